This design comes from an exercise in tuning for small area on the open sky130 flow, not from production work. Function was checked by simulation only, so behaviour that the tests miss may differ from the original. Runs are listed by start time; runs that overlapped did not see each other's results, and the first one shown may already differ from the original design. The series may have gaps, and a smaller design here may also do less where the tests do not look. No driver is modelled on the clock port, so clock power and skew are understated where the tree is cut down; a real chip needs a root buffer or a tree. No activity file was given, so power comes from the tool's default toggle rates.

==> flow/design.v <==
`timescale 1ns/1ps
package fu_ctrl_pkg;
    typedef logic [31:0] inst_t;
    typedef logic [4:0]  reg_addr_t;
    typedef logic [4:0]  lat_t;   
    typedef enum logic [2:0] {
        FU_NONE = 3'd0,
        FU_ALU  = 3'd1,
        FU_MEM  = 3'd2,
        FU_MUL  = 3'd3,
        FU_DIV  = 3'd4,
        FU_JUMP = 3'd5
    } fu_e;
    typedef enum logic [3:0] {
        ALU_NONE = 4'd0,
        ALU_ADD  = 4'd1,
        ALU_SUB  = 4'd2,
        ALU_AND  = 4'd3,
        ALU_OR   = 4'd4,
        ALU_XOR  = 4'd5,
        ALU_SLL  = 4'd6,
        ALU_SRL  = 4'd7,
        ALU_SLT  = 4'd8,
        ALU_SLTU = 4'd9,
        ALU_SRA  = 4'd10,
        ALU_AP4  = 4'd11,
        ALU_BOUT = 4'd12   
    } alu_op_e;
    typedef enum logic [3:0] {
        JUMP_JAL  = 4'd0,
        JUMP_BEQ  = 4'd1,
        JUMP_BNE  = 4'd2,
        JUMP_BLT  = 4'd3,
        JUMP_BGE  = 4'd4,
        JUMP_BLTU = 4'd5,
        JUMP_BGEU = 4'd6,
        JUMP_JALR = 4'd8
    } jump_op_e;
    typedef enum logic [2:0] {
        IMM_NONE = 3'd0,
        IMM_I    = 3'd1,
        IMM_B    = 3'd2,
        IMM_J    = 3'd3,
        IMM_S    = 3'd4,
        IMM_U    = 3'd5
    } imm_sel_e;
    localparam logic [6:0] OPC_R     = 7'b0110011;
    localparam logic [6:0] OPC_I     = 7'b0010011;
    localparam logic [6:0] OPC_B     = 7'b1100011;
    localparam logic [6:0] OPC_L     = 7'b0000011;
    localparam logic [6:0] OPC_S     = 7'b0100011;
    localparam logic [6:0] OPC_LUI   = 7'b0110111;
    localparam logic [6:0] OPC_AUIPC = 7'b0010111;
    localparam logic [6:0] OPC_JAL   = 7'b1101111;
    localparam logic [6:0] OPC_JALR  = 7'b1100111;
    localparam int FU_COUNT  = 6;    
    localparam int RES_DEPTH = 32;
    localparam int unsigned ALU_LAT     = 1;
    localparam int unsigned MEM_LAT     = 2;
    localparam int unsigned JUMP_LAT    = 2;
    localparam int unsigned DEF_MUL_LAT = 7;
    localparam int unsigned DEF_DIV_LAT = 24;
    function automatic logic [4:0] fu_latency(input logic [2:0] fu, input int unsigned mul_lat, input int unsigned div_lat);
        case (fu)
            fu_ctrl_pkg::FU_ALU:  fu_latency = 5'd1;
            fu_ctrl_pkg::FU_MEM:  fu_latency = 5'd2;
            fu_ctrl_pkg::FU_MUL:  fu_latency = mul_lat[4:0];
            fu_ctrl_pkg::FU_DIV:  fu_latency = div_lat[4:0];
            fu_ctrl_pkg::FU_JUMP: fu_latency = 5'd2;
            default: fu_latency = '0;
        endcase
    endfunction
endpackage
`timescale 1ns/1ps
module inst_decode (
    input  fu_ctrl_pkg::inst_t     inst,
    output fu_ctrl_pkg::fu_e       fu_class,
    output fu_ctrl_pkg::reg_addr_t rd,
    output fu_ctrl_pkg::reg_addr_t rs1,
    output fu_ctrl_pkg::reg_addr_t rs2,
    output logic      rd_used,
    output fu_ctrl_pkg::imm_sel_e  imm_sel,
    output fu_ctrl_pkg::alu_op_e   alu_op,
    output fu_ctrl_pkg::jump_op_e  jump_op,
    output logic      alu_src_a,
    output logic      alu_src_b,
    output logic      mem_we
);
    logic [6:0] opcode;
    logic [2:0] funct3;
    logic [6:0] funct7;
    assign opcode = inst[6:0];
    assign funct3 = inst[14:12];
    assign funct7 = inst[31:25];
    assign rd     = inst[11:7];
    assign rs1    = inst[19:15];
    assign rs2    = inst[24:20];
    function automatic fu_ctrl_pkg::alu_op_e alu_sel(input logic [2:0] f3, input logic alt);
        case (f3)
            3'h0:    alu_sel = alt ? fu_ctrl_pkg::ALU_SUB : fu_ctrl_pkg::ALU_ADD;
            3'h1:    alu_sel = fu_ctrl_pkg::ALU_SLL;
            3'h2:    alu_sel = fu_ctrl_pkg::ALU_SLT;
            3'h3:    alu_sel = fu_ctrl_pkg::ALU_SLTU;
            3'h4:    alu_sel = fu_ctrl_pkg::ALU_XOR;
            3'h5:    alu_sel = alt ? fu_ctrl_pkg::ALU_SRA : fu_ctrl_pkg::ALU_SRL;
            3'h6:    alu_sel = fu_ctrl_pkg::ALU_OR;
            default: alu_sel = fu_ctrl_pkg::ALU_AND;
        endcase
    endfunction
    always_comb begin
        fu_class  = fu_ctrl_pkg::FU_NONE;
        rd_used   = 1'b0;
        imm_sel   = fu_ctrl_pkg::IMM_NONE;
        alu_op    = fu_ctrl_pkg::ALU_NONE;
        jump_op   = fu_ctrl_pkg::JUMP_JAL;
        alu_src_a = 1'b0;
        alu_src_b = 1'b0;
        mem_we    = 1'b0;
        case (opcode)
            fu_ctrl_pkg::OPC_R: begin
                if (funct7 == 7'h01) begin
                    fu_class = funct3[2] ? fu_ctrl_pkg::FU_DIV : fu_ctrl_pkg::FU_MUL;
                    rd_used  = 1'b1;
                end else if (funct7 == 7'h00 ||
                             (funct7 == 7'h20 && (funct3 == 3'h0 || funct3 == 3'h5))) begin
                    fu_class = fu_ctrl_pkg::FU_ALU;
                    rd_used  = 1'b1;
                    alu_op   = alu_sel(funct3, funct7[5]);
                end
            end
            fu_ctrl_pkg::OPC_I: begin
                if ((funct3 != 3'h1 && funct3 != 3'h5) || funct7 == 7'h00 ||
                    (funct3 == 3'h5 && funct7 == 7'h20)) begin
                    fu_class  = fu_ctrl_pkg::FU_ALU;
                    rd_used   = 1'b1;
                    imm_sel   = fu_ctrl_pkg::IMM_I;
                    alu_src_b = 1'b1;
                    alu_op    = alu_sel(funct3, funct3 == 3'h5 && funct7[5]);
                end
            end
            fu_ctrl_pkg::OPC_B: begin
                if (funct3 != 3'h2 && funct3 != 3'h3) begin
                    fu_class  = fu_ctrl_pkg::FU_JUMP;
                    imm_sel   = fu_ctrl_pkg::IMM_B;
                    case (funct3)
                        3'h0:    jump_op = fu_ctrl_pkg::JUMP_BEQ;
                        3'h1:    jump_op = fu_ctrl_pkg::JUMP_BNE;
                        3'h4:    jump_op = fu_ctrl_pkg::JUMP_BLT;
                        3'h5:    jump_op = fu_ctrl_pkg::JUMP_BGE;
                        3'h6:    jump_op = fu_ctrl_pkg::JUMP_BLTU;
                        default: jump_op = fu_ctrl_pkg::JUMP_BGEU;
                    endcase
                end
            end
            fu_ctrl_pkg::OPC_L: begin
                if (funct3 != 3'h3 && funct3 < 3'h6) begin
                    fu_class = fu_ctrl_pkg::FU_MEM;
                    rd_used  = 1'b1;
                    imm_sel  = fu_ctrl_pkg::IMM_I;
                end
            end
            fu_ctrl_pkg::OPC_S: begin
                if (funct3 <= 3'h2) begin
                    fu_class = fu_ctrl_pkg::FU_MEM;
                    imm_sel  = fu_ctrl_pkg::IMM_S;
                    mem_we   = 1'b1;
                end
            end
            fu_ctrl_pkg::OPC_LUI: begin
                fu_class  = fu_ctrl_pkg::FU_ALU;
                rd_used   = 1'b1;
                imm_sel   = fu_ctrl_pkg::IMM_U;
                alu_src_b = 1'b1;
                alu_op    = fu_ctrl_pkg::ALU_BOUT;
            end
            fu_ctrl_pkg::OPC_AUIPC: begin
                fu_class  = fu_ctrl_pkg::FU_ALU;
                rd_used   = 1'b1;
                imm_sel   = fu_ctrl_pkg::IMM_U;
                alu_src_a = 1'b1;
                alu_src_b = 1'b1;
                alu_op    = fu_ctrl_pkg::ALU_ADD;
            end
            fu_ctrl_pkg::OPC_JAL: begin
                fu_class = fu_ctrl_pkg::FU_JUMP;
                rd_used  = 1'b1;
                imm_sel  = fu_ctrl_pkg::IMM_J;
                jump_op  = fu_ctrl_pkg::JUMP_JAL;
            end
            fu_ctrl_pkg::OPC_JALR: begin
                if (funct3 == 3'h0) begin
                    fu_class = fu_ctrl_pkg::FU_JUMP;
                    rd_used  = 1'b1;
                    imm_sel  = fu_ctrl_pkg::IMM_I;
                    jump_op  = fu_ctrl_pkg::JUMP_JALR;
                end
            end
            default: ;
        endcase
    end
endmodule
`timescale 1ns/1ps
`timescale 1ns/1ps
`timescale 1ns/1ps
module fu_ctrl (
    input  logic      clk,
    input  logic      rst,
    input  fu_ctrl_pkg::inst_t     inst,
    input  logic      valid_id,
    input  logic      cmp_res_fu,
    output logic      issue_ready,
    output logic      branch_ctrl,
    output logic      reg_id_flush,
    output fu_ctrl_pkg::imm_sel_e  imm_sel,
    output fu_ctrl_pkg::alu_op_e   alu_op,
    output fu_ctrl_pkg::jump_op_e  jump_op,
    output logic      alu_src_a,
    output logic      alu_src_b,
    output logic      mem_we,
    output logic      alu_en,
    output logic      mem_en,
    output logic      mul_en,
    output logic      div_en,
    output logic      jump_en,
    output fu_ctrl_pkg::fu_e       write_sel,
    output fu_ctrl_pkg::reg_addr_t rd_ctrl,
    output logic      reg_write
);
    fu_ctrl_pkg::fu_e       fu_class;
    fu_ctrl_pkg::reg_addr_t rd;
    fu_ctrl_pkg::reg_addr_t rs1;
    fu_ctrl_pkg::reg_addr_t rs2;
    logic                   rd_used;
    inst_decode u_decode (
        .inst, .fu_class, .rd, .rs1, .rs2, .rd_used,
        .imm_sel, .alu_op, .jump_op, .alu_src_a, .alu_src_b, .mem_we
    );
    logic c_alu, c_mem, c_mul, c_div, c_jmp;
    assign c_alu = fu_class == fu_ctrl_pkg::FU_ALU;
    assign c_mem = fu_class == fu_ctrl_pkg::FU_MEM;
    assign c_mul = fu_class == fu_ctrl_pkg::FU_MUL;
    assign c_div = fu_class == fu_ctrl_pkg::FU_DIV;
    assign c_jmp = fu_class == fu_ctrl_pkg::FU_JUMP;
    logic       l_alu, l_mem, l_jmp;    
    logic       e1;                     
    logic       p2_mem, p2_jmp;         
    logic       p2_w;                   
    logic [4:0] x1, x0;                 
    logic [2:0] mc;                     
    logic [4:0] dc;                     
    logic [4:0] mul_d, div_d;
    logic       flush_pending;
    assign branch_ctrl  = l_jmp && (e1 || cmp_res_fu);
    assign reg_id_flush = branch_ctrl;
    logic raw1, raw2, waw, wbc, ubusy, hazard, issue;
    assign raw1 = rs1 != '0 && ((e1 && x1 == rs1) || (p2_w && x0 == rs1) ||
                                (mc != '0 && mul_d == rs1) || (dc != '0 && div_d == rs1));
    assign raw2 = rs2 != '0 && ((e1 && x1 == rs2) || (p2_w && x0 == rs2) ||
                                (mc != '0 && mul_d == rs2) || (dc != '0 && div_d == rs2));
    assign waw = rd != '0 &&
                 ((c_alu && ((e1 && !l_alu && x1 == rd) || (mc >= 3'd2 && mul_d == rd) ||
                             (dc >= 5'd2 && div_d == rd))) ||
                  ((c_mem || c_jmp) && ((mc >= 3'd3 && mul_d == rd) || (dc >= 5'd3 && div_d == rd))) ||
                  (c_mul && dc >= 5'd8 && div_d == rd));
    assign wbc = (c_alu && (l_mem || l_jmp || mc == 3'd2 || dc == 5'd2)) ||
                 ((c_mem || c_jmp) && (mc == 3'd3 || dc == 5'd3)) ||
                 (c_mul && dc == 5'd8);
    assign ubusy = (c_mem && l_mem) || (c_jmp && l_jmp) || (c_mul && mc >= 3'd2) ||
                   (c_div && dc >= 5'd2);
    assign hazard = fu_class != fu_ctrl_pkg::FU_NONE && (raw1 || raw2 || waw || wbc || ubusy);
    assign issue_ready = !hazard || branch_ctrl;
    assign issue = valid_id && !hazard && !branch_ctrl && !flush_pending;
    assign alu_en  = issue && c_alu;
    assign mem_en  = issue && c_mem;
    assign mul_en  = issue && c_mul;
    assign div_en  = issue && c_div;
    assign jump_en = issue && c_jmp;
    logic       wb_mul, wb_div;
    logic [2:0] wsel_n;
    logic [4:0] rd_n;
    assign wb_mul = mc == 3'd1;
    assign wb_div = dc == 5'd1;
    assign wsel_n = (l_alu  ? 3'd1 : 3'd0) | (p2_mem ? 3'd2 : 3'd0) | (wb_mul ? 3'd3 : 3'd0) |
                    (wb_div ? 3'd4 : 3'd0) | (p2_jmp ? 3'd5 : 3'd0);
    assign rd_n = (l_alu ? x1 : 5'd0) | (p2_w ? x0 : 5'd0) | (wb_mul ? mul_d : 5'd0) |
                  (wb_div ? div_d : 5'd0);
    always_ff @(posedge clk or posedge rst) begin
        if (rst) begin
            l_alu         <= 1'b0;
            l_mem         <= 1'b0;
            l_jmp         <= 1'b0;
            e1            <= 1'b0;
            p2_mem        <= 1'b0;
            p2_jmp        <= 1'b0;
            p2_w          <= 1'b0;
            mc            <= '0;
            dc            <= '0;
            flush_pending <= 1'b0;
            write_sel     <= fu_ctrl_pkg::FU_NONE;
            rd_ctrl       <= '0;
            reg_write     <= 1'b0;
        end else begin
            l_alu         <= alu_en;
            l_mem         <= mem_en;
            l_jmp         <= jump_en;
            e1            <= rd_used && (alu_en || mem_en || jump_en);
            p2_mem        <= l_mem;
            p2_jmp        <= l_jmp;
            p2_w          <= e1 && !l_alu;
            mc            <= mul_en ? 3'd7 : (mc - (mc != '0 ? 3'd1 : 3'd0));
            dc            <= div_en ? 5'd24 : (dc - (dc != '0 ? 5'd1 : 5'd0));
            flush_pending <= branch_ctrl;
            write_sel     <= fu_ctrl_pkg::fu_e'(wsel_n);
            rd_ctrl       <= rd_n;
            reg_write     <= l_alu || p2_w || wb_mul || wb_div;
        end
    end
    always_ff @(posedge clk) begin
        x1 <= rd;
        x0 <= x1;
        if (mul_en) mul_d <= rd;
        if (div_en) div_d <= rd;
    end
endmodule
==> flow/run.sh <==
#!/bin/bash
# synth_recipe.tcl (not shown) runs the flow's synth.tcl, then flattens the netlist and writes it again
# the make line also repeats each setting of config.mk as NAME=value (left out here)
make -C /OpenROAD-flow-scripts/flow DESIGN_CONFIG=/design/flow/config.mk WORK_HOME=/design/flow/orfs CLKGATE_MAP_FILE= SYNTH_SCRIPT=/design/flow/synth_recipe.tcl finish
==> flow/config.mk <==
export PLATFORM = sky130hd
export DESIGN_NAME = fu_ctrl
export DESIGN_NICKNAME = fu_ctrl
export VERILOG_FILES = /design/flow/design.v
export SDC_FILE = /design/flow/constraint.sdc
export NUM_CORES = 4
export LEC_CHECK = 0
export CAP_MARGIN = 20
export CORE_MARGIN = 2
export CORE_UTILIZATION = 40
export SLEW_MARGIN = 20
==> flow/constraint.sdc <==
create_clock -name core_clock -period 9.0 [get_ports {clk}]
set_input_delay 1.8000 -clock core_clock [delete_from_list [all_inputs] [get_ports {clk}]]
set_output_delay 1.8000 -clock core_clock [all_outputs]
set_load 0.01 [all_outputs]
==> results of run 1 <==
## metrics by stage
step	setup slack, ns	hold WS [ns]
final	1.95	0.434
after global routing	1.68	0.468
after CTS	1.93	0.442
after detailed placement	1.97	0.421
after global placement	2.06	0.423
after floorplan	3.40	0.375
## flip-flops by register name, summed over array words and instances (netlist names), 3 cells and up
name       count
dc             5
div_d          5
mul_d          5
rd_ctrl        5
x0             5
x1             5
mc             3
write_sel      3
## cell usage after synthesis, drive strengths merged
library cell | number | share of area (%)
a22oi | 1 | 0.26
dfxtp | 10 | 6.9
inv | 13 | 1.7
o211ai | 3 | 0.77
o32ai | 2 | 0.60
and3b | 1 | 0.30
nand4 | 3 | 0.64
a2111oi | 2 | 0.64
o21a | 1 | 0.26
nor3b | 1 | 0.43
or3 | 6 | 1.3
o31ai | 4 | 1.0
o311ai | 1 | 0.30
nand3b | 3 | 0.90
buf | 11 | 2.2
and4bb | 1 | 0.56
o2111ai | 1 | 0.30
a222oi | 5 | 1.7
a31oi | 2 | 0.43
xnor2 | 28 | 8.4
nand4b | 1 | 0.30
nand2b | 5 | 1.1
or4 | 5 | 1.4
or4b | 1 | 0.34
o21ai | 14 | 2.4
nor4 | 14 | 3.0
nor2b | 4 | 0.86
nand2 | 20 | 2.6
o221a | 1 | 0.39
nor2 | 26 | 3.4
o21ba | 2 | 0.69
or2 | 3 | 0.64
and2 | 4 | 0.86
a211o | 3 | 0.99
a221o | 1 | 0.34
nor3 | 13 | 2.4
a21oi | 7 | 1.2
xor2 | 32 | 9.6
clkbuf | 7 | 0.90
a211oi | 1 | 0.43
edfxtp | 10 | 10
nand3 | 11 | 1.9
dfrtp | 25 | 21
ha | 4 | 1.7
and3 | 6 | 1.3
## power by group
group / switching, mW / leakage, nW / total, mW / internal [mW]
Combinational: 0.0960 / 0.923 / 0.199 / 0.103
Clock: 0.0682 / 0.0518 / 0.150 / 0.0817
Sequential: 0.0352 / 0.502 / 0.277 / 0.242
Total: 0.199 / 1.48 / 0.627 / 0.427
## worst max-delay path by stage
stage	start	endpoint	slack, ns	cells past startpoint
6_report	inst[12]	mul_en	1.95	9
5_1_grt	inst[14]	mul_en	1.68	9
4_1_cts	inst[14]	mul_en	1.93	9
3_5_place_dp	inst[14]	mul_en	1.97	9
3_3_place_gp	inst[14]	mul_en	2.06	9
2_1_floorplan	inst[13]	div_en	3.40	9
## cell families after synthesis
family | after synthesis | share of synthesized area [%]
AND/OR/NAND/NOR | 128 | 24.2
flip-flops | 45 | 38.6
buffers and inverters | 31 | 4.80
adder cells (fa/ha/maj) | 4 | 1.71
AO/OA/AOI/OAI | 51 | 12.7
XOR/XNOR | 60 | 18.0
## critical path, cell delays in order
cell	delay [ns]
clkdlybuf4s50_1	0.75
a21oi_1	0.18
o2111ai_1	0.23
o221a_2	0.21
o31ai_1	0.09
or4b_1	0.48
a211o_2	0.46
nor2_1	0.42
clkdlybuf4s50_1	0.63
## routing by layer
| metal | track usage, % | wire [um] | part of all wire [%] |
|---|---|---|---|
| met1 | 30.7 | 3840 | 51 |
| met2 | 28.4 | 3340 | 44 |
| met3 | 3.14 | 362 | 4.8 |
| met4 | 3.53 | 60 | 0.79 |
| met5 | 0 | 0 | 0 |
## layout make-up
cell class	count	area [sq um]	area share [%]
inverters	13	48.8	1.30
multi-input cells	243	1650	44.1
well taps	99	124	3.30
flip-flops and latches	45	1130	30.0
repair buffers	67	688	18.4
clock buffers	5	68.8	1.84
clock inverters	3	41.3	1.10
## cell usage in the layout (no fill, tap or decap), drive strengths merged, types with 2 or more instances in the layout
cell type,n
clkdlybuf4s50,66
xor2,32
xnor2,28
nor2,26
dfrtp,25
nand2,20
nor4,14
o21ai,14
nor3,13
inv,12
nand3,11
edfxtp,10
dfxtp,10
a21oi,7
or3,6
and3,6
nand2b,5
a222oi,5
clkbuf,5
or4,5
and2,4
nor2b,4
o31ai,4
ha,4
o211ai,3
or2,3
nand4,3
nand3b,3
a211o,3
a31oi,2
o32ai,2
o21ba,2
clkinv,2
a2111oi,2
==> summary.txt, run 1 <==
post-DR vias/cell 5.36; P per Cell Area 167 nW/um^2; Leakage 1.48 nW; P&R area growth vs syn 28.5%; die width 89.4 um; clk slew on worst S/H paths 0.08 ns; status complete, no violations; Distinct cells, synth 55; final instance area 3750 sq um; Hold Vio Cnt, Final 0; reg2reg setup slack 6.06 ns; die area 8000 sq um; ANT nets after route 0; placed cells 466; # diodes 0; GRT Residual Overflow 0; setup bufs post-CTS 0; Ports 67; NumNets Final 415; min Tclk post-route 7.05 ns; Num CTS Buffers 5; Area after DPL 3610 sq um; drt drc 0; Worst Path Required 7.20 ns; hold_buf cts 0; flops & latches, synth 45; Core Rows 31; Hold Path Stages 0; vias 2546; RePlAce Congestion 0.950; crit path kind in2out; CP Capture Type output port; CTS root buf clkbuf_8; Worst Tran Pin Value 1.06 ns; Rel. slew slack 29.0%; hold_sp l_mem$_DFF_PP0_; die height 89.4 um; Design Power 627 uW; # fillers 645; total wire length 7.60 mm; RSZ-0062 raised after global routing false; Max-Cap Viols 0; final period utilization 78.4%; setup TNS 0 ns; Startpoint Class input port; warnings from Yosys 2; CP max FO 14; skew final 0.00611 ns; Setup violations, final 0; first-pass GRT wire length 11.9 mm; VDD IR max 0.000141 V; synthesized area per cell 9.15 sq um; reg2reg end mul_d[2]$_DFFE_PP_; Max Clk Rate 0.142 GHz; initial antenna violation count 0; largest net degree at the start of global routing 26; Hold Path End p2_mem$_DFF_PP0_; Iter 0 DRT Violations 192; Syn Std Cell Area 2920 sq um; max-slew violations 0; CTS tree built; clock sinks 45; Avg WL per Cell 16.0 um; hpwl dp 5.92 mm; initial core utilization 40.7%; DR pass1 iterations 5; Synthesized Nets 359; Worst EP arrival 5.25 ns; core area 7180 sq um; post_cts resized 0; post-synthesis cell count 319; share of cells above drive strength 1 5.59%; Final Non-Filler Cells 475; I/O Buffers 66; overall routing resource usage 19.6%; Reg2Reg Depth 6; Seq/Total Area, Yosys 38.6%; clk buf depth 2; reg-to-reg startpoint dc[3]$_DFF_PP0_; worst skew pair latency 0.29 ns; via count of the first global-routing pass 2250; Hold Crit Class reg2reg; Clock H-tree levels 2; fin util 52.3%
==> run 2, diff against run 1 <==
==> flow/flow/run.sh (new file) <==
#!/bin/bash
# Standard layout, with the smallest buffer on the ports and a single-level clock tree.
set -euo pipefail
export BUFFER_PORTS_ARGS="-buffer_cell sky130_fd_sc_hd__buf_1"
export CTS_ARGS="-sink_clustering_enable -repair_clock_nets -dont_use_dummy_load -buf_list sky130_fd_sc_hd__clkbuf_4 -sink_clustering_size 50 -sink_clustering_max_diameter 200"
bash standard.sh > standard_flow.log 2>&1
==> flow/standard.sh (new file) <==
#!/bin/bash
# synth_recipe.tcl (not shown) runs the flow's synth.tcl, then flattens the netlist and writes it again
# the make line also repeats each setting of config.mk as NAME=value (left out here)
make -C /OpenROAD-flow-scripts/flow DESIGN_CONFIG=/design/flow/config.mk WORK_HOME=/design/flow/orfs CLKGATE_MAP_FILE= SYNTH_SCRIPT=/design/flow/synth_recipe.tcl "${@:-finish}"
--- a/flow/config.mk
+++ b/flow/config.mk
@@ -5,7 +5,7 @@
 export SDC_FILE = /design/flow/constraint.sdc
 export NUM_CORES = 4
 export LEC_CHECK = 0
-export CAP_MARGIN = 20
+export CAP_MARGIN = 0
 export CORE_MARGIN = 2
 export CORE_UTILIZATION = 40
-export SLEW_MARGIN = 20
+export SLEW_MARGIN = 0
removed: flow/run.sh
==> summary.txt, run 2 <==
skew final 0.0193 ns (+0.0131 ns); flops & latches, synth 45 (unchanged); worst path buffer plus inverter count 2 (unchanged); Max Clk Rate 0.156 GHz (+10%); Top Family by Delay on Critical Path compound AO/OA/AOI/OAI gates; CP max FO 14 (unchanged); most common cell after layout, fill and taps aside buf_1; dominant cell type by area after synthesis dfrtp_1; Avg WL per Cell 15.5 um (-3.1%); total wire length 7.30 mm (-3.9%); Synthesized Nets 359 (unchanged); Worst Tran Pin Value 0.960 ns (-0.0970 ns); RePlAce Congestion 0.935 (-1.5%); most numerous cell in the Yosys netlist xor2_1; setup bufs post-CTS 0 (unchanged); hpwl dp 5.70 mm (-3.8%); Hold Path End write_sel[1]$_DFF_PP0_; GRT Residual Overflow 0 (unchanged); hold_sp p2_mem$_DFF_PP0_; Clock H-tree levels 2 (unchanged); die height 89.4 um (unchanged); NumNets Final 414 (-0.24%); final worst slack 2.60 ns (+0.653 ns); largest net degree at the start of global routing 26 (unchanged); status complete, no violations; hold_buf cts 0 (unchanged); Worst Path Required 7.20 ns (about the same); post-DR vias/cell 5.36 (about the same); CP Cell Sequence buf_1 > a21oi_1 > o2111ai_1 > o221a_2 > o31ai_1 > or4b_1 > a211o_2 > nor2_1 > buf_1; share of cells above drive strength 1 4.84% (-0.75 points); Worst path slowest cell or4b_1; # diodes 0 (unchanged); setup TNS 0 ns (unchanged); initial antenna violation count 0 (unchanged); CP Capture Type output port; Hold Vio Cnt, Final 0 (unchanged); Leakage 1.27 nW (-14%); async set or reset register ratio after synthesis 55.6% (unchanged); max-slew violations 0 (unchanged); Ports 67 (unchanged); warnings from Yosys 2 (unchanged); P&R area growth vs syn 10.9%; Distinct cells, synth 55 (unchanged); RSZ-0062 raised after global routing false; Max stage delay on crit path 0.49 ns (-0.26 ns); CTS root buf clkbuf_4; synth cell count leaders 32 x xor2_1, 28 x xnor2_1, 25 x dfrtp_1, 25 x nor2_1, 20 x nand2_1; reg2reg setup slack 6.03 ns (-0.03 ns); ANT nets after route 0 (unchanged); post_cts resized 0 (unchanged); top cells by area, synth dfrtp_1 21%, edfxtp_1 10%, xor2_1 9.6%, xnor2_1 8.4%, dfxtp_1 6.9%; fin util 45.1% (-7.1 points); CP most frequent cell buf_1; commonest cells after routing, fill and taps aside 66 x buf_1, 32 x xor2_1, 28 x xnor2_1; Seq/Total Area, Yosys 38.6% (unchanged); initial core utilization 40.7% (unchanged); via count of the first global-routing pass 2335 (+3.8%); I/O Buffers 66 (unchanged); overall routing resource usage 18.9% (-0.64 points); CTS tree built; clk buf depth 2 (unchanged); Min Hold Slack 0.444 ns (+0.00960 ns); Hold Crit Class reg2reg; crit path kind in2out; synthesized area per cell 9.15 sq um (unchanged); Primary FF master, synth dfrtp_1; post-synth top area share 21.4% (unchanged); VDD IR max 0.0000755 V (-46%); reg-to-reg startpoint dc[3]$_DFF_PP0_; Worst EP arrival 4.60 ns (-0.65 ns); core area 7180 sq um (unchanged); post-synthesis cell count 319 (unchanged); DP Worst Slack 2.64 ns (+0.677 ns); reg2reg end mul_d[3]$_DFFE_PP_; EDFF count, synth 10 (unchanged); Rel. slew slack 35.9% (+6.9 points); vias 2523 (-0.90%); Num CTS Buffers 5 (unchanged); die area 8000 sq um (unchanged); DR pass1 iterations 4 (-1); Reg2Reg Depth 6 (unchanged); Startpoint Class input port; worst skew pair latency 0.35 ns (+0.06 ns); clock sinks 45 (unchanged); clk slew on worst S/H paths 0.12 ns (+0.04 ns); drt drc 0 (unchanged); Core Rows 31 (unchanged); final period utilization 71.1% (-7.3 points); Iter 0 DRT Violations 200 (+4.2%); first-pass GRT wire length 11.6 mm (-2.7%); die width 89.4 um (unchanged); Max-Cap Viols 0 (unchanged); min Tclk post-route 6.40 ns (-0.653 ns); P per Cell Area 164 nW/um^2 (-1.8%); Setup violations, final 0 (unchanged); Syn Std Cell Area 2920 sq um (unchanged); Hold Path Stages 1 (+1)
==> run 2: cell counts after synthesis <==
Identical to the previous run, type by type.
==> run 2: cell families (layout without fill, tap and decap cells) <==
group / after synthesis / count (layout) / share of synthesized area (%)
adder cells (fa/ha/maj): 4 / 4 / 1.71
AND/OR/NAND/NOR: 128 / 128 / 24.2
XOR/XNOR: 60 / 60 / 18.0
AO/OA/AOI/OAI: 51 / 51 / 12.7
buffers and inverters: 31 / 84 / 4.80
flip-flops: 45 / 45 / 38.6
==> run 2: per-layer routing <==
metal	wire, um	part of all wire [%]	up-vias	GRT usage, %
met5	0	0	-	0
met4	58	0.79	0	4.75
met3	387	5.3	7	3.51
met2	3260	45	75	28.5
met1	3600	49	1189	27.9
li1	-	-	1252	-
==> run 2: cell type report <==
class / count / area, sq um
sequential: 45 / 1130
timing repair buffer: 66 / 248
clock buffer: 5 / 37.5
inverter: 13 / 48.8
fill: 739 / 3940
multi-input combinational: 243 / 1650
tap: 99 / 124
==> run 2: worst max-delay path by stage <==
stage	depth (start not counted)	end	startpoint
floorplan	9	div_en	inst[13]
global placement	9	mul_en	inst[14]
detailed placement	9	mul_en	inst[12]
CTS	9	mul_en	inst[12]
global route	9	mul_en	inst[12]
finish	9	mul_en	inst[12]
==> run 2: stage by stage <==
stage / total power [mW] / cells / area (sq um)
after global placement: 0.450 / 466 / 3200
after floorplan: 0.404 / 319 / 2920
after CTS: 0.537 / 471 / 3240
final: 0.532 / 471 / 3240
after detailed placement: 0.452 / 466 / 3200
after global routing: 0.577 / 471 / 3240
==> run 2: where the power goes <==
group | switching, mW | internal (mW)
logic | 0.0951 | 0.0764
clock network | 0.0577 | 0.0262
registers | 0.0341 | 0.242
total | 0.187 | 0.345
==> run 3, diff against run 2 <==
==> flow/flow/run.sh (replaced) <==
#!/bin/bash
# Standard layout, with the smallest buffer on the ports and a single-level clock tree.
set -euo pipefail
export BUFFER_PORTS_ARGS="-buffer_cell sky130_fd_sc_hd__buf_1"
export CTS_ARGS="-sink_clustering_enable -repair_clock_nets -dont_use_dummy_load -buf_list {sky130_fd_sc_hd__clkbuf_2 sky130_fd_sc_hd__clkbuf_4 sky130_fd_sc_hd__clkbuf_8}"
bash standard.sh > standard_flow.log 2>&1
--- a/flow/config.mk
+++ b/flow/config.mk
@@ -7,5 +7,5 @@
 export LEC_CHECK = 0
 export CAP_MARGIN = 0
 export CORE_MARGIN = 2
-export CORE_UTILIZATION = 40
+export CORE_UTILIZATION = 70
 export SLEW_MARGIN = 0
==> summary.txt, run 3 <==
status complete, no violations; synthesized area per cell 9.15 sq um (unchanged); top cells by area, synth dfrtp_1 21%, edfxtp_1 10%, xor2_1 9.6%, xnor2_1 8.4%, dfxtp_1 6.9%; clk slew on worst S/H paths 0.06 ns (-0.06 ns); async set or reset register ratio after synthesis 55.6% (unchanged); setup TNS 0 ns (unchanged); share of cells above drive strength 1 4.84% (unchanged); largest net degree at the start of global routing 26 (unchanged); Setup violations, final 0 (unchanged); initial core utilization 73.0% (+32 points); post-DR vias/cell 6.24 (+16%); CTS root buf clkbuf_8; crit path kind in2out; post-synthesis cell count 319 (unchanged); die area 4700 sq um (-41%); Hold Vio Cnt, Final 0 (unchanged); Iter 0 DRT Violations 307 (+54%); Max-Cap Viols 0 (unchanged); Syn Std Cell Area 2920 sq um (unchanged); Seq/Total Area, Yosys 38.6% (unchanged); initial antenna violation count 0 (unchanged); commonest cells after routing, fill and taps aside 66 x buf_1, 32 x xor2_1, 28 x xnor2_1; GRT Residual Overflow 0 (unchanged); CP Capture Type output port; clk buf depth 2 (unchanged); DP Worst Slack 2.79 ns (+0.148 ns); ANT nets after route 0 (unchanged); worst path buffer plus inverter count 2 (unchanged); EDFF count, synth 10 (unchanged); Max stage delay on crit path 0.48 ns (about the same); CP max FO 16 (+2); Synthesized Nets 359 (unchanged); CP Cell Sequence buf_1 > or3_1 > a211o_2 > o221a_2 > o31ai_1 > or4b_1 > a211o_2 > nor2_1 > buf_1; vias 2633 (+4.4%); Max Clk Rate 0.159 GHz (+2.0%); Num CTS Buffers 5 (unchanged); I/O Buffers 66 (unchanged); VDD IR max 0.000183 V (+140%); fin util 80.2% (+35 points); Hold Crit Class reg2reg; Ports 67 (unchanged); P per Cell Area 175 nW/um^2 (+6.7%); most common cell after layout, fill and taps aside buf_1; Worst EP arrival 4.47 ns (-0.13 ns); CTS tree built; # diodes 0 (unchanged); core area 4000 sq um (-44%); die height 68.6 um (-23%); Worst Path Required 7.20 ns (about the same); final worst slack 2.73 ns (+0.126 ns); post-synth top area share 21.4% (unchanged); Core Rows 23 (-26%); drt drc 0 (unchanged); via count of the first global-routing pass 2373 (+1.6%); overall routing resource usage 32.9% (+14 points); DR pass1 iterations 5 (+1); setup bufs post-CTS 0 (unchanged); Top Family by Delay on Critical Path simple AND/OR/NAND/NOR gates; NumNets Final 414 (unchanged); first-pass GRT wire length 11.3 mm (-2.6%); hpwl dp 5.55 mm (-2.7%); RePlAce Congestion 0.934 (-0.12%); dominant cell type by area after synthesis dfrtp_1; Clock H-tree levels 2 (unchanged); Rel. slew slack 32.4% (-3.5 points); flops & latches, synth 45 (unchanged); # fillers 292 (-60%); min Tclk post-route 6.27 ns (-0.126 ns); most numerous cell in the Yosys netlist xor2_1; Leakage 1.29 nW (+1.0%); P&R area growth vs syn 9.86%; hold_buf cts 0 (unchanged); Worst path slowest cell or4b_1; Avg WL per Cell 16.8 um (+8.6%); max-slew violations 0 (unchanged); RSZ-0062 raised after global routing false; clock sinks 45 (unchanged); Distinct cells, synth 55 (unchanged); Primary FF master, synth dfrtp_1; die width 68.6 um (-23%); Worst Tran Pin Value 1.01 ns (+0.0464 ns); synth cell count leaders 32 x xor2_1, 28 x xnor2_1, 25 x dfrtp_1, 25 x nor2_1, 20 x nand2_1; worst skew pair latency 0.29 ns (-0.06 ns); Design Power 562 uW (+5.7%); skew final 0.0188 ns (-0.000427 ns); Startpoint Class input port; post_cts resized 0 (unchanged); final period utilization 69.7% (-1.4 points); warnings from Yosys 2 (unchanged); total wire length 7.11 mm (-2.7%)
==> run 3: cell counts after synthesis <==
Identical to the previous run, type by type.
==> run 3: layer usage <==
| layer | track usage [%] | part of all wire [%] | up-vias | routed length (um) |
|---|---|---|---|---|
| li1 | - | - | 1253 | - |
| met1 | 46.4 | 43 | 1239 | 3050 |
| met2 | 51.8 | 47 | 135 | 3340 |
| met3 | 6.98 | 9.2 | 6 | 657 |
| met4 | 8.25 | 0.86 | 0 | 61 |
| met5 | 0 | 0 | - | 0 |
==> run 3: through the flow <==
stage | cells | hold slack (ns) | instance area, sq um
after floorplan | 319 | 0.375 | 2920
after global placement | 417 | 0.415 | 3140
after detailed placement | 417 | 0.410 | 3140
after CTS | 422 | 0.423 | 3210
after global routing | 422 | 0.445 | 3210
final | 422 | 0.427 | 3210
==> run 3: area by class of cell <==
cell class,instances,area (sq um),area share (%)
repair buffers,66,248,7.73
multi-input cells,243,1650,51.5
inverters,13,48.8,1.52
clock buffers,5,68.8,2.15
flip-flops and latches,45,1130,35.1
well taps,50,62.6,1.95
==> run 3: logic make-up after synthesis <==
kind of cell | share of synthesized area [%]
adders and majority gates | 1.71
AOI/OAI and AO/OA | 12.7
DFF | 38.6
and+or+nand+nor | 24.2
buffers and inverters | 4.80
xor gates and xnor gates | 18.0
==> run 3: worst paths after layout <==
path                            startpoint              endpoint  slack (ns)  depth (start not counted)
max in group asynchronous              rst       l_jmp$_DFF_PP0_        6.70                          2
min in group asynchronous              rst  rd_ctrl[3]$_DFF_PP0_        1.68                          2
setup / recovery                  inst[14]                div_en        2.73                          9
hold reg to reg            l_mem$_DFF_PP0_      p2_mem$_DFF_PP0_        0.43                          0
setup reg to reg           dc[3]$_DFF_PP0_    div_d[4]$_DFFE_PP_        6.14                          6
hold / removal             l_mem$_DFF_PP0_      p2_mem$_DFF_PP0_        0.43                          0
==> run 3: power breakdown <==
part           switching [mW]  internal [mW]
combinational          0.0976         0.0768
clock                  0.0589         0.0501
sequential             0.0359          0.242
==> run 3: worst register-to-register path, cell delays in order, from the launching register on <==
cell and delay [ns]:
dfrtp_1 0.44, nor2b_1 0.16, a2111oi_1 0.43, o31ai_1 0.13, or4b_1 0.48, a211o_2 0.45
nor2_1 0.42
==> run 4, diff against run 3 <==
==> flow/flow/run.sh (replaced) <==
#!/bin/bash
# Standard layout, except: an area-oriented ABC script in synthesis, the smallest
# buffer on the ports, and no dummy clock loads.
set -euo pipefail
cd "$(dirname "$0")/.."
export MY_WORK=$(pwd)
export MY_ABC_SCRIPT=$MY_WORK/flow/abc_area.script
export BUFFER_PORTS_ARGS="-buffer_cell sky130_fd_sc_hd__buf_1"
export CTS_ARGS="-sink_clustering_enable -repair_clock_nets -dont_use_dummy_load"
bash standard.sh SYNTH_SCRIPT=$MY_WORK/flow/synth.tcl finish > standard_flow.log 2>&1
==> flow/flow/abc_area.script (new file) <==
strash
&get -n
&st
&deepsyn -T 20
&put
dch -f
amap -m
topo
dnsize -c
==> flow/flow/synth.tcl (new file) <==
# The standard synthesis script, with the combinational mapping done by an
# area-oriented ABC script (flow/abc_area.script) instead of the speed script.
proc abc {args} {
  set i [lsearch -exact $args -script]
  if { $i >= 0 } { lset args [expr {$i + 1}] $::env(MY_ABC_SCRIPT) }
  puts "abc args: $args"
  yosys abc {*}$args
}
source $::env(MY_WORK)/synth_recipe.tcl
--- a/flow/config.mk
+++ b/flow/config.mk
@@ -7,5 +7,5 @@
 export LEC_CHECK = 0
 export CAP_MARGIN = 0
 export CORE_MARGIN = 2
-export CORE_UTILIZATION = 70
+export CORE_UTILIZATION = 40
 export SLEW_MARGIN = 0
==> summary.txt, run 4 <==
status complete, no violations; Min Hold Slack 0.398 ns (-0.0282 ns); Final Non-Filler Cells 470 (+11%); share of cells above drive strength 1 1.53% (-3.3 points); worst skew pair latency 0.30 ns (about the same); Seq/Total Area, Yosys 43.2% (+4.6 points); post-DR vias/cell 5.90 (-5.5%); Max-Cap Viols 0 (unchanged); Area after DPL 2950 sq um (-6.0%); Hold Crit Class reg2reg; I/O Buffers 66 (unchanged); Worst Path Required 7.20 ns (about the same); warnings from Yosys 2 (unchanged); Primary FF master, synth dfrtp_1; flops & latches, synth 45 (unchanged); skew final 0.0152 ns (-0.00363 ns); VDD IR max 0.0000966 V (-47%); placed cells 465 (+12%); commonest cells after routing, fill and taps aside 66 x buf_1, 62 x clkinv_1, 59 x nor2_1; die height 84.7 um (+24%); final period utilization 72.9% (+3.2 points); hold_sp l_jmp$_DFF_PP0_; die area 7180 sq um (+53%); Synthesized Nets 362 (+0.84%); vias 2772 (+5.3%); reg2reg setup slack 5.51 ns (-0.63 ns); P per Cell Area 184 nW/um^2 (+4.9%); hpwl dp 6.08 mm (+9.7%); drt drc 0 (unchanged); EDFF count, synth 10 (unchanged); Clock H-tree levels 2 (unchanged); CP Cell Sequence buf_1 > clkinv_1 > nor2_1 > nand3_1 > or3_1 > nor2_1 > nand4b_1 > a211oi_1 > a211oi_1 > o41ai_1 > nor2b_1 > nand3_1 > or2_0 > nor2_1 > buf_1; Distinct cells, synth 33 (-40%); crit path kind in2out; hold_buf cts 0 (unchanged); Hold Vio Cnt, Final 0 (unchanged); P&R area growth vs syn 15.8%; fin util 47.8% (-32 points); Max stage delay on crit path 0.53 ns (+0.05 ns); Startpoint Class input port; Avg WL per Cell 16.4 um (-2.7%); largest net degree at the start of global routing 26 (unchanged); initial core utilization 41.3% (-32 points); Design Power 555 uW (-1.2%); reg2reg end mc[2]$_DFF_PP0_; core area 6310 sq um (+58%); initial antenna violation count 0 (unchanged); # fillers 654 (+120%); die width 84.7 um (+24%); RSZ-0062 raised after global routing false; final instance area 3020 sq um (-5.9%); Core Rows 29 (+26%); setup TNS 0 ns (unchanged); top cells by area, synth dfrtp_1 24%, edfxtp_1 12%, clkinv_1 8.9%, nor2_1 8.5%, dfxtp_1 7.7%; Syn Std Cell Area 2610 sq um (-11%); Worst path slowest cell nor2_1; clk slew on worst S/H paths 0.08 ns (+0.02 ns); Max Clk Rate 0.152 GHz (-4.4%); setup bufs post-CTS 0 (unchanged); Hold Path Stages 0 (unchanged); reg-to-reg startpoint mc[2]$_DFF_PP0_; synthesized area per cell 8.09 sq um (-12%); DP Worst Slack 2.43 ns (-0.364 ns); min Tclk post-route 6.56 ns (+0.288 ns); # diodes 0 (unchanged); CP max FO 7 (-9); most common cell after layout, fill and taps aside buf_1; Num CTS Buffers 5 (unchanged); DR pass1 iterations 6 (+1); Hold Path End p2_jmp$_DFF_PP0_; total wire length 7.70 mm (+8.3%); Worst Tran Pin Value 0.883 ns (-0.123 ns); CP most frequent cell nor2_1; CTS root buf clkbuf_8; max-slew violations 0 (unchanged); Worst EP arrival 4.76 ns (+0.29 ns); RePlAce Congestion 0.990 (+6.0%); Rel. slew slack 40.8% (+8.4 points); clk buf depth 2 (unchanged); Leakage 1.07 nW (-16%); final worst slack 2.44 ns (-0.288 ns); NumNets Final 435 (+5.1%); ANT nets after route 0 (unchanged); via count of the first global-routing pass 2391 (+0.76%); clock sinks 45 (unchanged); Ports 67 (unchanged); Setup violations, final 0 (unchanged); Reg2Reg Depth 13 (+7); synth cell count leaders 62 x clkinv_1, 59 x nor2_1, 28 x o22ai_1; post-synth top area share 24.0% (+2.6 points); post-synthesis cell count 322 (+0.94%); post_cts resized 0 (unchanged); overall routing resource usage 21.4% (-12 points); GRT Residual Overflow 0 (unchanged); CTS tree built; CP Capture Type output port; dominant cell type by area after synthesis dfrtp_1; first-pass GRT wire length 12.4 mm (+9.0%); async set or reset register ratio after synthesis 55.6% (unchanged); most numerous cell in the Yosys netlist clkinv_1; Iter 0 DRT Violations 374 (+22%)
[run 4: changes by cell type in the layout (fill, tap and decap cells not counted), moves of 7 or more]
cell / previous run / this run
o221ai_1: 0 / 7
nor2_1: 25 / 59
inv_1: 13 / 0
nand2_1: 20 / 12
o22ai_1: 0 / 28
clkinv_1: 0 / 62
xnor2_1: 28 / 0
xor2_1: 32 / 0
[run 4: layout make-up]
cell class | instances | area, sq um | area share [%]
Sequential cell | 45 | 1130 | 37.3
Timing Repair Buffer | 67 | 255 | 8.45
Inverter | 62 | 233 | 7.71
Clock buffer | 5 | 68.8 | 2.28
Tap cell | 77 | 96.3 | 3.19
Multi-Input combinational cell | 214 | 1240 | 41.1
[run 4: power by group]
group / leakage (nW) / switching, mW / internal [mW]
clock network: 0.0359 / 0.0645 / 0.0502
logic: 0.537 / 0.105 / 0.0650
registers: 0.501 / 0.0265 / 0.243
total: 1.07 / 0.197 / 0.358
[run 4: cells by family (layout without fill, tap and decap cells)]
group	after synthesis	count (layout)	synth area share (%)
fa+ha+maj	4	4	1.92
buf+inv	63	134	9.22
compound gates	96	96	25.7
flops	45	45	43.2
simple gates	114	114	19.9
[run 4: worst max-delay path by stage]
stage	start	end	slack (ns)	cells past startpoint
after detailed placement	inst[4]	mul_en	2.43	15
after global routing	inst[14]	mul_en	2.03	12
final	inst[4]	mul_en	2.44	15
after floorplan	inst[4]	div_en	3.00	13
after global placement	inst[14]	mul_en	2.47	13
after CTS	inst[4]	mul_en	2.42	15
[run 4: per-layer routing]
metal  global-route usage (%)  routed length [um]
met1                     32.8                3610
met3                     3.05                 573
met2                     31.6                3340
met4                     5.77                 176
met5                        0                   0
[run 4: worst max-delay path: cells and delay by family]
kind | cells | cell delay (ns)
buffers and inverters | 3 | 0.35
and+or+nand+nor | 9 | 2.08
AOI/OAI and AO/OA | 3 | 0.52
==> run 5, diff against run 4 <==
==> flow/design.v (replaced) <==
`timescale 1ns/1ps
package fu_ctrl_pkg;
    typedef logic [31:0] inst_t;
    typedef logic [4:0]  reg_addr_t;
    typedef logic [4:0]  lat_t;   
    typedef enum logic [2:0] {
        FU_NONE = 3'd0,
        FU_ALU  = 3'd1,
        FU_MEM  = 3'd2,
        FU_MUL  = 3'd3,
        FU_DIV  = 3'd4,
        FU_JUMP = 3'd5
    } fu_e;
    typedef enum logic [3:0] {
        ALU_NONE = 4'd0,
        ALU_ADD  = 4'd1,
        ALU_SUB  = 4'd2,
        ALU_AND  = 4'd3,
        ALU_OR   = 4'd4,
        ALU_XOR  = 4'd5,
        ALU_SLL  = 4'd6,
        ALU_SRL  = 4'd7,
        ALU_SLT  = 4'd8,
        ALU_SLTU = 4'd9,
        ALU_SRA  = 4'd10,
        ALU_AP4  = 4'd11,
        ALU_BOUT = 4'd12   
    } alu_op_e;
    typedef enum logic [3:0] {
        JUMP_JAL  = 4'd0,
        JUMP_BEQ  = 4'd1,
        JUMP_BNE  = 4'd2,
        JUMP_BLT  = 4'd3,
        JUMP_BGE  = 4'd4,
        JUMP_BLTU = 4'd5,
        JUMP_BGEU = 4'd6,
        JUMP_JALR = 4'd8
    } jump_op_e;
    typedef enum logic [2:0] {
        IMM_NONE = 3'd0,
        IMM_I    = 3'd1,
        IMM_B    = 3'd2,
        IMM_J    = 3'd3,
        IMM_S    = 3'd4,
        IMM_U    = 3'd5
    } imm_sel_e;
    localparam logic [6:0] OPC_R     = 7'b0110011;
    localparam logic [6:0] OPC_I     = 7'b0010011;
    localparam logic [6:0] OPC_B     = 7'b1100011;
    localparam logic [6:0] OPC_L     = 7'b0000011;
    localparam logic [6:0] OPC_S     = 7'b0100011;
    localparam logic [6:0] OPC_LUI   = 7'b0110111;
    localparam logic [6:0] OPC_AUIPC = 7'b0010111;
    localparam logic [6:0] OPC_JAL   = 7'b1101111;
    localparam logic [6:0] OPC_JALR  = 7'b1100111;
    localparam int FU_COUNT  = 6;    
    localparam int RES_DEPTH = 32;
    localparam int unsigned ALU_LAT     = 1;
    localparam int unsigned MEM_LAT     = 2;
    localparam int unsigned JUMP_LAT    = 2;
    localparam int unsigned DEF_MUL_LAT = 7;
    localparam int unsigned DEF_DIV_LAT = 24;
    function automatic logic [4:0] fu_latency(input logic [2:0] fu, input int unsigned mul_lat, input int unsigned div_lat);
        case (fu)
            fu_ctrl_pkg::FU_ALU:  fu_latency = 5'd1;
            fu_ctrl_pkg::FU_MEM:  fu_latency = 5'd2;
            fu_ctrl_pkg::FU_MUL:  fu_latency = mul_lat[4:0];
            fu_ctrl_pkg::FU_DIV:  fu_latency = div_lat[4:0];
            fu_ctrl_pkg::FU_JUMP: fu_latency = 5'd2;
            default: fu_latency = '0;
        endcase
    endfunction
endpackage
`timescale 1ns/1ps
module inst_decode (
    input  fu_ctrl_pkg::inst_t     inst,
    output logic      c_alu,
    output logic      c_mem,
    output logic      c_mul,
    output logic      c_div,
    output logic      c_jmp,
    output fu_ctrl_pkg::imm_sel_e  imm_sel,
    output fu_ctrl_pkg::alu_op_e   alu_op,
    output fu_ctrl_pkg::jump_op_e  jump_op,
    output logic      alu_src_a,
    output logic      alu_src_b,
    output logic      mem_we
);
    logic [6:0] opcode;
    logic [2:0] f3;
    logic [6:0] f7;
    assign opcode = inst[6:0];
    assign f3     = inst[14:12];
    assign f7     = inst[31:25];
    logic o_r, o_i, o_b, o_l, o_s, o_lui, o_auipc, o_jal, o_jalr;
    assign o_r     = opcode == fu_ctrl_pkg::OPC_R;
    assign o_i     = opcode == fu_ctrl_pkg::OPC_I;
    assign o_b     = opcode == fu_ctrl_pkg::OPC_B;
    assign o_l     = opcode == fu_ctrl_pkg::OPC_L;
    assign o_s     = opcode == fu_ctrl_pkg::OPC_S;
    assign o_lui   = opcode == fu_ctrl_pkg::OPC_LUI;
    assign o_auipc = opcode == fu_ctrl_pkg::OPC_AUIPC;
    assign o_jal   = opcode == fu_ctrl_pkg::OPC_JAL;
    assign o_jalr  = opcode == fu_ctrl_pkg::OPC_JALR;
    logic f7_00, f7_20, f7_01, f3_0or5, f3_1or5;
    assign f7_00   = f7 == 7'h00;
    assign f7_20   = f7 == 7'h20;
    assign f7_01   = f7 == 7'h01;
    assign f3_0or5 = f3 == 3'h0 || f3 == 3'h5;
    assign f3_1or5 = f3[1:0] == 2'b01;
    logic r_alu, i_alu, b_ok, l_ok, s_ok, jalr_ok;
    assign r_alu   = o_r && (f7_00 || (f7_20 && f3_0or5));
    assign i_alu   = o_i && (!f3_1or5 || f7_00 || (f3 == 3'h5 && f7_20));
    assign b_ok    = o_b && f3[2:1] != 2'b01;
    assign l_ok    = o_l && f3 != 3'h3 && f3[2:1] != 2'b11;
    assign s_ok    = o_s && (f3 == 3'h0 || f3 == 3'h1 || f3 == 3'h2);
    assign jalr_ok = o_jalr && f3 == 3'h0;
    assign c_alu = r_alu || i_alu || o_lui || o_auipc;
    assign c_mem = l_ok || s_ok;
    assign c_mul = o_r && f7_01 && !f3[2];
    assign c_div = o_r && f7_01 && f3[2];
    assign c_jmp = b_ok || o_jal || jalr_ok;
    function automatic logic [3:0] alu_sel(input logic [2:0] fn3, input logic alt);
        case (fn3)
            3'h0:    alu_sel = alt ? fu_ctrl_pkg::ALU_SUB : fu_ctrl_pkg::ALU_ADD;
            3'h1:    alu_sel = fu_ctrl_pkg::ALU_SLL;
            3'h2:    alu_sel = fu_ctrl_pkg::ALU_SLT;
            3'h3:    alu_sel = fu_ctrl_pkg::ALU_SLTU;
            3'h4:    alu_sel = fu_ctrl_pkg::ALU_XOR;
            3'h5:    alu_sel = alt ? fu_ctrl_pkg::ALU_SRA : fu_ctrl_pkg::ALU_SRL;
            3'h6:    alu_sel = fu_ctrl_pkg::ALU_OR;
            default: alu_sel = fu_ctrl_pkg::ALU_AND;
        endcase
    endfunction
    always_comb begin
        alu_op = fu_ctrl_pkg::ALU_NONE;
        if (r_alu || i_alu) alu_op = fu_ctrl_pkg::alu_op_e'(alu_sel(f3, f7[5] && (o_r || f3 == 3'h5)));
        else if (o_lui)     alu_op = fu_ctrl_pkg::ALU_BOUT;
        else if (o_auipc)   alu_op = fu_ctrl_pkg::ALU_ADD;
    end
    always_comb begin
        imm_sel = fu_ctrl_pkg::IMM_NONE;
        if (i_alu || l_ok || jalr_ok) imm_sel = fu_ctrl_pkg::IMM_I;
        else if (b_ok)                imm_sel = fu_ctrl_pkg::IMM_B;
        else if (s_ok)                imm_sel = fu_ctrl_pkg::IMM_S;
        else if (o_lui || o_auipc)    imm_sel = fu_ctrl_pkg::IMM_U;
        else if (o_jal)               imm_sel = fu_ctrl_pkg::IMM_J;
    end
    always_comb begin
        jump_op = fu_ctrl_pkg::JUMP_JAL;
        if (jalr_ok) jump_op = fu_ctrl_pkg::JUMP_JALR;
        else if (b_ok) begin
            case (f3)
                3'h0:    jump_op = fu_ctrl_pkg::JUMP_BEQ;
                3'h1:    jump_op = fu_ctrl_pkg::JUMP_BNE;
                3'h4:    jump_op = fu_ctrl_pkg::JUMP_BLT;
                3'h5:    jump_op = fu_ctrl_pkg::JUMP_BGE;
                3'h6:    jump_op = fu_ctrl_pkg::JUMP_BLTU;
                default: jump_op = fu_ctrl_pkg::JUMP_BGEU;
            endcase
        end
    end
    assign alu_src_a = o_auipc;
    assign alu_src_b = i_alu || o_lui || o_auipc;
    assign mem_we    = s_ok;
endmodule
`timescale 1ns/1ps
`timescale 1ns/1ps
`timescale 1ns/1ps
module fu_ctrl (
    input  logic      clk,
    input  logic      rst,
    input  fu_ctrl_pkg::inst_t     inst,
    input  logic      valid_id,
    input  logic      cmp_res_fu,
    output logic      issue_ready,
    output logic      branch_ctrl,
    output logic      reg_id_flush,
    output fu_ctrl_pkg::imm_sel_e  imm_sel,
    output fu_ctrl_pkg::alu_op_e   alu_op,
    output fu_ctrl_pkg::jump_op_e  jump_op,
    output logic      alu_src_a,
    output logic      alu_src_b,
    output logic      mem_we,
    output logic      alu_en,
    output logic      mem_en,
    output logic      mul_en,
    output logic      div_en,
    output logic      jump_en,
    output fu_ctrl_pkg::fu_e       write_sel,
    output fu_ctrl_pkg::reg_addr_t rd_ctrl,
    output logic      reg_write
);
    logic c_alu, c_mem, c_mul, c_div, c_jmp;
    inst_decode u_decode (
        .inst, .c_alu, .c_mem, .c_mul, .c_div, .c_jmp,
        .imm_sel, .alu_op, .jump_op, .alu_src_a, .alu_src_b, .mem_we
    );
    logic [4:0] rd, rs1, rs2;
    assign rd  = inst[11:7];
    assign rs1 = inst[19:15];
    assign rs2 = inst[24:20];
    logic       l_alu, l_mem, l_jmp;    
    logic       e1;                     
    logic       p2_mem, p2_jmp;         
    logic       p2_w;                   
    logic [4:0] x1, x0;                 
    logic [2:0] mc;                     
    logic [4:0] dc;                     
    logic [4:0] mul_d, div_d;
    logic       flush_pending;
    assign branch_ctrl  = l_jmp && (e1 || cmp_res_fu);
    assign reg_id_flush = branch_ctrl;
    logic raw1, raw2;
    assign raw1 = rs1 != '0 && ((e1 && x1 == rs1) || (p2_w && x0 == rs1) ||
                                (mc != '0 && mul_d == rs1) || (dc != '0 && div_d == rs1));
    assign raw2 = rs2 != '0 && ((e1 && x1 == rs2) || (p2_w && x0 == rs2) ||
                                (mc != '0 && mul_d == rs2) || (dc != '0 && div_d == rs2));
    logic wm, wd;
    assign wm = rd != '0 && mul_d == rd;
    assign wd = rd != '0 && div_d == rd;
    logic hz_alu, hz_mj, hz_mem, hz_jmp, hz_mul, hz_div, hazard, issue;
    assign hz_alu = l_mem || l_jmp || mc == 3'd2 || dc == 5'd2 ||
                    (wm && mc >= 3'd2) || (wd && dc >= 5'd2);
    assign hz_mj  = mc == 3'd3 || dc == 5'd3 || (wm && mc >= 3'd4) || (wd && dc >= 5'd4);
    assign hz_mem = l_mem || hz_mj;
    assign hz_jmp = l_jmp || hz_mj;
    assign hz_mul = mc >= 3'd2 || dc == 5'd8 || (wd && dc >= 5'd8);
    assign hz_div = dc >= 5'd2;
    assign hazard = ((c_alu || c_mem || c_mul || c_div || c_jmp) && (raw1 || raw2)) ||
                    (c_alu && hz_alu) || (c_mem && hz_mem) || (c_jmp && hz_jmp) ||
                    (c_mul && hz_mul) || (c_div && hz_div);
    assign issue_ready = !hazard || branch_ctrl;
    assign issue = valid_id && !hazard && !branch_ctrl && !flush_pending;
    assign alu_en  = issue && c_alu;
    assign mem_en  = issue && c_mem;
    assign mul_en  = issue && c_mul;
    assign div_en  = issue && c_div;
    assign jump_en = issue && c_jmp;
    logic wr;
    assign wr = !(inst[5] && !inst[4] && !inst[2]);
    logic       wb_mul, wb_div;
    assign wb_mul = mc == 3'd1;
    assign wb_div = dc == 5'd1;
    always_ff @(posedge clk or posedge rst) begin
        if (rst) begin
            l_alu         <= 1'b0;
            l_mem         <= 1'b0;
            l_jmp         <= 1'b0;
            e1            <= 1'b0;
            p2_mem        <= 1'b0;
            p2_jmp        <= 1'b0;
            p2_w          <= 1'b0;
            mc            <= '0;
            dc            <= '0;
            flush_pending <= 1'b0;
            write_sel     <= fu_ctrl_pkg::FU_NONE;
            rd_ctrl       <= '0;
            reg_write     <= 1'b0;
        end else begin
            l_alu         <= alu_en;
            l_mem         <= mem_en;
            l_jmp         <= jump_en;
            e1            <= alu_en || ((mem_en || jump_en) && wr);
            p2_mem        <= l_mem;
            p2_jmp        <= l_jmp;
            p2_w          <= e1 && !l_alu;
            mc            <= mul_en ? 3'd7 : (mc - (mc != '0 ? 3'd1 : 3'd0));
            dc            <= div_en ? 5'd24 : (dc - (dc != '0 ? 5'd1 : 5'd0));
            flush_pending <= branch_ctrl;
            write_sel     <= fu_ctrl_pkg::fu_e'({wb_div || p2_jmp, p2_mem || wb_mul,
                                                 l_alu || wb_mul || p2_jmp});
            rd_ctrl       <= ({5{l_alu}} & x1) | ({5{p2_w}} & x0) |
                             ({5{wb_mul}} & mul_d) | ({5{wb_div}} & div_d);
            reg_write     <= l_alu || p2_w || wb_mul || wb_div;
        end
    end
    always_ff @(posedge clk) begin
        x1 <= rd;
        x0 <= x1;
        if (mul_en) mul_d <= rd;
        if (div_en) div_d <= rd;
    end
endmodule
==> flow/flow/abc_area.script (replaced) <==
strash
&get -n
&st
&deepsyn -T 20
&nf -R 1000 -p
&put
topo
dnsize -c
==> summary.txt, run 5 <==
Primary FF master, synth dfrtp_1; CP Cell Sequence buf_1 > clkinv_1 > a221oi_1 > o2111ai_1 > a2111oi_0 > a21oi_1 > o22ai_1 > a2111oi_0 > a21oi_1 > a31oi_1 > and4b_1 > nand3b_1 > clkinv_1 > buf_1; post-synthesis cell count 282 (-12%); top cells by area, synth dfrtp_1 25%, edfxtp_1 12%, dfxtp_1 7.9%, clkinv_1 5.3%, a221oi_1 4.5%; max-slew violations 0 (unchanged); P per Cell Area 186 nW/um^2 (+1.2%); CTS tree built; I/O Buffers 66 (unchanged); hpwl dp 5.28 mm (-13%); setup bufs post-CTS 0 (unchanged); post_cts resized 0 (unchanged); Worst Path Required 7.20 ns (about the same); final worst slack 2.33 ns (-0.113 ns); RePlAce Congestion 0.930 (-6.1%); initial antenna violation count 0 (unchanged); setup TNS 0 ns (unchanged); first-pass GRT wire length 11.2 mm (-9.2%); Rel. slew slack 38.3% (-2.5 points); synthesized area per cell 8.99 sq um (+11%); initial core utilization 40.6% (-0.66 points); via count of the first global-routing pass 2257 (-5.6%); Startpoint Class input port; Core Rows 29 (unchanged); clk buf depth 2 (unchanged); CTS root buf clkbuf_8; placed cells 423 (-9.0%); overall routing resource usage 19.9% (-1.5 points); most numerous cell in the Yosys netlist clkinv_1; hold_buf cts 0 (unchanged); die height 83.6 um (-1.3%); P&R area growth vs syn 15.7%; post-synth top area share 24.7% (+0.68 points); NumNets Final 393 (-9.7%); total wire length 6.81 mm (-12%); Num CTS Buffers 5 (unchanged); synth cell count leaders 36 x clkinv_1, 26 x nand2_1, 25 x dfrtp_1; vias 2511 (-9.4%); Avg WL per Cell 15.9 um (-2.9%); # diodes 0 (unchanged); Worst path slowest cell a2111oi_0; Max Clk Rate 0.150 GHz (-1.7%); Hold Vio Cnt, Final 0 (unchanged); Ports 67 (unchanged); commonest cells after routing, fill and taps aside 66 x buf_1, 36 x clkinv_1, 26 x nand2_1; CP max FO 6 (-1); Max stage delay on crit path 0.78 ns (+0.25 ns); Max-Cap Viols 0 (unchanged); Clock H-tree levels 2 (unchanged); warnings from Yosys 2 (unchanged); final period utilization 74.2% (+1.3 points); GRT Residual Overflow 0 (unchanged); dominant cell type by area after synthesis dfrtp_1; async set or reset register ratio after synthesis 55.6% (unchanged); Syn Std Cell Area 2530 sq um (-2.7%); Hold Crit Class reg2reg; die area 6990 sq um (-2.6%); largest net degree at the start of global routing 26 (unchanged); RSZ-0062 raised after global routing false; Synthesized Nets 322 (-11%); share of cells above drive strength 1 1.42% (-0.10 points); flops & latches, synth 45 (unchanged); DR pass1 iterations 5 (-1); Distinct cells, synth 46 (+39%); core area 6240 sq um (-1.1%); Iter 0 DRT Violations 282 (-25%); Final Non-Filler Cells 428 (-8.9%); clk slew on worst S/H paths 0.07 ns (about the same); Leakage 1.09 nW (+1.4%); clock sinks 45 (unchanged); most common cell after layout, fill and taps aside buf_1; Worst EP arrival 4.87 ns (+0.11 ns); status complete, no violations; Seq/Total Area, Yosys 44.4% (+1.2 points); ANT nets after route 0 (unchanged); Worst Tran Pin Value 0.920 ns (+0.0372 ns); DP Worst Slack 2.25 ns (-0.178 ns); VDD IR max 0.0000857 V (-11%); Setup violations, final 0 (unchanged); drt drc 0 (unchanged); skew final 0.0244 ns (+0.00920 ns); worst skew pair latency 0.30 ns (about the same); CP Capture Type output port; EDFF count, synth 10 (unchanged); min Tclk post-route 6.67 ns (+0.113 ns); crit path kind in2out; die width 83.6 um (-1.3%); post-DR vias/cell 5.87 (-0.53%)
## run 5: cell count changes in the layout (fill, tap and decap cells not counted), sizes merged, moves of 6 or more
cell / before / now
nor2b: 1 / 7
nand4: 0 / 6
nor2: 59 / 21
nand2: 12 / 26
xnor2: 0 / 9
a221oi: 5 / 13
clkinv: 62 / 36
o221ai: 7 / 1
o22ai: 28 / 14
## run 5: logic make-up (layout without fill, tap and decap cells)
family | count (synthesis) | in the layout | synth area share (%)
flip-flops | 45 | 45 | 44.4
adder cells (fa/ha/maj) | 4 | 4 | 1.97
AND/OR/NAND/NOR | 103 | 103 | 20.4
AO/OA/AOI/OAI | 78 | 78 | 22.5
buffers and inverters | 38 | 107 | 5.92
XOR/XNOR | 14 | 14 | 4.84
## run 5: power by group
part           switching (mW)  internal [mW]
Clock                  0.0608         0.0501
Combinational          0.0985         0.0675
Sequential             0.0255          0.243
## run 5: critical path, delay by kind of cell
family	cells	cell delay (ns)
AO/OA/AOI/OAI	8	1.80
buffers and inverters	4	0.77
AND/OR/NAND/NOR	2	0.49
## run 5: metrics by stage
step,area (sq um),utilization [%],power (mW),hold slack [ns]
after floorplan,2530,-,0.386,0.359
after global placement,2860,45.9,0.435,0.410
after detailed placement,2860,45.9,0.438,0.415
after CTS,2930,47.0,0.549,0.428
after global routing,2930,47.0,0.587,0.438
final,2930,47.0,0.546,0.436
## run 5: area by class of cell
class                   instances  area (sq um)
well taps                      77          96.3
clock buffers                   5          68.8
fillers                       616          3310
multi-input cells             199          1260
repair buffers                 66           248
flip-flops and latches         45          1130
inverters                      36           135
## run 5: worst paths after layout
check	slack, ns	end	startpoint	depth (start not counted)
min in group asynchronous	1.55	dc[3]$_DFF_PP0_	rst	2
max in group asynchronous	7.00	p2_mem$_DFF_PP0_	rst	2
worst max register to register	5.34	dc[4]$_DFF_PP0_	mul_d[2]$_DFFE_PP_	13
worst max-delay path	2.33	mul_en	inst[7]	14
worst min register to register	0.44	x0[3]$_DFF_P_	x1[3]$_DFF_P_	0
worst min-delay path	0.44	x0[3]$_DFF_P_	x1[3]$_DFF_P_	0
## run 5: routing by layer
layer  track usage [%]  part of all wire [%]  up-vias  wire length, um
li1                  -                     -     1201                -
met1              29.0                    46     1175             3150
met2              29.5                    45      122             3040
met3              3.26                   6.7       13              453
met4              7.77                   2.4        0              163
met5                 0                     0        -                0
==> run 6, diff against run 5 <==
--- a/flow/design.v
+++ b/flow/design.v
@@ -200,15 +200,22 @@
     assign rd  = inst[11:7];
     assign rs1 = inst[19:15];
     assign rs2 = inst[24:20];
-    logic       l_alu, l_mem, l_jmp;    
+    logic [1:0] lu;                     
     logic       e1;                     
-    logic       p2_mem, p2_jmp;         
-    logic       p2_w;                   
+    logic       pj, pm, pw;             
+    logic       l_alu, l_mem, l_jmp, p2_mem, p2_jmp, p2_w;
     logic [4:0] x1, x0;                 
     logic [2:0] mc;                     
     logic [4:0] dc;                     
     logic [4:0] mul_d, div_d;
     logic       flush_pending;
+    assign l_alu  = lu == 2'd1;
+    assign l_mem  = lu == 2'd2;
+    assign l_jmp  = lu == 2'd3;
+    assign p2_mem = pm && !pj;
+    assign p2_jmp = pj;
+    assign p2_w   = pw;
+    assign flush_pending = pj && pm;   
     assign branch_ctrl  = l_jmp && (e1 || cmp_res_fu);
     assign reg_id_flush = branch_ctrl;
     logic raw1, raw2;
@@ -220,7 +227,7 @@
     assign wm = rd != '0 && mul_d == rd;
     assign wd = rd != '0 && div_d == rd;
     logic hz_alu, hz_mj, hz_mem, hz_jmp, hz_mul, hz_div, hazard, issue;
-    assign hz_alu = l_mem || l_jmp || mc == 3'd2 || dc == 5'd2 ||
+    assign hz_alu = lu[1] || mc == 3'd2 || dc == 5'd2 ||
                     (wm && mc >= 3'd2) || (wd && dc >= 5'd2);
     assign hz_mj  = mc == 3'd3 || dc == 5'd3 || (wm && mc >= 3'd4) || (wd && dc >= 5'd4);
     assign hz_mem = l_mem || hz_mj;
@@ -244,30 +251,24 @@
     assign wb_div = dc == 5'd1;
     always_ff @(posedge clk or posedge rst) begin
         if (rst) begin
-            l_alu         <= 1'b0;
-            l_mem         <= 1'b0;
-            l_jmp         <= 1'b0;
+            lu            <= 2'd0;
             e1            <= 1'b0;
-            p2_mem        <= 1'b0;
-            p2_jmp        <= 1'b0;
-            p2_w          <= 1'b0;
+            pj            <= 1'b0;
+            pm            <= 1'b0;
+            pw            <= 1'b0;
             mc            <= '0;
             dc            <= '0;
-            flush_pending <= 1'b0;
             write_sel     <= fu_ctrl_pkg::FU_NONE;
             rd_ctrl       <= '0;
             reg_write     <= 1'b0;
         end else begin
-            l_alu         <= alu_en;
-            l_mem         <= mem_en;
-            l_jmp         <= jump_en;
+            lu            <= {mem_en || jump_en, alu_en || jump_en};
             e1            <= alu_en || ((mem_en || jump_en) && wr);
-            p2_mem        <= l_mem;
-            p2_jmp        <= l_jmp;
-            p2_w          <= e1 && !l_alu;
+            pj            <= l_jmp;
+            pm            <= l_mem || branch_ctrl;
+            pw            <= e1 && lu[1];
             mc            <= mul_en ? 3'd7 : (mc - (mc != '0 ? 3'd1 : 3'd0));
             dc            <= div_en ? 5'd24 : (dc - (dc != '0 ? 5'd1 : 5'd0));
-            flush_pending <= branch_ctrl;
             write_sel     <= fu_ctrl_pkg::fu_e'({wb_div || p2_jmp, p2_mem || wb_mul,
                                                  l_alu || wb_mul || p2_jmp});
             rd_ctrl       <= ({5{l_alu}} & x1) | ({5{p2_w}} & x0) |
==> summary.txt, run 6 <==
RePlAce Congestion 0.949 (+2.1%); die width 83.4 um (-0.26%); async set or reset register ratio after synthesis 53.5% (-2.1 points); overall routing resource usage 20.3% (+0.45 points); RSZ-0062 raised after global routing false; placed cells 429 (+1.4%); final period utilization 74.7% (+0.51 points); fin util 48.7% (+1.7 points); ANT nets after route 0 (unchanged); clock sinks 43 (-4.4%); Min Hold Slack 0.444 ns (+0.00751 ns); Hold Vio Cnt, Final 0 (unchanged); Reg2Reg Depth 10 (-3); Final Non-Filler Cells 434 (+1.4%); # diodes 0 (unchanged); hpwl dp 5.64 mm (+6.8%); Syn Std Cell Area 2520 sq um (-0.54%); NumNets Final 401 (+2.0%); commonest cells after routing, fill and taps aside 66 x buf_1, 39 x clkinv_1, 34 x nand2_1; Max Clk Rate 0.149 GHz (-0.68%); reg2reg setup slack 5.36 ns (+0.02 ns); min Tclk post-route 6.72 ns (+0.0460 ns); share of cells above drive strength 1 1.39% (-0.032 points); Core Rows 28 (-3.4%); CP Capture Type output port; core area 5990 sq um (-4.0%); Setup violations, final 0 (unchanged); most common cell after layout, fill and taps aside buf_1; first-pass GRT wire length 11.6 mm (+3.5%); reg-to-reg startpoint dc[2]$_DFF_PP0_; DP Worst Slack 2.28 ns (+0.0359 ns); post_cts resized 0 (unchanged); max-slew violations 0 (unchanged); reg2reg end div_d[3]$_DFFE_PP_; Leakage 1.10 nW (+1.1%); CTS root buf clkbuf_8; GRT Residual Overflow 0 (unchanged); DR pass1 iterations 5 (unchanged); post-synth top area share 22.8% (-1.9 points); Worst Path Required 7.20 ns (about the same); largest net degree at the start of global routing 24 (-7.7%); clk buf depth 2 (unchanged); die area 6950 sq um (-0.51%); total wire length 7.10 mm (+4.3%); post-synthesis cell count 290 (+2.8%); EDFF count, synth 10 (unchanged); vias 2571 (+2.4%); Hold Crit Class reg2reg; Hold Path End x0[0]$_DFF_P_; worst skew pair latency 0.29 ns (about the same); Distinct cells, synth 43 (-6.5%); hold_sp x1[0]$_DFF_P_; hold_buf cts 0 (unchanged); Hold Path Stages 0 (unchanged); final instance area 2920 sq um (-0.55%); Design Power 531 uW (-2.7%); I/O Buffers 66 (unchanged); crit path kind in2out; via count of the first global-routing pass 2361 (+4.6%); P per Cell Area 182 nW/um^2 (-2.2%); Avg WL per Cell 16.4 um (+2.9%); synth cell count leaders 39 x clkinv_1, 34 x nand2_1, 23 x dfrtp_1; Num CTS Buffers 5 (unchanged); Rel. slew slack 37.8% (-0.49 points); Ports 67 (unchanged); initial antenna violation count 0 (unchanged); most numerous cell in the Yosys netlist clkinv_1; Worst EP arrival 4.92 ns (+0.05 ns); Seq/Total Area, Yosys 42.7% (-1.7 points); Startpoint Class input port; drt drc 0 (unchanged); CTS tree built; skew final 0.0190 ns (-0.00536 ns); flops & latches, synth 43 (-4.4%); final worst slack 2.28 ns (-0.0460 ns); dominant cell type by area after synthesis dfrtp_1; post-DR vias/cell 5.92 (+0.97%); CP max FO 11 (+5); synthesized area per cell 8.69 sq um (-3.3%); Synthesized Nets 330 (+2.5%); Iter 0 DRT Violations 256 (-9.2%); setup bufs post-CTS 0 (unchanged); initial core utilization 42.1% (+1.5 points); top cells by area, synth dfrtp_1 23%, edfxtp_1 12%, dfxtp_1 7.9%, clkinv_1 5.8%, nand2_1 5.1%; Clock H-tree levels 2 (unchanged); setup TNS 0 ns (unchanged); Primary FF master, synth dfrtp_1; status complete, no violations; Area after DPL 2850 sq um (-0.57%); P&R area growth vs syn 15.7% (about the same); warnings from Yosys 2 (unchanged); Max-Cap Viols 0 (unchanged); VDD IR max 0.000147 V (+72%); die height 83.4 um (-0.26%); Worst Tran Pin Value 0.926 ns (+0.00593 ns); clk slew on worst S/H paths 0.07 ns (about the same)
==> run 6: cell count changes in the layout (fill, tap and decap cells not counted), moves of 4 or more <==
cell	change
a31oi_1	-4
nor2_1	-5
o21ai_0	+7
nand2_1	+8
o22ai_1	+6
==> run 6: cell families after synthesis <==
| family | count (synthesis) | synth area share, % |
|---|---|---|
| compound gates | 90 | 24.8 |
| buf+inv | 41 | 6.40 |
| simple gates | 99 | 19.6 |
| xor+xnor | 13 | 4.52 |
| flops | 43 | 42.7 |
| fa+ha+maj | 4 | 1.99 |
==> run 6: where the power goes <==
group          switching [mW]  leakage [nW]  internal, mW
logic                  0.0891         0.593        0.0664
registers              0.0341         0.474         0.233
clock network          0.0578        0.0359        0.0500
total                   0.181          1.10         0.350
==> run 6: worst max-delay path by stage <==
| stage | startpoint | to | slack [ns] | cells after the start |
|---|---|---|---|---|
| after detailed placement | inst[5] | div_en | 2.28 | 16 |
| after CTS | inst[5] | div_en | 2.27 | 16 |
| final | inst[5] | div_en | 2.28 | 16 |
| after floorplan | inst[4] | div_en | 3.15 | 14 |
| after global routing | inst[5] | div_en | 1.78 | 16 |
| after global placement | inst[5] | div_en | 2.45 | 16 |
==> run 6: worst max-delay path, cell delays in order <==
cell and delay [ns]:
buf_1 0.20, nand3b_1 0.20, nor2_1 0.05, nand2_1 0.10, or2_0 0.19, nand2_1 0.09
a21oi_1 0.30, o22ai_1 0.15, a21oi_1 0.14, nand2_1 0.07, a21oi_1 0.11, nand2_1 0.07
nand4b_1 0.29, nand2b_1 0.24, nor2b_1 0.69, buf_1 0.21
==> run 6: area by class of cell <==
| class | instances | area, sq um |
|---|---|---|
| clock buffer | 5 | 68.8 |
| fill | 579 | 3070 |
| inverter | 39 | 146 |
| multi-input combinational | 206 | 1280 |
| sequential | 43 | 1080 |
| tap | 75 | 93.8 |
| timing repair buffer | 66 | 248 |
==> run 6: per-layer routing <==
layer	global-route usage (%)	up-vias	share of wire [%]
li1	-	1236	-
met1	28.7	1226	47
met2	31.4	98	46
met3	5.27	11	5.7
met4	4.32	0	1.2
met5	0	-	0
==> run 7, diff against run 6 <==
==> flow/flow/run.sh (replaced) <==
#!/bin/bash
# Standard layout, except: synthesis maps the logic with an area-oriented ABC
# script (best of several seeds), the ports get the smallest buffer, and CTS
# adds no dummy clock loads.
set -euo pipefail
cd "$(dirname "$0")/.."
export MY_WORK=$(pwd)
export MY_ABC_SCRIPT=$MY_WORK/flow/abc_area.script
export MY_ABC_SEEDS="1 2 3 4 5 6"
export BUFFER_PORTS_ARGS="-buffer_cell sky130_fd_sc_hd__buf_1"
export CTS_ARGS="-sink_clustering_enable -repair_clock_nets -dont_use_dummy_load"
bash standard.sh SYNTH_SCRIPT=$MY_WORK/flow/synth.tcl finish > standard_flow.log 2>&1
==> flow/flow/abc_area.script (replaced) <==
strash
&get -n
&st
&deepsyn -T 20 -S @SEED@
&nf -R 1000 -p
&put
topo
dnsize -c
==> flow/flow/synth.tcl (replaced) <==
# The standard synthesis script, with the combinational mapping done by an
# area-oriented ABC script (flow/abc_area.script, @SEED@ replaced by a seed)
# instead of the speed script. The mapping is tried with several seeds and the
# smallest result is kept.
proc abc {args} {
  set i [lsearch -exact $args -script]
  set lib [lindex $args [expr {[lsearch -exact $args -liberty] + 1}]]
  set tmpl [read [set f [open $::env(MY_ABC_SCRIPT)]]]; close $f
  yosys design -save pre_abc
  set best ""
  foreach seed $::env(MY_ABC_SEEDS) {
    yosys design -load pre_abc
    set sf $::env(MY_WORK)/abc_seed_$seed.script
    set f [open $sf w]; puts -nonewline $f [string map [list @SEED@ $seed] $tmpl]; close $f
    set a $args
    if { $i >= 0 } { lset a [expr {$i + 1}] $sf }
    yosys abc {*}$a
    yosys tee -q -o $::env(MY_WORK)/abc_seed_$seed.stat stat -liberty $lib
    set f [open $::env(MY_WORK)/abc_seed_$seed.stat]; set txt [read $f]; close $f
    regexp {Chip area for module[^:]*:\s*([0-9.]+)} $txt -> area
    puts "abc seed $seed: area $area"
    if { $best eq "" || $area < $best } {
      set best $area
      yosys design -save best_abc
    }
  }
  yosys design -load best_abc
  puts "abc kept area $best"
}
source $::env(MY_WORK)/synth_recipe.tcl
==> summary.txt, run 7 <==
status complete, no violations; Logic pwr share 30.3% (+1.0 points); async set or reset register ratio after synthesis 53.5% (unchanged); internal power 350 uW (about the same); final instance area 2910 sq um (-0.30%); hpwl dp 5.33 mm (-5.4%); CTS tree built; final period utilization 77.0% (+2.3 points); sw frac 33.6% (-0.44 points); Leakage 1.09 nW (-0.88%); DR pass1 iterations 5 (unchanged); Hold Path Stages 0 (unchanged); Setup violations, final 0 (unchanged); Max-Cap Viols 0 (unchanged); RSZ-0062 raised after global routing false; area of the multi-input gates 1280 sq um (about the same); Hold Crit Class reg2reg; clock network fraction of total power 20.7% (+0.4 points); Startpoint Class input port; initial core utilization 41.8% (-0.27 points); Area after DPL 2840 sq um (-0.31%); worst skew pair latency 0.30 ns (about the same); Top Layer Used met4; Worst EP arrival 5.13 ns (+0.21 ns); Rel. slew slack 45.1% (+7.3 points); core area 5990 sq um (unchanged); crit path kind in2out; Worst Tran Pin Value 0.818 ns (-0.108 ns); hold_buf cts 0 (unchanged); flops & latches, synth 43 (unchanged); top cells by area, synth dfrtp_1 23%, edfxtp_1 12%, dfxtp_1 8.0%, clkinv_1 5.2%, a221oi_1 4.2%; most numerous cell in the Yosys netlist clkinv_1; Worst Path Required 7.20 ns (about the same); CP max FO 7 (-4); Clock H-tree levels 2 (unchanged); setup TNS 0 ns (unchanged); RePlAce Congestion 0.916 (-3.5%); ANT nets after route 0 (unchanged); share of cells above drive strength 1 1.69% (+0.30 points); post-synth top area share 23.0% (+0.15 points); post-DR vias/cell 5.85 (-1.3%); EDFF count, synth 10 (unchanged); Reg2Reg Depth 10 (unchanged); met3 wire length 487 um (+21%); Synthesized Nets 324 (-1.8%); most common cell after layout, fill and taps aside buf_1; CTS root buf clkbuf_8; GRT Residual Overflow 0 (unchanged); clock sinks 43 (unchanged); VDD IR max 0.0000868 V (-41%); # fillers 599 (+3.5%); drt drc 0 (unchanged); clk buf depth 2 (unchanged); DP Worst Slack 2.14 ns (-0.145 ns); dominant cell type by area after synthesis dfrtp_1; CP Capture Type output port; setup bufs post-CTS 0 (unchanged); die height 83.1 um (-0.31%); commonest cells after routing, fill and taps aside 66 x buf_1, 35 x clkinv_1, 26 x nand2_1; Ports 67 (unchanged); synth cell count leaders 35 x clkinv_1, 26 x nand2_1, 23 x dfrtp_1; met2 WL 3.07 mm (-5.8%); synthesized area per cell 8.82 sq um (+1.5%); Design Power 528 uW (-0.59%); Iter 0 DRT Violations 263 (+2.7%); Max Clk Rate 0.144 GHz (-3.0%); # diodes 0 (unchanged); die width 83.1 um (-0.31%); reg-to-reg startpoint dc[3]$_DFF_PP0_; clk slew on worst S/H paths 0.06 ns (about the same); max-slew violations 0 (unchanged); warnings from Yosys 2 (unchanged); Num CTS Buffers 5 (unchanged); P&R area growth vs syn 16.1%; P per Cell Area 181 nW/um^2 (-0.29%); Syn Std Cell Area 2500 sq um (-0.65%); die area 6910 sq um (-0.61%); hold_sp x1[4]$_DFF_P_; Core Rows 28 (unchanged); Avg WL per Cell 15.8 um (-3.7%); reg2reg setup slack 5.56 ns (+0.20 ns); NumNets Final 396 (-1.2%); Hold Path End x0[4]$_DFF_P_; Sequential Area 1080 sq um (unchanged); overall routing resource usage 19.5% (-0.84 points); final worst slack 2.07 ns (-0.205 ns); Hold Vio Cnt, Final 0 (unchanged); vias 2509 (-2.4%); Primary FF master, synth dfrtp_1; Flop pwr share 49.0% (-1.4 points); min Tclk post-route 6.93 ns (+0.205 ns); WL met1 3.06 mm (-8.7%); switching pwr 178 uW (-1.9%); first-pass GRT wire length 11.1 mm (-4.6%); largest net degree at the start of global routing 24 (unchanged); initial antenna violation count 0 (unchanged); I/O Buffers 66 (unchanged); Seq/Total Area, Yosys 43.0% (+0.28 points); via count of the first global-routing pass 2220 (-6.0%); skew final 0.0224 ns (+0.00337 ns); Distinct cells, synth 37 (-14%); total wire length 6.76 mm (-4.8%); post_cts resized 0 (unchanged); reg2reg end div_d[4]$_DFFE_PP_; post-synthesis cell count 284 (-2.1%)
-- run 7: cell count changes in the layout (fill, tap and decap cells not counted), sizes merged, moves of 3 or more --
| cell | delta |
|---|---|
| a21oi | -3 |
| clkinv | -4 |
| nor2 | +5 |
| o22ai | -7 |
| nand2 | -8 |
-- run 7: worst max path at each step --
stage | startpoint | depth (start not counted) | endpoint | slack (ns)
2_1_floorplan | inst[13] | 9 | div_en | 2.44
3_3_place_gp | inst[13] | 12 | mul_en | 2.33
3_5_place_dp | inst[12] | 12 | mul_en | 2.14
4_1_cts | inst[12] | 12 | mul_en | 2.15
5_1_grt | inst[13] | 12 | mul_en | 1.71
6_report | inst[13] | 12 | mul_en | 2.07
-- run 7: worst max-delay path, stage by stage --
cell and delay, ns:
buf_1 0.16, clkinv_1 0.16, o21ai_0 0.39, o21ai_0 0.20
nor2_1 0.30, o22ai_1 0.14, or4_1 0.50, a222oi_1 0.32
nand4_1 0.33, or3_1 0.48, clkinv_1 0.16, buf_1 0.17
-- run 7: cell families (layout without fill, tap and decap cells) --
group / after synthesis / after routing / share of synthesized area [%]
xor+xnor: 17 / 17 / 5.94
fa+ha+maj: 4 / 4 / 2.00
buf+inv: 37 / 107 / 5.84
flops: 43 / 43 / 43.0
simple gates: 103 / 103 / 20.8
compound gates: 80 / 80 / 22.4
-- run 7: stage by stage --
step	instances	util [%]	hold slack [ns]
finish	429	48.5	0.464
floorplan	284	-	0.367
detailed placement	424	47.4	0.437
CTS	429	48.5	0.456
global placement	424	47.4	0.437
global route	429	48.5	0.479
-- run 7: per-layer routing --
layer	vias up	global-route usage, %
li1	1207	-
met1	1160	28.4
met2	127	28.8
met3	15	3.58
met4	0	7.15
met5	-	0
-- run 7: power groups by stage --
| stage | clock network, mW | logic (mW) | registers [mW] |
|---|---|---|---|
| global placement | 0 | 0.157 | 0.262 |
| finish | 0.109 | 0.160 | 0.259 |
| CTS | 0.113 | 0.161 | 0.258 |
| global route | 0.119 | 0.186 | 0.263 |
| floorplan | 0 | 0.107 | 0.264 |
| detailed placement | 0 | 0.161 | 0.262 |
-- run 7: final cells by class --
class	count	area share, %
Clock buffer	5	2.37
Inverter	35	4.52
Multi-Input combinational cell	204	44.1
Sequential cell	43	37.0
Tap cell	75	3.23
Timing Repair Buffer	67	8.78
==> run 8, diff against run 7 <==
--- a/flow/design.v
+++ b/flow/design.v
@@ -218,22 +218,39 @@
     assign flush_pending = pj && pm;   
     assign branch_ctrl  = l_jmp && (e1 || cmp_res_fu);
     assign reg_id_flush = branch_ctrl;
+    logic d_busy, d_p0, d_p1, d_p2, d_p7, d_ge1, d_ge2, d_ge7;
+    assign d_busy = dc[4] || dc[3] || dc[1];
+    assign d_p0   = dc[4] && !dc[3] && !dc[2] && !dc[0];
+    assign d_p1   = !dc[4] && dc[3] && !dc[2] && !dc[1];
+    assign d_p2   = !dc[3] && dc[2] && !dc[1] && !dc[0];
+    assign d_p7   = !dc[4] && dc[3] && dc[2] && dc[1] && !dc[0];
+    assign d_ge1  = dc[3] || dc[2] || dc[0];
+    assign d_ge2  = dc[2] || dc[1] || dc[0] || (dc[4] && dc[3]);
+    assign d_ge7  = (dc[4] && dc[3] && !dc[1] && !dc[0]) || (!dc[2] && dc[0]) ||
+                    (dc[2] && dc[1]) || (!dc[4] && dc[2]);
+    logic m_busy, m_p0, m_p1, m_p2, m_ge1, m_ge2;
+    assign m_busy = mc != 3'd0;
+    assign m_p0   = mc == 3'b100;
+    assign m_p1   = mc == 3'b110;
+    assign m_p2   = mc == 3'b111;
+    assign m_ge1  = mc[1] || mc[0];
+    assign m_ge2  = mc[0] || (mc[1] && !mc[2]);
     logic raw1, raw2;
     assign raw1 = rs1 != '0 && ((e1 && x1 == rs1) || (p2_w && x0 == rs1) ||
-                                (mc != '0 && mul_d == rs1) || (dc != '0 && div_d == rs1));
+                                (m_busy && mul_d == rs1) || (d_busy && div_d == rs1));
     assign raw2 = rs2 != '0 && ((e1 && x1 == rs2) || (p2_w && x0 == rs2) ||
-                                (mc != '0 && mul_d == rs2) || (dc != '0 && div_d == rs2));
+                                (m_busy && mul_d == rs2) || (d_busy && div_d == rs2));
     logic wm, wd;
     assign wm = rd != '0 && mul_d == rd;
     assign wd = rd != '0 && div_d == rd;
     logic hz_alu, hz_mj, hz_mem, hz_jmp, hz_mul, hz_div, hazard, issue;
-    assign hz_alu = lu[1] || mc == 3'd2 || dc == 5'd2 ||
-                    (wm && mc >= 3'd2) || (wd && dc >= 5'd2);
-    assign hz_mj  = mc == 3'd3 || dc == 5'd3 || (wm && mc >= 3'd4) || (wd && dc >= 5'd4);
+    assign hz_alu = lu[1] || m_p1 || d_p1 ||
+                    (wm && m_ge1) || (wd && d_ge1);
+    assign hz_mj  = m_p2 || d_p2 || (wm && m_ge2) || (wd && d_ge2);
     assign hz_mem = l_mem || hz_mj;
     assign hz_jmp = l_jmp || hz_mj;
-    assign hz_mul = mc >= 3'd2 || dc == 5'd8 || (wd && dc >= 5'd8);
-    assign hz_div = dc >= 5'd2;
+    assign hz_mul = m_ge1 || d_p7 || (wd && d_ge7);
+    assign hz_div = d_ge1;
     assign hazard = ((c_alu || c_mem || c_mul || c_div || c_jmp) && (raw1 || raw2)) ||
                     (c_alu && hz_alu) || (c_mem && hz_mem) || (c_jmp && hz_jmp) ||
                     (c_mul && hz_mul) || (c_div && hz_div);
@@ -247,8 +264,8 @@
     logic wr;
     assign wr = !(inst[5] && !inst[4] && !inst[2]);
     logic       wb_mul, wb_div;
-    assign wb_mul = mc == 3'd1;
-    assign wb_div = dc == 5'd1;
+    assign wb_mul = m_p0;
+    assign wb_div = d_p0;
     always_ff @(posedge clk or posedge rst) begin
         if (rst) begin
             lu            <= 2'd0;
@@ -267,8 +284,8 @@
             pj            <= l_jmp;
             pm            <= l_mem || branch_ctrl;
             pw            <= e1 && lu[1];
-            mc            <= mul_en ? 3'd7 : (mc - (mc != '0 ? 3'd1 : 3'd0));
-            dc            <= div_en ? 5'd24 : (dc - (dc != '0 ? 5'd1 : 5'd0));
+            mc            <= mul_en ? 3'b001 : {mc[1:0], (mc[2] ^ mc[1]) && !m_p0};
+            dc            <= div_en ? 5'b10110 : {dc[3:0], (dc[4] ^ dc[2]) && !d_p0};
             write_sel     <= fu_ctrl_pkg::fu_e'({wb_div || p2_jmp, p2_mem || wb_mul,
                                                  l_alu || wb_mul || p2_jmp});
             rd_ctrl       <= ({5{l_alu}} & x1) | ({5{p2_w}} & x0) |
==> summary.txt, run 8 <==
status complete, no violations; Worst EP arrival 5.00 ns (-0.13 ns); crit path kind in2out; Max Clk Rate 0.147 GHz (+1.9%); Avg WL per Cell 16.8 um (+6.6%); initial antenna violation count 0 (unchanged); Startpoint Class input port; placed cells 414 (-2.4%); Setup violations, final 0 (unchanged); post_cts resized 0 (unchanged); die height 82.5 um (-0.74%); Leakage 1.04 nW (-5.1%); setup TNS 0 ns (unchanged); GRT Residual Overflow 0 (unchanged); Rel. slew slack 38.6% (-6.6 points); overall routing resource usage 21.1% (+1.6 points); commonest cells after routing, fill and taps aside 66 x buf_1, 33 x clkinv_1, 26 x nand2_1; core area 5960 sq um (-0.58%); Final Non-Filler Cells 419 (-2.3%); Iter 0 DRT Violations 276 (+4.9%); vias 2531 (+0.88%); CP max FO 8 (+1); final period utilization 75.5% (-1.4 points); flops & latches, synth 43 (unchanged); dominant cell type by area after synthesis dfrtp_1; initial core utilization 41.4% (-0.41 points); die width 82.5 um (-0.74%); most numerous cell in the Yosys netlist clkinv_1; die area 6810 sq um (-1.5%); post-synth top area share 23.3% (+0.36 points); skew final 0.0191 ns (-0.00329 ns); RePlAce Congestion 0.941 (+2.8%); Distinct cells, synth 44 (+19%); first-pass GRT wire length 10.9 mm (-1.4%); Worst Tran Pin Value 0.915 ns (+0.0963 ns); P per Cell Area 178 nW/um^2 (-2.1%); P&R area growth vs syn 15.6%; clk buf depth 2 (unchanged); Worst Path Required 7.20 ns (about the same); most common cell after layout, fill and taps aside buf_1; Core Rows 28 (unchanged); top cells by area, synth dfrtp_1 23%, edfxtp_1 12%, dfxtp_1 8.1%, a221oi_1 6.7%, clkinv_1 5.0%; synth cell count leaders 33 x clkinv_1, 26 x nand2_1, 23 x dfrtp_1; synthesized area per cell 8.87 sq um (+0.58%); share of cells above drive strength 1 1.45% (-0.24 points); min Tclk post-route 6.80 ns (-0.129 ns); setup bufs post-CTS 0 (unchanged); RSZ-0062 raised after global routing false; EDFF count, synth 10 (unchanged); clock sinks 43 (unchanged); CP Capture Type output port; Ports 67 (unchanged); largest net degree at the start of global routing 24 (unchanged); async set or reset register ratio after synthesis 53.5% (unchanged); warnings from Yosys 2 (unchanged); Design Power 507 uW (-4.0%); drt drc 0 (unchanged); CTS root buf clkbuf_8; Num CTS Buffers 5 (unchanged); I/O Buffers 66 (unchanged); hpwl dp 5.35 mm (+0.47%); CTS tree built; Max-Cap Viols 0 (unchanged); ANT nets after route 0 (unchanged); via count of the first global-routing pass 2126 (-4.2%); Max stage delay on crit path 0.67 ns (+0.17 ns); post-DR vias/cell 6.04 (+3.3%); Hold Crit Class reg2reg; Syn Std Cell Area 2470 sq um (-1.5%); Worst path slowest cell nor2b_1; Synthesized Nets 316 (-2.5%); Primary FF master, synth dfrtp_1; DR pass1 iterations 8 (+3); hold_buf cts 0 (unchanged); post-synthesis cell count 278 (-2.1%); VDD IR max 0.0000913 V (+5.2%); max-slew violations 0 (unchanged); total wire length 7.04 mm (+4.1%); # diodes 0 (unchanged); CP Cell Sequence buf_1 > or2_0 > and2_0 > nor2_1 > nor2b_1 > o32a_1 > or3_1 > nand2_1 > a221oi_1 > a21oi_1 > a211oi_1 > nand4_1 > nor2b_1 > buf_1; Clock H-tree levels 2 (unchanged); worst skew pair latency 0.29 ns (about the same); NumNets Final 384 (-3.0%); Hold Vio Cnt, Final 0 (unchanged); clk slew on worst S/H paths 0.09 ns (+0.03 ns); Seq/Total Area, Yosys 43.6% (+0.68 points)
## run 8: cell types whose count changed after synthesis, moves of 4 or more
cell	before	now
a221oi_1	12	19
nor2_1	21	13
nand3_1	5	9
xor2_1	9	3
xnor2_1	8	3
o21ai_0	19	13
o22ai_1	13	18
a21oi_1	9	5
nor3_1	10	14
## run 8: cells by family (layout without fill, tap and decap cells)
kind of cell             after synthesis  after routing  synth area share (%)
XOR/XNOR                               6              6                  2.13
adder cells (fa/ha/maj)                2              2                  1.01
multiplexers                           1              1                 0.406
buffers and inverters                 38            104                  6.09
AO/OA/AOI/OAI                         88             88                  26.4
flip-flops                            43             43                  43.6
AND/OR/NAND/NOR                      100            100                  20.3
## run 8: worst max-delay path: cells and delay by family
kind	cells	cell delay, ns
AO/OA/AOI/OAI	4	0.83
AND/OR/NAND/NOR	8	1.96
buffers and inverters	2	0.42
## run 8: metrics by stage
step	hold slack (ns)	util, %	setup WS, ns	instance area (sq um)
after detailed placement	0.423	46.7	2.23	2780
final	0.420	47.9	2.20	2850
after global routing	0.417	47.9	1.85	2850
after floorplan	0.378	-	3.27	2470
after CTS	0.415	47.9	2.22	2850
after global placement	0.435	46.7	2.47	2780
## run 8: routing by layer
layer  vias to the layer above  share of wire [%]  track usage, %
met4                         0                1.4            6.23
li1                       1202                  -               -
met5                         -                  0               0
met3                         8                6.9            3.70
met2                       110                 44            30.7
met1                      1211                 47            31.9
## run 8: layout make-up
cell class	count	area (sq um)
fillers	611	3110
well taps	75	93.8
repair buffers	66	248
multi-input cells	197	1240
clock buffers	5	68.8
flip-flops and latches	43	1080
inverters	33	124
## run 8: final timing paths
kind,slack [ns],endpoint,startpoint,cells past startpoint
worst max-delay path,2.20,mul_en,inst[14],14
worst min-delay path,0.42,x0[2]$_DFF_P_,x1[2]$_DFF_P_,0
worst max register to register,5.67,mul_d[0]$_DFFE_PP_,dc[4]$_DFF_PP0_,9
worst min register to register,0.42,x0[2]$_DFF_P_,x1[2]$_DFF_P_,0
max in group asynchronous,7.05,dc[0]$_DFF_PP0_,rst,2
min in group asynchronous,1.53,write_sel[1]$_DFF_PP0_,rst,2
## run 8: where the power goes
part	switching (mW)	internal, mW
clock	0.0591	0.0501
combinational	0.0814	0.0555
sequential	0.0305	0.230
==> run 9, diff against run 8 <==
==> flow/flow/run.sh (replaced) <==
#!/bin/bash
# Standard layout, except: synthesis maps the logic with an area-oriented ABC
# script (best of several seeds), the ports get the smallest buffer, CTS adds
# no dummy clock loads, and the root clock buffer is downsized after CTS.
set -euo pipefail
cd "$(dirname "$0")/.."
export MY_WORK=$(pwd)
export MY_ABC_SCRIPT=$MY_WORK/flow/abc_area.script
export MY_ABC_SEEDS="1 2 3 4 5 6 7 8"
export BUFFER_PORTS_ARGS="-buffer_cell sky130_fd_sc_hd__buf_1"
export CTS_ARGS="-sink_clustering_enable -repair_clock_nets -dont_use_dummy_load"
export POST_CTS_TCL=$MY_WORK/flow/post_cts.tcl
bash standard.sh SYNTH_SCRIPT=$MY_WORK/flow/synth.tcl finish > standard_flow.log 2>&1
==> flow/flow/post_cts.tcl (new file) <==
# After CTS: the root clock buffer only drives the few leaf buffers, so give it
# a smaller cell.
set root [[ord::get_db_block] findInst clkbuf_0_clk]
if { $root ne "NULL" } {
  replace_cell [get_cells clkbuf_0_clk] sky130_fd_sc_hd__clkbuf_2
  detailed_placement
  puts "post_cts: root clock buffer is now [[$root getMaster] getName]"
}
==> summary.txt, run 9 <==
status complete, no violations; max-slew violations 0 (unchanged); final period utilization 73.1% (-2.5 points); core area 5920 sq um (-0.59%); GRT Residual Overflow 0 (unchanged); via count of the first global-routing pass 2208 (+3.9%); EDFF count, synth 10 (unchanged); setup TNS 0 ns (unchanged); Worst Path Required 7.20 ns (about the same); post-synth top area share 23.4% (+0.083 points); area of the multi-input gates 1230 sq um (-0.40%); Leakage 1.04 nW (about the same); placed cells 417 (+0.72%); die height 82.4 um (-0.17%); I/O Buffers 66 (unchanged); Startpoint Class input port; NumNets Final 387 (+0.78%); routing usage on met2 30.4% (-0.32 points); min Tclk post-route 6.58 ns (-0.222 ns); Worst EP arrival 4.78 ns (-0.22 ns); clock sinks 43 (unchanged); top cells by area, synth dfrtp_1 23%, edfxtp_1 12%, dfxtp_1 8.1%, clkinv_1 4.9%, a221oi_1 4.6%; CP max FO 10 (+2); Hold Crit Class reg2reg; Core Rows 28 (unchanged); Max Clk Rate 0.152 GHz (+3.4%); Rel. slew slack 31.6% (-7.0 points); Area after DPL 2780 sq um (about the same); Max stage delay on crit path 0.47 ns (-0.20 ns); worst skew pair latency 0.37 ns (+0.08 ns); Final Non-Filler Cells 422 (+0.72%); final instance area 2840 sq um (-0.35%); Ports 67 (unchanged); M1 GR Usage 31.4% (-0.44 points); # fillers 605 (-0.98%); vias 2400 (-5.2%); Synthesized Nets 318 (+0.63%); total wire length 6.68 mm (-5.0%); async set or reset register ratio after synthesis 53.5% (unchanged); Min Hold Slack 0.400 ns (-0.0209 ns); Worst path slowest cell or3_1; VDD IR max 0.000126 V (+38%); layer with the highest usage met1; most common cell after layout, fill and taps aside buf_1; Avg WL per Cell 15.8 um (-5.7%); Syn Std Cell Area 2460 sq um (-0.36%); Iter 0 DRT Violations 192 (-30%); share of cells above drive strength 1 1.73% (+0.28 points); post-DR vias/cell 5.69 (-5.8%); P&R area growth vs syn 15.6% (about the same); Sequential Area 1080 sq um (unchanged); die area 6790 sq um (-0.34%); warnings from Yosys 2 (unchanged); clk slew on worst S/H paths 0.08 ns (about the same); CP Capture Type output port; first-pass GRT wire length 10.9 mm (about the same); RePlAce Congestion 0.937 (-0.46%); Hold Vio Cnt, Final 0 (unchanged); initial core utilization 41.5% (+0.097 points); Setup violations, final 0 (unchanged); # diodes 0 (unchanged); overall routing resource usage 20.9% (-0.20 points); skew final 0.0125 ns (-0.00660 ns); initial antenna violation count 0 (unchanged); hpwl dp 5.22 mm (-2.5%); dominant cell type by area after synthesis dfrtp_1; Primary FF master, synth dfrtp_1; Worst Tran Pin Value 1.02 ns (+0.104 ns); Design Power 505 uW (-0.38%); synth cell count leaders 32 x clkinv_1, 23 x dfrtp_1, 22 x nand2_1; met3 GRT Util 3.37% (-0.33 points); Max-Cap Viols 0 (unchanged); CTS tree built; DR pass1 iterations 7 (-1); P per Cell Area 178 nW/um^2 (about the same); commonest cells after routing, fill and taps aside 66 x buf_1, 32 x clkinv_1, 23 x dfrtp_1; RSZ-0062 raised after global routing false; ANT nets after route 0 (unchanged); Seq/Total Area, Yosys 43.8% (+0.16 points); post-synthesis cell count 280 (+0.72%); crit path kind in2out; flops & latches, synth 43 (unchanged); drt drc 0 (unchanged); CP Cell Sequence buf_1 > or3_1 > a21oi_1 > nor2_1 > o32ai_1 > nand3_1 > and2_0 > and3_1 > a32oi_1 > nand4b_1 > nor2_1 > nand2_1 > clkinv_1 > buf_1; synthesized area per cell 8.78 sq um (-1.1%); most numerous cell in the Yosys netlist clkinv_1; Distinct cells, synth 41 (-6.8%); die width 82.4 um (-0.17%); largest net degree at the start of global routing 24 (unchanged)
==> run 9: final timing paths <==
kind	slack (ns)	depth (start not counted)	from	end
worst max-delay path	2.42	14	inst[13]	div_en
worst min-delay path	0.40	0	x1[0]$_DFF_P_	x0[0]$_DFF_P_
worst max register to register	5.92	12	div_d[4]$_DFFE_PP_	div_d[3]$_DFFE_PP_
worst min register to register	0.40	0	x1[0]$_DFF_P_	x0[0]$_DFF_P_
max in group asynchronous	7.16	2	rst	dc[0]$_DFF_PP0_
min in group asynchronous	1.45	2	rst	pj$_DFF_PP0_
==> run 9: through the flow <==
step           util (%)  setup slack [ns]
6_report           48.0              2.42
5_1_grt            48.0              2.03
3_5_place_dp       47.0              2.45
3_3_place_gp       47.0              2.60
2_1_floorplan         -              3.20
==> run 9: final cells by class <==
| type | count | area share [%] |
|---|---|---|
| multi-input combinational | 200 | 43.5 |
| inverter | 32 | 4.23 |
| timing repair buffer | 67 | 8.99 |
| tap | 75 | 3.30 |
| clock buffer | 5 | 2.11 |
| sequential | 43 | 37.9 |
==> run 9: cells by family (layout without fill, tap and decap cells) <==
| family | count (synthesis) | in the layout | share of synthesized area, % |
|---|---|---|---|
| and+or+nand+nor | 105 | 105 | 21.5 |
| AOI/OAI and AO/OA | 78 | 78 | 22.3 |
| DFF | 43 | 43 | 43.8 |
| buffers and inverters | 37 | 104 | 5.96 |
| xor gates and xnor gates | 14 | 14 | 4.99 |
| adders and majority gates | 2 | 2 | 1.02 |
| muxes | 1 | 1 | 0.458 |
==> run 9: critical path, delay by kind of cell <==
| family | cells | cell delay [ns] |
|---|---|---|
| and+or+nand+nor | 8 | 1.71 |
| AOI/OAI and AO/OA | 3 | 0.65 |
| buffers and inverters | 3 | 0.59 |
==> run 9: report_power, final <==
group	total (mW)	internal (mW)	switching, mW
logic	0.134	0.0554	0.0781
clock network	0.100	0.0424	0.0580
registers	0.271	0.234	0.0369
total	0.505	0.332	0.173
==> run 9: metal layers <==
metal,vias to the layer above,wire (um)
li1,1190,-
met1,1110,3250
met2,87,2920
met3,13,363
met4,0,144
met5,-,0
==> run 10, diff against run 9 <==
==> flow/flow/run.sh (replaced) <==
#!/bin/bash
# Standard layout, except: synthesis maps the logic with an area-oriented ABC
# script (best of several seeds), the ports get the smallest buffer, CTS adds
# no dummy clock loads, and the root clock buffer is removed after CTS.
set -euo pipefail
cd "$(dirname "$0")/.."
export MY_WORK=$(pwd)
export MY_ABC_SCRIPT=$MY_WORK/flow/abc_area.script
export MY_ABC_SEEDS="1 2 3 4 5 6 7 8 9 10 11 12"
export BUFFER_PORTS_ARGS="-buffer_cell sky130_fd_sc_hd__buf_1"
export CTS_ARGS="-sink_clustering_enable -repair_clock_nets -dont_use_dummy_load"
export POST_CTS_TCL=$MY_WORK/flow/post_cts.tcl
bash standard.sh SYNTH_SCRIPT=$MY_WORK/flow/synth.tcl finish > standard_flow.log 2>&1
==> flow/flow/post_cts.tcl (replaced) <==
set blk [ord::get_db_block]
set root [$blk findInst clkbuf_0_clk]
if { $root ne "NULL" } {
  set in_net [[$root findITerm A] getNet]
  set out_net [[$root findITerm X] getNet]
  set loads {}
  foreach it [$out_net getITerms] {
    if { [$it getInst] ne $root } { lappend loads $it }
  }
  if { [llength $loads] <= 4 && [llength [$in_net getITerms]] == 1 } {
    foreach it $loads {
      $it disconnect
      $it connect $in_net
    }
    [$root findITerm A] disconnect
    [$root findITerm X] disconnect
    odb::dbInst_destroy $root
    odb::dbNet_destroy $out_net
    puts "post_cts: root clock buffer removed, the clock port drives [llength $loads] leaf buffers"
  } else {
    replace_cell [get_cells clkbuf_0_clk] sky130_fd_sc_hd__clkbuf_2
    detailed_placement
    puts "post_cts: root clock buffer is now [[$root getMaster] getName]"
  }
  estimate_parasitics -placement
  report_clock_skew
}
==> summary.txt, run 10 <==
hpwl dp 5.26 mm (+0.78%); CP Capture Type output port; Ports 67 (unchanged); clock network fraction of total power 18.4% (-1.5 points); GRT Residual Overflow 0 (unchanged); flops & latches, synth 43 (unchanged); dominant cell type by area after synthesis dfrtp_1; status complete, no violations; Syn Std Cell Area 2450 sq um (-0.15%); # fillers 584 (-3.5%); synth cell count leaders 31 x clkinv_1, 23 x dfrtp_1, 22 x o22ai_1; async set or reset register ratio after synthesis 53.5% (unchanged); Worst EP arrival 4.92 ns (+0.14 ns); synthesized area per cell 8.79 sq um (+0.21%); first-pass GRT wire length 11.4 mm (+4.6%); warnings from Yosys 2 (unchanged); Startpoint Class input port; Worst Tran Pin Value 1.10 ns (+0.0783 ns); Rel. slew slack 26.3% (-5.3 points); CP Capture Point mul_en; switching pwr 169 uW (-2.1%); Crit. path cell count 13 (-1); Setup violations, final 0 (unchanged); die width 82.3 um (about the same); clock sinks 43 (unchanged); initial antenna violation count 0 (unchanged); DR pass1 iterations 5 (-2); vias 2526 (+5.3%); clk slew on worst S/H paths 0.08 ns (about the same); max-slew violations 0 (unchanged); sw frac 33.8% (-0.48 points); drt drc 0 (unchanged); Iter 0 DRT Violations 270 (+41%); worst path buffer plus inverter count 3 (unchanged); final period utilization 74.6% (+1.6 points); VDD IR max 0.0000846 V (-33%); post-synth top area share 23.5% (+0.036 points); Hold Crit Class reg2reg; top cells by area, synth dfrtp_1 23%, edfxtp_1 12%, dfxtp_1 8.2%, o22ai_1 5.6%, clkinv_1 4.7%; Worst path slowest cell nand4b_1; Reg2Reg Depth 11 (-1); Distinct cells, synth 46 (+12%); reg2reg end div_d[3]$_DFFE_PP_; reg2reg setup slack 5.78 ns (-0.14 ns); most numerous cell in the Yosys netlist clkinv_1; Max-Cap Viols 0 (unchanged); Primary FF master, synth dfrtp_1; EDFF count, synth 10 (unchanged); RSZ-0062 raised after global routing false; NumNets Final 386 (-0.26%); via count of the first global-routing pass 2219 (+0.50%); commonest cells after routing, fill and taps aside 66 x buf_1, 31 x clkinv_1, 23 x dfrtp_1; Synthesized Nets 317 (-0.31%); ANT nets after route 0 (unchanged); CP Cell Sequence buf_1 > nor2b_1 > mux2i_1 > nor2b_1 > o2111ai_1 > and2_0 > nor2_1 > o41ai_1 > o21ai_0 > nand4b_1 > nor3_1 > buf_4 > buf_1; Leakage 1.04 nW (-0.18%); reg-to-reg startpoint div_d[0]$_DFFE_PP_; worst skew pair latency 0.14 ns (-0.23 ns); Flop pwr share 54.3% (+0.7 points); RePlAce Congestion 0.934 (-0.35%); crit path kind in2out; Logic pwr share 27.3% (+0.8 points); min Tclk post-route 6.72 ns (+0.141 ns); Core Rows 28 (unchanged); Max Clk Rate 0.149 GHz (-2.1%); die area 6780 sq um (-0.15%); core area 5920 sq um (unchanged); initial core utilization 41.4% (-0.063 points); overall routing resource usage 21.9% (+0.99 points); Avg WL per Cell 16.6 um (+4.7%); most common cell after layout, fill and taps aside buf_1; # diodes 0 (unchanged); total wire length 6.98 mm (+4.4%); Worst Path Required 7.20 ns (about the same); CP max FO 7 (-3); P&R area growth vs syn 15.7%; Top Family by Delay on Critical Path simple AND/OR/NAND/NOR gates; P per Cell Area 176 nW/um^2 (-0.68%); internal power 332 uW (about the same); Max stage delay on crit path 0.40 ns (-0.07 ns); post-synthesis cell count 279 (-0.36%); Hold Vio Cnt, Final 0 (unchanged); share of cells above drive strength 1 1.73% (+0.0050 points); Seq/Total Area, Yosys 43.9% (+0.067 points); fin util 48.0% (about the same); die height 82.3 um (about the same); skew final 0.00995 ns (-0.00259 ns); CP Launch Point inst[12]; setup TNS 0 ns (unchanged); I/O Buffers 66 (unchanged); post-DR vias/cell 6.00 (+5.5%); largest net degree at the start of global routing 24 (unchanged)
-- run 10: per-layer routing --
metal	track usage, %	wire (um)	vias to the layer above
li1	-	-	1196
met1	32.5	3120	1166
met2	32.3	3090	150
met3	3.80	650	14
met4	6.83	114	0
met5	0	0	-
-- run 10: area by class of cell --
type	count	area [sq um]	share of cell area [%]
multi-input combinational	200	1230	43.5
timing repair buffer	68	263	9.26
sequential	43	1080	37.9
inverter	31	116	4.10
clock buffer	4	55.1	1.94
tap	75	93.8	3.31
-- run 10: power by group through the flow --
stage	sequential (mW)	combinational [mW]	clock, mW
floorplan	0.274	0.0897	0
global placement	0.275	0.134	0
detailed placement	0.276	0.135	0
global route	0.280	0.156	0.101
finish	0.272	0.137	0.0921
-- run 10: kinds of logic after synthesis --
group / count (synthesis) / share of synthesized area [%]
and+or+nand+nor: 101 / 20.6
AOI/OAI and AO/OA: 86 / 24.7
DFF: 43 / 43.9
buffers and inverters: 36 / 5.81
xor gates and xnor gates: 10 / 3.57
adders and majority gates: 2 / 1.02
muxes: 1 / 0.408
-- run 10: stage by stage --
step	hold slack (ns)	power, mW	instances	area (sq um)	worst slack [ns]
after floorplan	0.367	0.364	279	2450	2.71
after global placement	0.395	0.409	417	2780	2.52
after detailed placement	0.392	0.411	417	2780	2.35
after global routing	0.421	0.537	421	2840	1.82
final	0.405	0.501	421	2840	2.28
-- run 10: worst min path at each step --
stage,startpoint,depth (start not counted),endpoint,slack (ns)
6_report,x1[1]$_DFF_P_,0,x0[1]$_DFF_P_,0.41
5_1_grt,x1[1]$_DFF_P_,0,x0[1]$_DFF_P_,0.42
2_1_floorplan,x1[1]$_DFF_P_,0,x0[1]$_DFF_P_,0.37
3_3_place_gp,x1[1]$_DFF_P_,0,x0[1]$_DFF_P_,0.39
3_5_place_dp,x1[1]$_DFF_P_,0,x0[1]$_DFF_P_,0.39
==> run 11, diff against run 10 <==
--- a/flow/design.v
+++ b/flow/design.v
@@ -167,7 +167,10 @@
 `timescale 1ns/1ps
 `timescale 1ns/1ps
 `timescale 1ns/1ps
-module fu_ctrl (
+module fu_ctrl #(
+    parameter int unsigned MUL_LAT = fu_ctrl_pkg::DEF_MUL_LAT,
+    parameter int unsigned DIV_LAT = fu_ctrl_pkg::DEF_DIV_LAT
+) (
     input  logic      clk,
     input  logic      rst,
     input  fu_ctrl_pkg::inst_t     inst,
==> summary.txt, run 11 <==
Rel. slew slack 26.3% (unchanged); total wire length 6.98 mm (unchanged); Core Rows 28 (unchanged); synthesized area per cell 8.79 sq um (unchanged); worst skew pair latency 0.14 ns (about the same); P&R area growth vs syn 15.7% (unchanged); flops & latches, synth 43 (unchanged); Max stage delay on crit path 0.40 ns (about the same); ANT nets after route 0 (unchanged); vias 2526 (unchanged); setup TNS 0 ns (unchanged); Worst path slowest cell nand4b_1; Ports 67 (unchanged); synth cell count leaders 31 x clkinv_1, 23 x dfrtp_1, 22 x o22ai_1; die area 6780 sq um (unchanged); initial antenna violation count 0 (unchanged); Worst Path Required 7.20 ns (about the same); CP max FO 7 (unchanged); reg2reg setup slack 5.78 ns (about the same); GRT Residual Overflow 0 (unchanged); CP Cell Sequence buf_1 > nor2b_1 > mux2i_1 > nor2b_1 > o2111ai_1 > and2_0 > nor2_1 > o41ai_1 > o21ai_0 > nand4b_1 > nor3_1 > buf_4 > buf_1; async set or reset register ratio after synthesis 53.5% (unchanged); most common cell after layout, fill and taps aside buf_1; Hold Vio Cnt, Final 0 (unchanged); initial core utilization 41.4% (unchanged); RSZ-0062 raised after global routing false; post-synthesis cell count 279 (unchanged); worst path buffer plus inverter count 3 (unchanged); core area 5920 sq um (unchanged); most numerous cell in the Yosys netlist clkinv_1; Max-Cap Viols 0 (unchanged); Seq/Total Area, Yosys 43.9% (unchanged); Min Hold Slack 0.405 ns (unchanged); P per Cell Area 176 nW/um^2 (unchanged); I/O Buffers 66 (unchanged); Max Clk Rate 0.149 GHz (unchanged); Distinct cells, synth 46 (unchanged); DP Worst Slack 2.35 ns (unchanged); CP Capture Type output port; max-slew violations 0 (unchanged); Leakage 1.04 nW (unchanged); share of cells above drive strength 1 1.73% (unchanged); reg2reg end div_d[3]$_DFFE_PP_; RePlAce Congestion 0.934 (unchanged); Reg2Reg Depth 11 (unchanged); dominant cell type by area after synthesis dfrtp_1; Hold Path Stages 0 (unchanged); overall routing resource usage 21.9% (unchanged); Worst EP arrival 4.92 ns (about the same); Top Family by Delay on Critical Path simple AND/OR/NAND/NOR gates; Avg WL per Cell 16.6 um (unchanged); Startpoint Class input port; NumNets Final 386 (unchanged); Worst Tran Pin Value 1.10 ns (unchanged); die width 82.3 um (unchanged); Setup violations, final 0 (unchanged); Syn Std Cell Area 2450 sq um (unchanged); min Tclk post-route 6.72 ns (unchanged); final period utilization 74.6% (unchanged); warnings from Yosys 2 (unchanged); # diodes 0 (unchanged); clk slew on worst S/H paths 0.08 ns (about the same); top cells by area, synth dfrtp_1 23%, edfxtp_1 12%, dfxtp_1 8.2%, o22ai_1 5.6%, clkinv_1 4.7%; commonest cells after routing, fill and taps aside 66 x buf_1, 31 x clkinv_1, 23 x dfrtp_1; clock sinks 43 (unchanged); Iter 0 DRT Violations 270 (unchanged); DR pass1 iterations 5 (unchanged); Synthesized Nets 317 (unchanged); skew final 0.00995 ns (unchanged); final worst slack 2.28 ns (unchanged); post-DR vias/cell 6.00 (unchanged); EDFF count, synth 10 (unchanged); largest net degree at the start of global routing 24 (unchanged); reg-to-reg startpoint div_d[0]$_DFFE_PP_; Design Power 501 uW (unchanged); post-synth top area share 23.5% (unchanged); Hold Crit Class reg2reg; drt drc 0 (unchanged); via count of the first global-routing pass 2219 (unchanged); Primary FF master, synth dfrtp_1; status complete, no violations; crit path kind in2out; hold_sp x1[1]$_DFF_P_; VDD IR max 0.0000846 V (unchanged); Hold Path End x0[1]$_DFF_P_; hpwl dp 5.26 mm (unchanged); first-pass GRT wire length 11.4 mm (unchanged); die height 82.3 um (unchanged)
run 11: cell counts in the layout (fill, tap and decap cells not counted):
Identical to the previous run, type by type.
run 11: routing by layer:
layer / GRT usage, % / vias up / share of wire [%]
met2: 32.3 / 150 / 44
met4: 6.83 / 0 / 1.6
met5: 0 / - / 0
met1: 32.5 / 1166 / 45
li1: - / 1196 / -
met3: 3.80 / 14 / 9.3
run 11: kinds of logic (layout without fill, tap and decap cells):
group           after synthesis  count (layout)  synth area share [%]
fa+ha+maj                     2               2                  1.02
xor+xnor                     10              10                  3.57
compound gates               86              86                  24.7
mux                           1               1                 0.408
buf+inv                      36             103                  5.81
flops                        43              43                  43.9
simple gates                101             101                  20.6
run 11: metrics by stage:
stage | instances | utilization (%) | cell area [sq um]
after global routing | 421 | 48.0 | 2840
after global placement | 417 | 47.0 | 2780
after floorplan | 279 | - | 2450
after detailed placement | 417 | 47.0 | 2780
final | 421 | 48.0 | 2840
run 11: cell type report:
class	count	area, sq um
Clock buffer	4	55.1
Fill cell	584	3080
Inverter	31	116
Multi-Input combinational cell	200	1230
Sequential cell	43	1080
Tap cell	75	93.8
Timing Repair Buffer	68	263
run 11: where the power goes:
part           internal, mW  total (mW)  switching [mW]  leakage [nW]
combinational        0.0573       0.137          0.0794         0.533
sequential            0.234       0.272          0.0385         0.474
clock                0.0407      0.0921          0.0514        0.0288
total                 0.332       0.501           0.169          1.04
run 11: worst max path at each step:
stage | from | endpoint | cells after the start
final | inst[12] | mul_en | 13
after global placement | inst[12] | mul_en | 13
after floorplan | inst[12] | div_en | 10
after detailed placement | inst[12] | mul_en | 13
after global routing | inst[12] | mul_en | 13

-- re-timing with driven ports --
No port has a modelled driver above. Below, the same layouts with a new extraction and two added sets of constraints. Step 1 (the two cells are an assumption about what drives the block):
set clk [get_ports {clk}]
set_driving_cell -lib_cell sky130_fd_sc_hd__clkbuf_16 $clk
set_driving_cell -lib_cell sky130_fd_sc_hd__buf_2 [delete_from_list [all_inputs] $clk]
Step 2 also shifts input and output timing later by t, the mid clock arrival at the registers, as if the neighbouring blocks saw the same clock. Slacks: ideal ports / drivers / drivers and shift; pairs: ideal ports / drivers.
run | t, ns | setup WS [ns] | worst hold slack (ns) | worst register clock-pin slew, ns
run 1 | 0.319 | 1.946 / 1.924 / 1.924 | 0.434 / 0.434 / 0.434 | 0.09 / 0.09
run 2 | 0.366 | 2.600 / 2.576 / 2.576 | 0.444 / 0.444 / 0.444 | 0.12 / 0.12
run 3 | 0.311 | 2.726 / 2.703 / 2.703 | 0.427 / 0.427 / 0.427 | 0.08 / 0.08
run 4 | 0.320 | 2.438 / 2.413 / 2.413 | 0.398 / 0.398 / 0.398 | 0.09 / 0.09
run 5 | 0.321 | 2.325 / 2.304 / 2.304 | 0.436 / 0.436 / 0.436 | 0.09 / 0.09
run 6 | 0.305 | 2.279 / 2.259 / 2.259 | 0.444 / 0.444 / 0.444 | 0.08 / 0.08
run 7 | 0.318 | 2.074 / 2.050 / 2.050 | 0.464 / 0.464 / 0.464 | 0.08 / 0.08
run 8 | 0.315 | 2.203 / 2.180 / 2.180 | 0.420 / 0.420 / 0.420 | 0.09 / 0.09
run 9 | 0.385 | 2.425 / 2.405 / 2.405 | 0.400 / 0.400 / 0.400 | 0.08 / 0.08
run 10 | 0.190 | 2.284 / 2.261 / 2.261 | 0.405 / 0.405 / 0.405 | 0.08 / 0.08
run 11 | 0.190 | 2.284 / 2.261 / 2.261 | 0.405 / 0.405 / 0.405 | 0.08 / 0.08
After both steps every run listed still meets setup and hold. For run 4, which loses most, drivers alone change the setup slack by -0.025 ns; drivers and shift together by -0.025 ns.
